This is an optimization exercise on Yosys and OpenROAD, whose aim is small area, a short achievable clock period and few clock cycles, not a production implementation. Function was checked by simulation only, so behaviour that the tests miss may differ from the original. The runs stand in the order in which they began. Some may have run side by side, so a run need not build on the results above it, and the first need not be the original design. Not every run is shown, and edits may drop behaviour that the tests do not exercise. Power and IR drop assume default switching activity.

==> flow/design.v <==
`timescale 1ns / 1ps
`default_nettype none
package ihx_enc_pkg;
   localparam int MaxRecordBytes = 16;
   localparam int CountWidth     = 5;
   localparam int AddrWidth      = 16;
   localparam int IdxWidth       = 6;
   localparam int EndTextLen     = 12;
   localparam int CmdBits        = 2 + CountWidth + AddrWidth + 8 * MaxRecordBytes;
   localparam logic [1:0] ModeAll  = 2'd0;
   localparam logic [1:0] ModeEven = 2'd1;
   localparam logic [1:0] ModeOdd  = 2'd2;
   localparam logic [7:0] CharColon   = 8'h3a;
   localparam logic [7:0] CharZero    = 8'h30;
   localparam logic [7:0] CharNewline = 8'h0a;
   localparam logic [IdxWidth-1:0] IdxColon    = IdxWidth'(0);
   localparam logic [IdxWidth-1:0] IdxCountHi  = IdxWidth'(1);
   localparam logic [IdxWidth-1:0] IdxCountLo  = IdxWidth'(2);
   localparam logic [IdxWidth-1:0] IdxAddr3    = IdxWidth'(3);
   localparam logic [IdxWidth-1:0] IdxAddr2    = IdxWidth'(4);
   localparam logic [IdxWidth-1:0] IdxAddr1    = IdxWidth'(5);
   localparam logic [IdxWidth-1:0] IdxAddr0    = IdxWidth'(6);
   localparam logic [IdxWidth-1:0] IdxTypeHi   = IdxWidth'(7);
   localparam logic [IdxWidth-1:0] IdxTypeLo   = IdxWidth'(8);
   localparam logic [IdxWidth-1:0] IdxPayload  = IdxWidth'(9);
   typedef struct packed {
      logic [7:0] data_byte;
      logic       end_of_data;
   } req_type;
   typedef struct packed {
      logic [7:0] text_char;
      logic       last_of_run;
   } rsp_type;
   typedef struct packed {
      logic                                has_record;
      logic                                is_end;
      logic [CountWidth-1:0]               count;
      logic [AddrWidth-1:0]                addr;
      logic [MaxRecordBytes-1:0][7:0]      data;
   } cmd_type;
   typedef enum logic [1:0] {
      BackIdle,
      BackRecord,
      BackEnd
   } back_state_type;
endpackage
`default_nettype wire
`timescale 1ns / 1ps
`default_nettype none
import ihx_enc_pkg::*;
module ihx_cmd_fifo #(
   parameter int DEPTH = 2
) (
   input  wire                   clock,
   input  wire                   reset,
   input  wire                   push,
   input  ihx_enc_pkg::cmd_type  wdata,
   output logic                  full,
   input  wire                   pop,
   output ihx_enc_pkg::cmd_type  rdata,
   output logic                  empty
);
   localparam int PtrWidth = (DEPTH > 1) ? $clog2(DEPTH) : 1;
   localparam int CntWidth = $clog2(DEPTH + 1);
   logic [CmdBits-1:0]    entry_ff [0:DEPTH-1];
   logic [PtrWidth-1:0]   wr_ptr_ff, wr_ptr_in, rd_ptr_ff, rd_ptr_in;
   logic [CntWidth-1:0]   count_ff, count_in;
   logic                  do_push, do_pop;
   assign full    = (count_ff == CntWidth'(DEPTH));
   assign empty   = (count_ff == '0);
   assign do_push = push && !full;
   assign do_pop  = pop && !empty;
   assign rdata   = entry_ff[rd_ptr_ff];
   always_comb begin
      wr_ptr_in = wr_ptr_ff;
      rd_ptr_in = rd_ptr_ff;
      count_in  = count_ff;
      if (do_push) begin
         wr_ptr_in = (wr_ptr_ff == PtrWidth'(DEPTH - 1)) ? '0 : wr_ptr_ff + PtrWidth'(1);
      end
      if (do_pop) begin
         rd_ptr_in = (rd_ptr_ff == PtrWidth'(DEPTH - 1)) ? '0 : rd_ptr_ff + PtrWidth'(1);
      end
      if (do_push && !do_pop) begin
         count_in = count_ff + CntWidth'(1);
      end else if (do_pop && !do_push) begin
         count_in = count_ff - CntWidth'(1);
      end
   end
   always_ff @(posedge clock) begin
      if (reset) begin
         wr_ptr_ff <= '0;
         rd_ptr_ff <= '0;
         count_ff  <= '0;
      end else begin
         wr_ptr_ff <= wr_ptr_in;
         rd_ptr_ff <= rd_ptr_in;
         count_ff  <= count_in;
      end
   end
   always_ff @(posedge clock) begin
      if (do_push) begin
         entry_ff[wr_ptr_ff] <= wdata;
      end
   end
endmodule
`default_nettype wire
`timescale 1ns / 1ps
`default_nettype none
import ihx_enc_pkg::*;
module ihx_front #(
   parameter int RECORD_BYTES = 16
) (
   input  wire                   clock,
   input  wire                   reset,
   input  wire                   req_push,
   output logic                  req_full,
   input  ihx_enc_pkg::req_type  req_data,
   input  wire                   csr_we,
   input  wire [1:0]             csr_wdata,
   output logic                  cmd_push,
   output ihx_enc_pkg::cmd_type  cmd_wdata,
   input  wire                   cmd_full
);
   localparam int PosWidth = $clog2(RECORD_BYTES + 1);
   logic [1:0]                     mode_ff, mode_in;
   logic                           parity_ff, parity_in;
   logic [PosWidth-1:0]            pos_ff, pos_in, pos_next;
   logic [CountWidth-1:0]          count_ff, count_in, count_next;
   logic [AddrWidth-1:0]           addr_ff, addr_in;
   logic [MaxRecordBytes-1:0][7:0] kept_ff, kept_in;
   logic                           accept, keep;
   assign req_full = cmd_full;
   assign accept   = req_push && !cmd_full;
   always_comb begin
      mode_in   = csr_we ? csr_wdata : mode_ff;
      parity_in = parity_ff;
      pos_in    = pos_ff;
      count_in  = count_ff;
      addr_in   = addr_ff;
      kept_in   = kept_ff;
      cmd_push  = 1'b0;
      case (mode_ff)
         ModeEven: keep = !parity_ff;
         ModeOdd:  keep = parity_ff;
         default:  keep = 1'b1;
      endcase
      pos_next   = pos_ff + PosWidth'(1);
      count_next = count_ff;
      if (keep && !req_data.end_of_data && count_ff < CountWidth'(MaxRecordBytes)) begin
         kept_in[count_ff[3:0]] = req_data.data_byte;
         count_next = count_ff + CountWidth'(1);
      end
      cmd_wdata.has_record = 1'b1;
      cmd_wdata.is_end     = req_data.end_of_data;
      cmd_wdata.count      = count_next;
      cmd_wdata.addr       = addr_ff;
      cmd_wdata.data       = kept_in;
      if (accept) begin
         if (req_data.end_of_data) begin
            cmd_push             = 1'b1;
            cmd_wdata.has_record = (pos_ff != '0);
            parity_in            = 1'b0;
            pos_in               = '0;
            count_in             = '0;
            addr_in              = '0;
         end else begin
            parity_in = !parity_ff;
            if (pos_next == PosWidth'(RECORD_BYTES)) begin
               cmd_push = 1'b1;
               pos_in   = '0;
               count_in = '0;
               addr_in  = addr_ff + AddrWidth'(count_next);
            end else begin
               pos_in   = pos_next;
               count_in = count_next;
            end
         end
      end
   end
   always_ff @(posedge clock) begin
      if (reset) begin
         mode_ff   <= ModeAll;
         parity_ff <= 1'b0;
         pos_ff    <= '0;
         count_ff  <= '0;
         addr_ff   <= '0;
      end else begin
         mode_ff   <= mode_in;
         parity_ff <= parity_in;
         pos_ff    <= pos_in;
         count_ff  <= count_in;
         addr_ff   <= addr_in;
      end
   end
   always_ff @(posedge clock) begin
      if (accept) begin
         kept_ff <= kept_in;
      end
   end
endmodule
`default_nettype wire
`timescale 1ns / 1ps
`default_nettype none
import ihx_enc_pkg::*;
module ihx_back (
   input  wire                   clock,
   input  wire                   reset,
   input  wire                   cmd_empty,
   input  ihx_enc_pkg::cmd_type  cmd_rdata,
   output logic                  cmd_pop,
   output logic                  rsp_empty,
   input  wire                   rsp_pop,
   output ihx_enc_pkg::rsp_type  rsp_data
);
   ihx_enc_pkg::back_state_type        state_ff, state_in;
   logic [IdxWidth-1:0]   idx_ff, idx_in, offs, pay_end;
   logic [7:0]            sum_ff, sum_in, chk, cur_byte;
   ihx_enc_pkg::cmd_type               cmd_ff, cmd_in;
   logic                  out_valid_ff, out_valid_in;
   ihx_enc_pkg::rsp_type               out_ff, out_in;
   logic                  adv, emit, last;
   logic [7:0]            ch;
   function automatic [7:0] hex_char(input [3:0] nib);
      if (nib < 4'd10) begin
         hex_char = 8'h30 + {4'd0, nib};
      end else begin
         hex_char = 8'h57 + {4'd0, nib};
      end
   endfunction
   function automatic [7:0] end_char(input [3:0] idx);
      case (idx)
         4'd0:    end_char = CharColon;
         4'd8:    end_char = 8'h31;
         4'd9:    end_char = 8'h46;
         4'd10:   end_char = 8'h46;
         4'd11:   end_char = CharNewline;
         default: end_char = CharZero;
      endcase
   endfunction
   assign rsp_empty = !out_valid_ff;
   assign rsp_data  = out_ff;
   assign adv       = !out_valid_ff || rsp_pop;
   assign offs      = idx_ff - IdxPayload;
   assign pay_end   = {cmd_ff.count, 1'b0};
   assign cur_byte  = cmd_ff.data[offs[4:1]];
   assign chk       = 8'(~sum_ff + 8'd1);
   always_comb begin
      state_in = state_ff;
      idx_in   = idx_ff;
      sum_in   = sum_ff;
      cmd_in   = cmd_ff;
      cmd_pop  = 1'b0;
      emit     = 1'b0;
      last     = 1'b0;
      ch       = CharZero;
      case (state_ff)
         BackIdle: begin
            if (!cmd_empty) begin
               cmd_pop  = 1'b1;
               cmd_in   = cmd_rdata;
               idx_in   = '0;
               sum_in   = 8'({3'd0, cmd_rdata.count}) + cmd_rdata.addr[7:0]
                          + cmd_rdata.addr[15:8];
               state_in = cmd_rdata.has_record ? BackRecord : BackEnd;
            end
         end
         BackRecord: begin
            if (adv) begin
               emit   = 1'b1;
               idx_in = idx_ff + IdxWidth'(1);
               case (idx_ff)
                  IdxColon:   ch = CharColon;
                  IdxCountHi: ch = hex_char({3'd0, cmd_ff.count[4]});
                  IdxCountLo: ch = hex_char(cmd_ff.count[3:0]);
                  IdxAddr3:   ch = hex_char(cmd_ff.addr[15:12]);
                  IdxAddr2:   ch = hex_char(cmd_ff.addr[11:8]);
                  IdxAddr1:   ch = hex_char(cmd_ff.addr[7:4]);
                  IdxAddr0:   ch = hex_char(cmd_ff.addr[3:0]);
                  IdxTypeHi:  ch = CharZero;
                  IdxTypeLo:  ch = CharZero;
                  default: begin
                     if (offs < pay_end) begin
                        if (offs[0]) begin
                           ch     = hex_char(cur_byte[3:0]);
                           sum_in = sum_ff + cur_byte;
                        end else begin
                           ch = hex_char(cur_byte[7:4]);
                        end
                     end else if (offs == pay_end) begin
                        ch = hex_char(chk[7:4]);
                     end else if (offs == pay_end + IdxWidth'(1)) begin
                        ch = hex_char(chk[3:0]);
                     end else begin
                        ch       = CharNewline;
                        last     = !cmd_ff.is_end;
                        idx_in   = '0;
                        state_in = cmd_ff.is_end ? BackEnd : BackIdle;
                     end
                  end
               endcase
            end
         end
         BackEnd: begin
            if (adv) begin
               emit   = 1'b1;
               ch     = end_char(idx_ff[3:0]);
               idx_in = idx_ff + IdxWidth'(1);
               if (idx_ff == IdxWidth'(EndTextLen - 1)) begin
                  last     = 1'b1;
                  idx_in   = '0;
                  state_in = BackIdle;
               end
            end
         end
         default: state_in = BackIdle;
      endcase
   end
   always_comb begin
      out_valid_in = out_valid_ff;
      out_in       = out_ff;
      if (emit) begin
         out_valid_in       = 1'b1;
         out_in.text_char   = ch;
         out_in.last_of_run = last;
      end else if (rsp_pop) begin
         out_valid_in = 1'b0;
      end
   end
   always_ff @(posedge clock) begin
      if (reset) begin
         state_ff     <= BackIdle;
         idx_ff       <= '0;
         out_valid_ff <= 1'b0;
      end else begin
         state_ff     <= state_in;
         idx_ff       <= idx_in;
         out_valid_ff <= out_valid_in;
      end
   end
   always_ff @(posedge clock) begin
      sum_ff <= sum_in;
      cmd_ff <= cmd_in;
      out_ff <= out_in;
   end
endmodule
`default_nettype wire
`timescale 1ns / 1ps
`default_nettype none
import ihx_enc_pkg::*;
module intel_hex_record_encoder #(
   parameter int RECORD_BYTES = 16,
   parameter int CMD_DEPTH    = 2
) (
   input  wire                   clock,
   input  wire                   reset,
   input  wire                   req_push,
   output logic                  req_full,
   input  wire  [8:0]            req_data,
   output logic                  rsp_empty,
   input  wire                   rsp_pop,
   output logic [8:0]            rsp_data,
   input  wire                   csr_we,
   input  wire [1:0]             csr_wdata
);
   logic    cmd_push, cmd_full, cmd_pop, cmd_empty;
   ihx_enc_pkg::cmd_type cmd_wdata, cmd_rdata;
   ihx_enc_pkg::req_type req_s;
   ihx_enc_pkg::rsp_type rsp_s;
   assign req_s    = req_data;
   assign rsp_data = rsp_s;
   ihx_front #(
      .RECORD_BYTES (RECORD_BYTES)
   ) u_front (
      .clock     (clock),
      .reset     (reset),
      .req_push  (req_push),
      .req_full  (req_full),
      .req_data  (req_s),
      .csr_we    (csr_we),
      .csr_wdata (csr_wdata),
      .cmd_push  (cmd_push),
      .cmd_wdata (cmd_wdata),
      .cmd_full  (cmd_full)
   );
   ihx_cmd_fifo #(
      .DEPTH (CMD_DEPTH)
   ) u_fifo (
      .clock (clock),
      .reset (reset),
      .push  (cmd_push),
      .wdata (cmd_wdata),
      .full  (cmd_full),
      .pop   (cmd_pop),
      .rdata (cmd_rdata),
      .empty (cmd_empty)
   );
   ihx_back u_back (
      .clock     (clock),
      .reset     (reset),
      .cmd_empty (cmd_empty),
      .cmd_rdata (cmd_rdata),
      .cmd_pop   (cmd_pop),
      .rsp_empty (rsp_empty),
      .rsp_pop   (rsp_pop),
      .rsp_data  (rsp_s)
   );
endmodule
`default_nettype wire
==> flow/run.sh <==
#!/bin/bash
# synth_recipe.tcl (not shown) runs the flow's synth.tcl, then flattens the netlist and writes it again
# the make line also repeats each setting of config.mk as NAME=value (left out here)
make -C /OpenROAD-flow-scripts/flow DESIGN_CONFIG=/design/flow/config.mk WORK_HOME=/design/flow/orfs CLKGATE_MAP_FILE= SYNTH_SCRIPT=/design/flow/synth_recipe.tcl finish
==> flow/config.mk <==
export PLATFORM = sky130hd
export DESIGN_NAME = intel_hex_record_encoder
export DESIGN_NICKNAME = intel_hex_record_encoder
export VERILOG_FILES = /design/flow/design.v
export SDC_FILE = /design/flow/constraint.sdc
export NUM_CORES = 4
export LEC_CHECK = 0
export CAP_MARGIN = 20
export CORE_MARGIN = 2
export CORE_UTILIZATION = 40
export SLEW_MARGIN = 20
==> flow/constraint.sdc <==
create_clock -name core_clock -period 4.5 [get_ports {clock}]
set_input_delay 0.9000 -clock core_clock [delete_from_list [all_inputs] [get_ports {clock}]]
set_output_delay 0.9000 -clock core_clock [all_outputs]
set_load 0.01 [all_outputs]
==> reports/summary.txt, run 1 <==
crit share post-route: 91.70%
vias: 14670
combinational share of power: 23.7%
DP HPWL: 38420 µm
worst slack, placed: 0.4205 ns
CTS Buf Count: 66
fillcell total: 5789
H-tree levels: 3
switching part of the total: 29.94%
Detailed Routing Iterations Pass 1: 5
critical hold path startpoint: u_fifo.rd_ptr_ff$_SDFFE_PP0P_
Util after Layout: 45.79%
I/O pin count: 27
Most used DFF post-synth: edfxtp_1
Setup Skew: 0.01388 ns
Post-Syn Nets: 1779
Worst R2R End: u_back.sum_ff[6]$_DFFE_PP_
gr usage total: 17.12%
row count: 95
Final WS setup: 0.3736 ns
max-cap check violation count: 0
VDD IR max: 0.3101 mV
initial core utilization: 40.42%
Clock transition at path regs: 0.06 ns
die height: 264.8 µm
Pint: 12.13 mW
clock latency on the worst-skew pair: 0.60 ns
final wirelength: 59470 µm
Post-Syn Area per Cell: 15.95 µm²
Flop pwr share: 45.6%
sequential element share of the synthesized area: 68.97%
fin nets: 1844
Setup Viol. Count Final: 0
grt met1 use: 23.91%
Yosys reg bits: 639
async set-reset flop share out of synthesis: 0%
Max FO, Critical Path: 10
outcome: complete, no violations
Tot Pwr: 17.32 mW
fmax: 242.3 MHz
worst min path class: reg2reg
die area: 0.07009 mm²
CTS tree: built
CTS max path bufs: 3
Global Route met3 Usage: 2.332%
Mapped Cells: 1705
CP Data Required Time: 4.84 ns
Setup crit end kind: register
P_leak: 9.044 nW
Psw: 5.185 mW
Area growth syn-to-layout: 13.28%
Worst R2R Setup Slack: 0.37 ns
final hold slack: 0.5045 ns
Relative slew margins: 30.91%
Post-route DRC: 0
Routed Antenna Nets: 0
vias in the first global route: 14640
post-cts resize count: 0
Die W: 264.8 µm
max-slew violations: 0
first-pass GRT wire length: 90880 µm
Avg WL per Cell: 22.11 µm
via-per-instance ratio: 5.454
Syn Std Cell Area: 0.02720 mm²
GRT busiest layer: met2
R2R depth: 18
Ys Warns: 3
gpl congestion: 0.8936
share of cells above drive strength 1: 23.79%
Setup TNS: 0 ns
worst r2r src: u_back.idx_ff[3]$_SDFFE_PP0P_
Post-synth EDFFs: 596
core box area: 0.06728 mm²
initial DRC count: 1193
Num Clock Sinks: 639
final hold vios: 0
critical path arrival: 4.46 ns
initial antenna violation count: 0
Port Buffer Count: 25
post-route minimum period: 4.126 ns
CP Launch Point: u_back.idx_ff[3]$_SDFFE_PP0P_
RSZ-0062 raised after global routing: no
hold path depth: 2
largest net degree at the start of global routing: 73
CTS Hold Bufs: 0
remaining global-route overflow: 0
post-CTS setup buffers: 0
Cell variety after synth: 80
Clk pwr share: 30.7%
Slew @ Worst Pin: 1.036 ns
startpoint types: register
# diodes: 0
GR Util met2: 27.77%
critical path class: reg2reg
Root Buffer: clkbuf_16
Power Density: 562.2 mW/mm²
per-stage QoR:
| step | cells | area, µm² |
|---|---|---|
| floorplan | 1705 | 27240 |
| global placement | 2575 | 28720 |
| detailed placement | 2575 | 28720 |
| CTS | 2689 | 30810 |
| global route | 2689 | 30810 |
| finish | 2689 | 30810 |
cells by family (layout without fill, tap and decap cells):
logic type | Yosys count | in the layout | synth area share, %
compound gates | 232 | 232 | 5.746
xor+xnor | 53 | 53 | 1.762
fa+ha+maj | 58 | 58 | 2.889
buf+inv | 133 | 244 | 1.928
flops | 639 | 639 | 68.97
mux | 291 | 291 | 13.36
other cells | 1 | 1 | 0.01379
simple gates | 298 | 298 | 5.323
cells in the mapped netlist (9+ instances only):
master    instances  area [µm²]
mux4_2           29       653.1
inv_1            62       232.7
a21o_1           11       82.58
nand2b_1          9       56.30
mux2_2          246        2770
nand2_1          75       281.5
nor2_1           90       337.8
nor2b_1          10       62.56
edfxtp_1        596       17900
mux2i_1          11       110.1
o21ai_0          42       210.2
nand4_1          16       100.1
xor2_1           14       122.6
dfxtp_1          43       860.8
xnor2_1          37       324.1
a22oi_1          11       82.58
clkbuf_1         49       183.9
a31oi_1          10       62.56
nand3_1          19       95.09
nor3_1           23       115.1
ha_1             50       625.6
a22o_1           30       262.8
a21oi_1          60       300.3
or3_1            13       81.33
worst max path at each step:
stage          slack (ns)                                to  cells past startpoint
6_report             0.37        u_back.sum_ff[6]$_DFFE_PP_                     18
2_1_floorplan        0.03   u_fifo.entry_ff[0][0]$_DFFE_PP_                      5
5_1_grt              0.08        u_back.sum_ff[7]$_DFFE_PP_                     15
3_5_place_dp         0.42  u_front.addr_ff[13]$_SDFFE_PP0P_                     13
3_3_place_gp         0.46  u_front.addr_ff[15]$_SDFFE_PP0P_                     13
4_1_cts              0.43        u_back.sum_ff[6]$_DFFE_PP_                     20
area by class of cell:
class                           count  area [µm²]  area share (%)
Clock buffer                       83        1778           5.771
Clock inverter                     31       314.1           1.019
Inverter                           66       279.0          0.9057
Multi-Input combinational cell    933        7944           25.79
Sequential cell                   639       18760           60.90
Tap cell                          873        1092           3.546
Timing Repair Buffer               64       638.1           2.071
power groups by stage:
stage	Clock [mW]	Combinational [mW]	Sequential, mW
floorplan	0	2.84	7.90
global placement	0	4.04	8.01
detailed placement	0	4.11	8.03
CTS	5.46	4.13	7.91
global route	5.68	4.49	7.97
finish	5.32	4.10	7.90
flip-flops by register name, summed over array words and instances (netlist names), named ones only:
name / flops
u_fifo.count_ff: 2
u_front.kept_ff: 128
u_fifo.wr_ptr_ff: 1
u_front.parity_ff: 1
u_back.out_ff: 8
u_back.sum_ff: 8
u_back.state_ff: 2
u_back.out_valid_ff: 1
u_back.idx_ff: 6
u_front.addr_ff: 16
u_fifo.entry_ff: 302
u_front.pos_ff: 5
u_back.cmd_ff: 150
u_front.count_ff: 5
u_front.mode_ff: 2
u_fifo.rd_ptr_ff: 1
cell usage in the layout, fill, tap and decap left out, drive strengths merged, types with 7 or more instances in the layout:
| master | synthesis | routed |
|---|---|---|
| inv | 64 | 69 |
| clkinv | 2 | 22 |
| mux2i | 11 | 11 |
| or3 | 13 | 13 |
| nor2b | 10 | 10 |
| clkbuf | 49 | 83 |
| a21o | 11 | 11 |
| nand3 | 19 | 19 |
| nand4 | 16 | 16 |
| nor2 | 90 | 90 |
| edfxtp | 596 | 596 |
| nor4 | 8 | 8 |
| xnor2 | 38 | 38 |
| o211ai | 8 | 8 |
| mux4 | 32 | 32 |
| dfxtp | 43 | 43 |
| mux2 | 248 | 248 |
| nand2b | 9 | 9 |
| clkdlybuf4s50 | 0 | 24 |
| a21oi | 60 | 60 |
| nand2 | 75 | 75 |
| a31oi | 10 | 10 |
| fa | 8 | 8 |
| a211oi | 7 | 7 |
| buf | 18 | 40 |
| o21ai | 47 | 47 |
| a22oi | 11 | 11 |
| ha | 50 | 50 |
| nor3 | 26 | 26 |
| a22o | 30 | 30 |
| xor2 | 15 | 15 |
critical path, stage by stage, from the launching register on:
cell	delay, ns
dfxtp_1	0.56
inv_2	0.18
xnor2_2	0.44
inv_2	0.16
nor3_1	0.66
a22o_1	0.24
nor2_1	0.09
inv_1	0.07
ha_1	0.16
inv_1	0.07
fa_1	0.44
inv_1	0.08
a21oi_1	0.06
o21bai_1	0.19
a21o_1	0.15
a21oi_1	0.07
xnor2_1	0.12
nand2_1	0.06
o21ai_0	0.07
per-layer routing:
layer  up-vias  share of wire (%)
li1       6722                  -
met1      7492                 45
met2       371                 48
met3        80                4.5
met4         0                2.3
met5         -                  0
Testbench counts, summed over its fixed seeds: cycles 23,129.
==> inputs of run 2 (changes only) <==
==> flow/design.v (replaced) <==
`timescale 1ns / 1ps
`default_nettype none
package ihx_enc_pkg;
   localparam logic [1:0] ClsHex = 2'd0;    
   localparam logic [1:0] ClsChk = 2'd1;    
   localparam logic [1:0] ClsLit = 2'd2;    
   localparam logic [3:0] LitColon   = 4'd0;
   localparam logic [3:0] LitNewline = 4'd1;
   localparam logic [3:0] LitF       = 4'd2;
endpackage
`default_nettype wire
`timescale 1ns / 1ps
`default_nettype none
module ihx_cmd_fifo (
   input  wire        clock,
   input  wire        wr_en,
   input  wire [3:0]  wr_idx,
   input  wire [7:0]  wr_byte,
   input  wire [3:0]  rd_idx,
   output logic [7:0] rd_byte
);
   logic [7:0] mem_ff [0:15];
   assign rd_byte = mem_ff[rd_idx];
   always_ff @(posedge clock) begin
      if (wr_en) begin
         mem_ff[wr_idx] <= wr_byte;
      end
   end
endmodule
`default_nettype wire
`timescale 1ns / 1ps
`default_nettype none
module ihx_front (
   input  wire        clock,
   input  wire        reset,
   input  wire        req_push,
   output logic       req_full,
   input  wire [8:0]  req_data,
   input  wire        csr_we,
   input  wire [1:0]  csr_wdata,
   output logic       wr_en,
   output logic [3:0] wr_idx,
   output logic [7:0] wr_byte,
   input  wire        rd_ev,
   input  wire        job_take,
   output logic       job_v,
   output logic       job_has,
   output logic       job_end,
   output logic [4:0] job_cnt
);
   logic [1:0] mode_ff;
   logic       par_ff;
   logic [3:0] pos_ff;
   logic [4:0] cnt_ff;
   logic [3:0] wptr_ff;
   logic [4:0] free_ff, free_in;
   logic       full_ff;
   logic       job_v_in;
   logic       accept, eod, keepm, keep, blkend;
   assign req_full = full_ff;
   assign accept   = req_push && !full_ff;
   assign eod      = req_data[0];
   assign keepm    = (mode_ff == 2'd1) ? !par_ff : (mode_ff == 2'd2) ? par_ff : 1'b1;
   assign keep     = keepm && !eod;
   assign blkend   = eod || (pos_ff == 4'd15);
   assign wr_en   = accept && keep;
   assign wr_idx  = wptr_ff;
   assign wr_byte = req_data[8:1];
   assign free_in  = free_ff - {4'd0, wr_en} + {4'd0, rd_ev};
   assign job_v_in = (job_v && !job_take) || (accept && blkend);
   always_ff @(posedge clock) begin
      if (reset) begin
         mode_ff <= 2'd0;
         par_ff  <= 1'b0;
         pos_ff  <= 4'd0;
         cnt_ff  <= 5'd0;
         wptr_ff <= 4'd0;
         free_ff <= 5'd16;
         full_ff <= 1'b0;
         job_v   <= 1'b0;
      end else begin
         if (csr_we) begin
            mode_ff <= csr_wdata;
         end
         if (accept) begin
            par_ff <= eod ? 1'b0 : !par_ff;
            if (keep) begin
               wptr_ff <= wptr_ff + 4'd1;
            end
            if (blkend) begin
               pos_ff <= 4'd0;
               cnt_ff <= 5'd0;
            end else begin
               pos_ff <= pos_ff + 4'd1;
               cnt_ff <= cnt_ff + {4'd0, keep};
            end
         end
         free_ff <= free_in;
         full_ff <= job_v_in || (free_in == 5'd0);
         job_v   <= job_v_in;
      end
   end
   always_ff @(posedge clock) begin
      if (accept && blkend) begin
         job_has <= !eod || (pos_ff != 4'd0);
         job_end <= eod;
         job_cnt <= cnt_ff + {4'd0, keep};
      end
   end
endmodule
`default_nettype wire
`timescale 1ns / 1ps
`default_nettype none
import ihx_enc_pkg::*;
module ihx_back (
   input  wire        clock,
   input  wire        reset,
   input  wire        job_v,
   input  wire        job_has,
   input  wire        job_end,
   input  wire [4:0]  job_cnt,
   output logic       job_take,
   output logic [3:0] rd_idx,
   input  wire [7:0]  rd_byte,
   output logic       rd_ev,
   output logic       rsp_empty,
   input  wire        rsp_pop,
   output logic [8:0] rsp_data
);
   localparam logic [2:0] PhIdle = 3'd0;
   localparam logic [2:0] PhHdr  = 3'd1;
   localparam logic [2:0] PhDat  = 3'd2;
   localparam logic [2:0] PhTrl  = 3'd3;
   localparam logic [2:0] PhEof  = 3'd4;
   logic [2:0]  ph_ff, ph_in;
   logic [3:0]  k_ff, k_in;
   logic        hl_ff, hl_in;
   logic [4:0]  rem_ff, rem_in;
   logic [4:0]  rcnt_ff, rcnt_in;
   logic        rend_ff, rend_in;
   logic [15:0] addr_ff, addr_in;
   logic [7:0]  byte_ff, byte_in;
   logic [3:0]  rptr_ff, rptr_in;
   logic        s_emit, s_hi, s_last, take, rd;
   logic [1:0]  s_cls;
   logic [3:0]  s_nib;
   logic        g_v, g_hi, g_last;
   logic [1:0]  g_cls;
   logic [3:0]  g_nib;
   logic [7:0]  acc_ff;
   logic        o_v, o_last;
   logic [7:0]  o_ch;
   logic        adv;
   logic [3:0]  n;
   logic [7:0]  ch;
   assign adv       = !o_v || rsp_pop;
   assign rsp_empty = !o_v;
   assign rsp_data  = {o_ch, o_last};
   assign rd_idx    = rptr_ff;
   assign job_take  = adv && take;
   assign rd_ev     = adv && rd;
   always_comb begin
      ph_in   = ph_ff;
      k_in    = k_ff;
      hl_in   = hl_ff;
      rem_in  = rem_ff;
      rcnt_in = rcnt_ff;
      rend_in = rend_ff;
      addr_in = addr_ff;
      byte_in = byte_ff;
      rptr_in = rptr_ff;
      s_emit  = 1'b0;
      s_cls   = ClsHex;
      s_nib   = 4'd0;
      s_hi    = 1'b0;
      s_last  = 1'b0;
      take    = 1'b0;
      rd      = 1'b0;
      case (ph_ff)
         PhIdle: begin
            if (job_v) begin
               take    = 1'b1;
               s_emit  = 1'b1;
               s_cls   = ClsLit;
               s_nib   = LitColon;
               rcnt_in = job_cnt;
               rend_in = job_end;
               k_in    = 4'd1;
               ph_in   = job_has ? PhHdr : PhEof;
            end
         end
         PhHdr: begin
            s_emit = 1'b1;
            s_hi   = k_ff[0];
            k_in   = k_ff + 4'd1;
            case (k_ff)
               4'd1:    s_nib = {3'd0, rcnt_ff[4]};
               4'd2:    s_nib = rcnt_ff[3:0];
               4'd3:    s_nib = addr_ff[15:12];
               4'd4:    s_nib = addr_ff[11:8];
               4'd5:    s_nib = addr_ff[7:4];
               4'd6:    s_nib = addr_ff[3:0];
               default: s_nib = 4'd0;
            endcase
            if (k_ff == 4'd8) begin
               if (rcnt_ff != 5'd0) begin
                  rd     = 1'b1;
                  rem_in = rcnt_ff - 5'd1;
                  hl_in  = 1'b0;
                  ph_in  = PhDat;
               end else begin
                  k_in  = 4'd0;
                  ph_in = PhTrl;
               end
            end
         end
         PhDat: begin
            s_emit = 1'b1;
            s_hi   = !hl_ff;
            s_nib  = hl_ff ? byte_ff[3:0] : byte_ff[7:4];
            hl_in  = !hl_ff;
            if (hl_ff) begin
               if (rem_ff != 5'd0) begin
                  rd     = 1'b1;
                  rem_in = rem_ff - 5'd1;
               end else begin
                  k_in  = 4'd0;
                  ph_in = PhTrl;
               end
            end
         end
         PhTrl: begin
            s_emit = 1'b1;
            k_in   = k_ff + 4'd1;
            if (k_ff == 4'd0) begin
               s_cls = ClsChk;
               s_hi  = 1'b1;
            end else if (k_ff == 4'd1) begin
               s_cls = ClsChk;
            end else begin
               s_cls  = ClsLit;
               s_nib  = LitNewline;
               s_last = !rend_ff;
               if (rend_ff) begin
                  k_in  = 4'd0;
                  ph_in = PhEof;
               end else begin
                  addr_in = addr_ff + {11'd0, rcnt_ff};
                  ph_in   = PhIdle;
               end
            end
         end
         PhEof: begin
            s_emit = 1'b1;
            k_in   = k_ff + 4'd1;
            case (k_ff)
               4'd0:  begin s_cls = ClsLit; s_nib = LitColon; end
               4'd8:  s_nib = 4'd1;
               4'd9:  begin s_cls = ClsLit; s_nib = LitF; end
               4'd10: begin s_cls = ClsLit; s_nib = LitF; end
               4'd11: begin
                  s_cls   = ClsLit;
                  s_nib   = LitNewline;
                  s_last  = 1'b1;
                  addr_in = 16'd0;
                  ph_in   = PhIdle;
               end
               default: s_nib = 4'd0;
            endcase
         end
         default: ph_in = PhIdle;
      endcase
      if (rd) begin
         byte_in = rd_byte;
         rptr_in = rptr_ff + 4'd1;
      end
   end
   always_comb begin
      n = g_nib;
      if (g_cls == ClsChk) begin
         n = g_hi ? ~acc_ff[7:4] : ~acc_ff[3:0];
      end
      if (g_cls == ClsLit) begin
         case (g_nib)
            LitColon:   ch = 8'h3a;
            LitNewline: ch = 8'h0a;
            default:    ch = 8'h46;
         endcase
      end else if (n < 4'd10) begin
         ch = {4'h3, n};
      end else begin
         ch = 8'h57 + {4'd0, n};
      end
   end
   always_ff @(posedge clock) begin
      if (reset) begin
         ph_ff   <= PhIdle;
         rptr_ff <= 4'd0;
         addr_ff <= 16'd0;
         g_v     <= 1'b0;
         o_v     <= 1'b0;
      end else if (adv) begin
         ph_ff   <= ph_in;
         rptr_ff <= rptr_in;
         addr_ff <= addr_in;
         g_v     <= s_emit;
         o_v     <= g_v;
      end
   end
   always_ff @(posedge clock) begin
      if (adv) begin
         k_ff    <= k_in;
         hl_ff   <= hl_in;
         rem_ff  <= rem_in;
         rcnt_ff <= rcnt_in;
         rend_ff <= rend_in;
         byte_ff <= byte_in;
         g_cls   <= s_cls;
         g_nib   <= s_nib;
         g_hi    <= s_hi;
         g_last  <= s_last;
         o_ch    <= ch;
         o_last  <= g_last;
         if (g_v) begin
            if (g_cls == ClsLit && g_nib == LitColon) begin
               acc_ff <= 8'hff;
            end else if (g_cls == ClsHex) begin
               acc_ff <= acc_ff + (g_hi ? {g_nib, 4'd0} : {4'd0, g_nib});
            end
         end
      end
   end
endmodule
`default_nettype wire
`timescale 1ns / 1ps
`default_nettype none
module intel_hex_record_encoder #(
   parameter int RECORD_BYTES = 16,
   parameter int CMD_DEPTH    = 2
) (
   input  wire                   clock,
   input  wire                   reset,
   input  wire                   req_push,
   output logic                  req_full,
   input  wire  [8:0]            req_data,
   output logic                  rsp_empty,
   input  wire                   rsp_pop,
   output logic [8:0]            rsp_data,
   input  wire                   csr_we,
   input  wire [1:0]             csr_wdata
);
   logic       wr_en, rd_ev, job_take, job_v, job_has, job_end;
   logic [3:0] wr_idx, rd_idx;
   logic [7:0] wr_byte, rd_byte;
   logic [4:0] job_cnt;
   ihx_front u_front (
      .clock     (clock),
      .reset     (reset),
      .req_push  (req_push),
      .req_full  (req_full),
      .req_data  (req_data),
      .csr_we    (csr_we),
      .csr_wdata (csr_wdata),
      .wr_en     (wr_en),
      .wr_idx    (wr_idx),
      .wr_byte   (wr_byte),
      .rd_ev     (rd_ev),
      .job_take  (job_take),
      .job_v     (job_v),
      .job_has   (job_has),
      .job_end   (job_end),
      .job_cnt   (job_cnt)
   );
   ihx_cmd_fifo u_buf (
      .clock   (clock),
      .wr_en   (wr_en),
      .wr_idx  (wr_idx),
      .wr_byte (wr_byte),
      .rd_idx  (rd_idx),
      .rd_byte (rd_byte)
   );
   ihx_back u_back (
      .clock     (clock),
      .reset     (reset),
      .job_v     (job_v),
      .job_has   (job_has),
      .job_end   (job_end),
      .job_cnt   (job_cnt),
      .job_take  (job_take),
      .rd_idx    (rd_idx),
      .rd_byte   (rd_byte),
      .rd_ev     (rd_ev),
      .rsp_empty (rsp_empty),
      .rsp_pop   (rsp_pop),
      .rsp_data  (rsp_data)
   );
endmodule
`default_nettype wire
==> run 2 against run 1 <==
Effect of this change: still clean on timing, DRC and antenna; wire length shrank 66%; core utilization hardly changed; sequential share of layout area is 6.4 points lower; synthesized area is 61% lower; clock skew rose by 0.0012 ns; non-clock buffer count fell by 27; critical path depth fell by 4; sequential cell count decreased by 408; clock power decreased by 63%; hold slack got worse by 0.088 ns; critical path type unchanged; critical endpoint is now u_front.full_ff$_SDFF_PP0_.
==> reports/summary.txt, run 2 <==
clock latency on the worst-skew pair: 0.53 ns (was 0.60 ns)
crit share post-route: 85.20% (was 91.70%)
Ys Warns: 3 (unchanged)
XOR/XNOR share of the synthesized area: 1.671% (was 1.762%)
Routed Antenna Nets: 0 (unchanged)
post-cts resize count: 0 (unchanged)
die height: 165.9 µm (was 264.8 µm)
most area-consuming cells after synthesis: edfxtp_1, dfxtp_1, mux4_2 (was edfxtp_1, mux2_2, dfxtp_1)
initial antenna violation count: 0 (unchanged)
fraction of the mapped netlist area in simple logic gates: 9.501% (was 5.323%)
die area: 0.02752 mm² (was 0.07009 mm²)
remaining global-route overflow: 0 (unchanged)
DP HPWL: 14040 µm (was 38420 µm)
main combinational cell family by area after synthesis: multiplexers (unchanged)
gr usage total: 14.66% (was 17.12%)
Synth top area share: 52.42% (was 65.81%)
count leader, synth: edfxtp_1 (unchanged)
Util after Layout: 45.76% (was 45.79%)
gpl congestion: 0.8930 (was 0.8936)
design area: 0.01186 mm² (was 0.03081 mm²)
Root Buffer: clkbuf_16 (unchanged)
Setup Skew: 0.01513 ns (was 0.01388 ns)
RSZ-0062 raised after global routing: no (unchanged)
async set-reset flop share out of synthesis: 0% (unchanged)
final wirelength: 20020 µm (was 59470 µm)
Setup TNS: 0 ns (unchanged)
Post-Place Cell Area: 0.01107 mm² (was 0.02872 mm²)
Largest Register: u_buf.mem_ff (was u_fifo.entry_ff)
VDD IR max: 0.3507 mV (was 0.3101 mV)
Syn Std Cell Area: 0.01048 mm² (was 0.02720 mm²)
crit-path cells: or3b_1 > a211o_1 > a21oi_4 > buf_4 > inv_1 > ha_1 > inv_1 > ha_1 > fa_1 > a21o_1 > a21oi_1 > xnor2_1 > nand2b_1 > o32ai_1 (was inv_2 > xnor2_2 > inv_2 > nor3_1 > a22o_1 > nor2_1 > inv_1 > ha_1 > inv_1 > fa_1 > inv_1 > a21oi_1 > o21bai_1 > a21o_1 > a21oi_1 > xnor2_1 > nand2_1 > o21ai_0)
mux cell area share after synthesis: 11.45% (was 13.36%)
Detailed Routing Iterations Pass 1: 5 (unchanged)
Max FO, Critical Path: 14 (was 10)
Setup crit end kind: register (unchanged)
Setup Viol. Count Final: 0 (unchanged)
slowest cell on the critical path: or3b_1 (was nor3_1)
outcome: complete, no violations (unchanged)
post-route minimum period: 3.834 ns (was 4.126 ns)
Compound-Gate Fraction of Synth Area: 8.857% (was 5.746%)
largest net degree at the start of global routing: 38 (was 73)
row count: 59 (was 95)
Tot Pwr: 5.460 mW (was 17.32 mW)
max reg flops: 128 (was 302)
Post-Syn Nets: 794 (was 1779)
Die W: 165.9 µm (was 264.8 µm)
fillcell total: 2261 (was 5789)
worst min path class: reg2reg (unchanged)
Port Buffer Count: 25 (unchanged)
H-tree levels: 1 (was 3)
fin nets: 820 (was 1844)
largest registers: u_buf.mem_ff: 128 flops, u_back.addr_ff: 16 flops (was u_fifo.entry_ff: 302 flops, u_back.cmd_ff: 150 flops, u_front.kept_ff: 128 flops)
Clock transition at path regs: 0.06 ns (about the same)
share of cells above drive strength 1: 13.20% (was 23.79%)
CTS tree: built (unchanged)
fmax: 260.8 MHz (was 242.3 MHz)
Post-route DRC: 0 (unchanged)
sequential element share of the synthesized area: 61.59% (was 68.97%)
Most used DFF post-synth: edfxtp_1 (unchanged)
CTS Hold Bufs: 0 (unchanged)
max-cap check violation count: 0 (unchanged)
# diodes: 0 (unchanged)
initial DRC count: 492 (was 1193)
Cell variety after synth: 76 (was 80)
Area growth syn-to-layout: 13.12% (was 13.28%)
Commonest cells post-synth: edfxtp_1, nor2_1, dfxtp_1 (was edfxtp_1, mux2_2, nor2_1)
vias in the first global route: 6336 (was 14640)
crit-path max cell delay: 0.61 ns (was 0.66 ns)
post-CTS setup buffers: 0 (unchanged)
Power Density: 460.5 mW/mm² (was 562.2 mW/mm²)
Adder-Cell Fraction of Synth Area: 4.392% (was 2.889%)
Slew @ Worst Pin: 0.8751 ns (was 1.036 ns)
initial core utilization: 40.46% (was 40.42%)
Avg WL per Cell: 17.83 µm (was 22.11 µm)
core box area: 0.02591 mm² (was 0.06728 mm²)
Post-synth EDFFs: 183 (was 596)
Relative slew margins: 41.66% (was 30.91%)
final hold vios: 0 (unchanged)
vias: 6100 (was 14670)
CTS Buf Count: 25 (was 66)
max-slew violations: 0 (unchanged)
CP Data Required Time: 4.92 ns (was 4.84 ns)
critical path class: reg2reg (unchanged)
via-per-instance ratio: 5.432 (was 5.454)
most frequent cells in the layout: edfxtp_1, nor2_1, dfxtp_1 (was edfxtp_1, mux2_2, nor2_1)
critical path arrival: 4.26 ns (was 4.46 ns)
commonest non-fill, non-tap cell in the layout: edfxtp_1 (unchanged)
Num Clock Sinks: 231 (was 639)
first-pass GRT wire length: 32860 µm (was 90880 µm)
I/O pin count: 27 (unchanged)
Post-Syn Area per Cell: 14.11 µm² (was 15.95 µm²)
CTS max path bufs: 3 (unchanged)
startpoint types: register (unchanged)
cell taking the most area after synthesis: edfxtp_1 (unchanged)
Yosys reg bits: 231 (was 639)
P_leak: 3.968 nW (was 9.044 nW)
Mapped Cells: 743 (was 1705)
==> run 2: cell types whose count changed in the layout (fill, tap and decap cells not counted), sizes merged, moves of 14 or more <==
cell    delta
a21oi     -24
a22o      -29
buf       -28
clkbuf    -52
edfxtp   -413
ha        -18
inv       -44
mux2     -244
mux2i     +14
nand2     -42
nor2      -30
nor3      -16
o21ai     -23
xnor2     -28
==> run 2: kinds of logic (layout without fill, tap and decap cells) <==
group | count (synthesis) | after routing
other cells | 1 | 1
fa+ha+maj | 35 | 35
compound gates | 133 | 133
mux | 69 | 69
buf+inv | 63 | 108
simple gates | 191 | 191
xor+xnor | 20 | 20
flops | 231 | 231
==> run 2: metrics by stage <==
stage | hold slack [ns] | instances | worst slack (ns)
CTS | 0.4197 | 1123 | 0.6586
global placement | 0.4074 | 1077 | 0.7530
global route | 0.4289 | 1123 | 0.4200
detailed placement | 0.4063 | 1077 | 0.6978
floorplan | 0.4003 | 743 | 1.102
finish | 0.4168 | 1123 | 0.6661
==> run 2: worst paths after layout <==
check | endpoint | slack (ns) | startpoint | cells past startpoint
max reg2reg | u_front.full_ff$_SDFF_PP0_ | 0.67 | u_back.ph_ff[1]$_SDFFE_PP0P_ | 14
min reg2reg | u_back.rcnt_ff[1]$_DFFE_PP_ | 0.42 | u_front.job_cnt[1]$_DFFE_PP_ | 0
max | u_front.full_ff$_SDFF_PP0_ | 0.67 | u_back.ph_ff[1]$_SDFFE_PP0P_ | 14
min | u_back.rcnt_ff[1]$_DFFE_PP_ | 0.42 | u_front.job_cnt[1]$_DFFE_PP_ | 0
==> run 2: final cells by class <==
| cell class | count | area, µm² | share of cell area, % |
|---|---|---|---|
| inverter | 25 | 93.84 | 0.7914 |
| sequential | 231 | 6457 | 54.46 |
| timing repair buffer | 37 | 340.3 | 2.870 |
| tap | 335 | 419.2 | 3.535 |
| multi-input combinational | 449 | 3764 | 31.74 |
| clock inverter | 15 | 135.1 | 1.140 |
| clock buffer | 31 | 648.1 | 5.466 |
==> run 2: layer usage <==
metal / GRT usage [%] / routed length [µm] / up-vias
met3: 2.622 / 875 / 30
met4: 4.537 / 420 / 0
li1: - / - / 2925
met1: 18.18 / 8477 / 3008
met2: 26.12 / 10250 / 137
met5: 0 / 0 / -
==> run 2: worst max-delay path, delay by kind of cell, from the launching register on <==
family | cells | cell delay, ns
buffers and inverters | 3 | 0.33
adder cells (fa/ha/maj) | 3 | 0.89
flip-flops | 1 | 0.52
AO/OA/AOI/OAI | 5 | 1.16
XOR/XNOR | 1 | 0.14
AND/OR/NAND/NOR | 2 | 0.69
==> run 2: power breakdown <==
group / total, mW / switching (mW) / internal (mW)
Sequential: 2.62 / 0.131 / 2.49
Clock: 1.95 / 0.806 / 1.14
Combinational: 0.889 / 0.487 / 0.402
Total: 5.46 / 1.42 / 4.04
Testbench counts for the RTL of run 2, summed over its fixed seeds: cycles 22,533.
==> inputs of run 3 (changes only) <==
--- a/flow/design.v
+++ b/flow/design.v
@@ -55,6 +55,8 @@
    logic [3:0] wptr_ff;
-   logic [4:0] free_ff, free_in;
+   logic [4:0] free_ff, free_in, free_up, free_dn;
    logic       full_ff;
-   logic       job_v_in;
-   logic       accept, eod, keepm, keep, blkend;
+   logic       job_v_in, free0_in;
+   logic       accept, eod, keep, blkend;
+   logic [1:0] mode_in;
+   logic       par_in, keep_ff;
    assign req_full = full_ff;
@@ -62,5 +64,6 @@
    assign eod      = req_data[0];
-   assign keepm    = (mode_ff == 2'd1) ? !par_ff : (mode_ff == 2'd2) ? par_ff : 1'b1;
-   assign keep     = keepm && !eod;
+   assign keep     = keep_ff && !eod;
    assign blkend   = eod || (pos_ff == 4'd15);
+   assign mode_in = csr_we ? csr_wdata : mode_ff;
+   assign par_in  = accept ? (!eod && !par_ff) : par_ff;
    assign wr_en   = accept && keep;
@@ -68,4 +71,7 @@
    assign wr_byte = req_data[8:1];
-   assign free_in  = free_ff - {4'd0, wr_en} + {4'd0, rd_ev};
+   assign free_up  = free_ff + 5'd1;
+   assign free_dn  = free_ff - 5'd1;
+   assign free_in  = (wr_en == rd_ev) ? free_ff : (wr_en ? free_dn : free_up);
    assign job_v_in = (job_v && !job_take) || (accept && blkend);
+   assign free0_in = !rd_ev && (free_ff == 5'd0 || (free_ff == 5'd1 && wr_en));
    always_ff @(posedge clock) begin
@@ -74,2 +80,3 @@
          par_ff  <= 1'b0;
+         keep_ff <= 1'b1;
          pos_ff  <= 4'd0;
@@ -81,7 +88,6 @@
       end else begin
-         if (csr_we) begin
-            mode_ff <= csr_wdata;
-         end
+         mode_ff <= mode_in;
+         par_ff  <= par_in;
+         keep_ff <= (mode_in == 2'd1) ? !par_in : (mode_in == 2'd2) ? par_in : 1'b1;
          if (accept) begin
-            par_ff <= eod ? 1'b0 : !par_ff;
             if (keep) begin
@@ -98,3 +104,3 @@
          free_ff <= free_in;
-         full_ff <= job_v_in || (free_in == 5'd0);
+         full_ff <= job_v_in || free0_in;
          job_v   <= job_v_in;
@@ -129,17 +135,12 @@
 );
-   localparam logic [2:0] PhIdle = 3'd0;
-   localparam logic [2:0] PhHdr  = 3'd1;
-   localparam logic [2:0] PhDat  = 3'd2;
-   localparam logic [2:0] PhTrl  = 3'd3;
-   localparam logic [2:0] PhEof  = 3'd4;
-   logic [2:0]  ph_ff, ph_in;
+   logic        ph_idle, ph_hdr, ph_dat, ph_trl, ph_eof;
+   logic        idle_in, hdr_in, dat_in, trl_in, eof_in;
    logic [3:0]  k_ff, k_in;
-   logic        hl_ff, hl_in;
-   logic [4:0]  rem_ff, rem_in;
-   logic [4:0]  rcnt_ff, rcnt_in;
+   logic [4:0]  rem_ff, rem_in, rem_dec;
    logic        rend_ff, rend_in;
-   logic [15:0] addr_ff, addr_in;
-   logic [7:0]  byte_ff, byte_in;
-   logic [3:0]  rptr_ff, rptr_in;
-   logic        s_emit, s_hi, s_last, take, rd;
+   logic        rda_ff, rda_in;       
+   logic [15:0] addr_ff, addr_inc;
+   logic [7:0]  byte_ff;
+   logic [3:0]  rptr_ff;
+   logic        s_emit, s_hi, s_last, take, rd, addr_clr;
    logic [1:0]  s_cls;
@@ -150,3 +151,5 @@
    logic [7:0]  acc_ff;
-   logic        o_v, o_last;
+   logic [4:0]  acc_lo_sum;
+   logic [3:0]  acc_hi_sum, acc_hi_inc;
+   logic        o_empty, o_last;
    logic [7:0]  o_ch;
@@ -155,122 +158,104 @@
    logic [7:0]  ch;
-   assign adv       = !o_v || rsp_pop;
-   assign rsp_empty = !o_v;
+   assign adv       = o_empty || rsp_pop;
+   assign rsp_empty = o_empty;
    assign rsp_data  = {o_ch, o_last};
    assign rd_idx    = rptr_ff;
+   assign rd        = rda_ff;
+   assign take      = ph_idle && job_v;
    assign job_take  = adv && take;
    assign rd_ev     = adv && rd;
+   assign rem_dec   = rem_ff - 5'd1;
+   assign addr_inc  = addr_ff + 16'd1;
    always_comb begin
-      ph_in   = ph_ff;
-      k_in    = k_ff;
-      hl_in   = hl_ff;
-      rem_in  = rem_ff;
-      rcnt_in = rcnt_ff;
-      rend_in = rend_ff;
-      addr_in = addr_ff;
-      byte_in = byte_ff;
-      rptr_in = rptr_ff;
-      s_emit  = 1'b0;
-      s_cls   = ClsHex;
-      s_nib   = 4'd0;
-      s_hi    = 1'b0;
-      s_last  = 1'b0;
-      take    = 1'b0;
-      rd      = 1'b0;
-      case (ph_ff)
-         PhIdle: begin
-            if (job_v) begin
-               take    = 1'b1;
-               s_emit  = 1'b1;
-               s_cls   = ClsLit;
-               s_nib   = LitColon;
-               rcnt_in = job_cnt;
-               rend_in = job_end;
-               k_in    = 4'd1;
-               ph_in   = job_has ? PhHdr : PhEof;
-            end
+      idle_in  = ph_idle;
+      hdr_in   = ph_hdr;
+      dat_in   = ph_dat;
+      trl_in   = ph_trl;
+      eof_in   = ph_eof;
+      k_in     = k_ff + 4'd1;
+      rem_in   = rd ? rem_dec : rem_ff;
+      rend_in  = rend_ff;
+      rda_in   = 1'b0;
+      s_emit   = 1'b0;
+      s_cls    = ClsHex;
+      s_nib    = 4'd0;
+      s_hi     = 1'b0;
+      s_last   = 1'b0;
+      addr_clr = 1'b0;
+      if (ph_idle) begin
+         k_in = 4'd1;
+         if (job_v) begin
+            s_emit  = 1'b1;
+            s_cls   = ClsLit;
+            s_nib   = LitColon;
+            rem_in  = job_cnt;
+            rend_in = job_end;
+            idle_in = 1'b0;
+            hdr_in  = job_has;
+            eof_in  = !job_has;
          end
-         PhHdr: begin
-            s_emit = 1'b1;
-            s_hi   = k_ff[0];
-            k_in   = k_ff + 4'd1;
-            case (k_ff)
-               4'd1:    s_nib = {3'd0, rcnt_ff[4]};
-               4'd2:    s_nib = rcnt_ff[3:0];
-               4'd3:    s_nib = addr_ff[15:12];
-               4'd4:    s_nib = addr_ff[11:8];
-               4'd5:    s_nib = addr_ff[7:4];
-               4'd6:    s_nib = addr_ff[3:0];
-               default: s_nib = 4'd0;
-            endcase
-            if (k_ff == 4'd8) begin
-               if (rcnt_ff != 5'd0) begin
-                  rd     = 1'b1;
-                  rem_in = rcnt_ff - 5'd1;
-                  hl_in  = 1'b0;
-                  ph_in  = PhDat;
-               end else begin
-                  k_in  = 4'd0;
-                  ph_in = PhTrl;
-               end
-            end
-         end
-         PhDat: begin
-            s_emit = 1'b1;
-            s_hi   = !hl_ff;
-            s_nib  = hl_ff ? byte_ff[3:0] : byte_ff[7:4];
-            hl_in  = !hl_ff;
-            if (hl_ff) begin
-               if (rem_ff != 5'd0) begin
-                  rd     = 1'b1;
-                  rem_in = rem_ff - 5'd1;
-               end else begin
-                  k_in  = 4'd0;
-                  ph_in = PhTrl;
-               end
-            end
+      end
+      if (ph_hdr) begin
+         s_emit = 1'b1;
+         s_hi   = k_ff[0];
+         case (k_ff[2:0])
+            3'd1:    s_nib = {3'd0, rem_ff[4]};
+            3'd2:    s_nib = rem_ff[3:0];
+            3'd3:    s_nib = addr_ff[15:12];
+            3'd4:    s_nib = addr_ff[11:8];
+            3'd5:    s_nib = addr_ff[7:4];
+            3'd6:    s_nib = addr_ff[3:0];
+            default: s_nib = 4'd0;
+         endcase
+         rda_in = (k_ff[2:0] == 3'd7) && (rem_ff != 5'd0);
+         if (k_ff[3]) begin
+            k_in   = 4'd0;
+            hdr_in = 1'b0;
+            dat_in = rd;
+            trl_in = !rd;
          end
-         PhTrl: begin
-            s_emit = 1'b1;
-            k_in   = k_ff + 4'd1;
-            if (k_ff == 4'd0) begin
-               s_cls = ClsChk;
-               s_hi  = 1'b1;
-            end else if (k_ff == 4'd1) begin
-               s_cls = ClsChk;
-            end else begin
-               s_cls  = ClsLit;
-               s_nib  = LitNewline;
-               s_last = !rend_ff;
-               if (rend_ff) begin
-                  k_in  = 4'd0;
-                  ph_in = PhEof;
-               end else begin
-                  addr_in = addr_ff + {11'd0, rcnt_ff};
-                  ph_in   = PhIdle;
-               end
-            end
+      end
+      if (ph_dat) begin
+         s_emit = 1'b1;
+         s_hi   = !k_ff[0];
+         s_nib  = k_ff[0] ? byte_ff[3:0] : byte_ff[7:4];
+         k_in   = {3'd0, !k_ff[0]};
+         rda_in = !k_ff[0] && (rem_ff != 5'd0);
+         if (k_ff[0] && !rd) begin
+            dat_in = 1'b0;
+            trl_in = 1'b1;
          end
-         PhEof: begin
-            s_emit = 1'b1;
-            k_in   = k_ff + 4'd1;
-            case (k_ff)
-               4'd0:  begin s_cls = ClsLit; s_nib = LitColon; end
-               4'd8:  s_nib = 4'd1;
-               4'd9:  begin s_cls = ClsLit; s_nib = LitF; end
-               4'd10: begin s_cls = ClsLit; s_nib = LitF; end
-               4'd11: begin
-                  s_cls   = ClsLit;
-                  s_nib   = LitNewline;
-                  s_last  = 1'b1;
-                  addr_in = 16'd0;
-                  ph_in   = PhIdle;
-               end
-               default: s_nib = 4'd0;
-            endcase
+      end
+      if (ph_trl) begin
+         s_emit = 1'b1;
+         if (k_ff[1]) begin
+            s_cls  = ClsLit;
+            s_nib  = LitNewline;
+            s_last = !rend_ff;
+            k_in   = 4'd0;
+            trl_in = 1'b0;
+            eof_in = rend_ff;
+            idle_in = !rend_ff;
+         end else begin
+            s_cls = ClsChk;
+            s_hi  = !k_ff[0];
          end
-         default: ph_in = PhIdle;
-      endcase
-      if (rd) begin
-         byte_in = rd_byte;
-         rptr_in = rptr_ff + 4'd1;
+      end
+      if (ph_eof) begin
+         s_emit = 1'b1;
+         case (k_ff)
+            4'd0:  begin s_cls = ClsLit; s_nib = LitColon; end
+            4'd8:  s_nib = 4'd1;
+            4'd9:  begin s_cls = ClsLit; s_nib = LitF; end
+            4'd10: begin s_cls = ClsLit; s_nib = LitF; end
+            4'd11: begin
+               s_cls    = ClsLit;
+               s_nib    = LitNewline;
+               s_last   = 1'b1;
+               addr_clr = 1'b1;
+               eof_in   = 1'b0;
+               idle_in  = 1'b1;
+            end
+            default: s_nib = 4'd0;
+         endcase
       end
@@ -294,5 +279,13 @@
    end
+   assign acc_lo_sum = {1'b0, acc_ff[3:0]} + {1'b0, g_nib};
+   assign acc_hi_sum = acc_ff[7:4] + g_nib;
+   assign acc_hi_inc = acc_ff[7:4] + 4'd1;
    always_ff @(posedge clock) begin
       if (reset) begin
-         ph_ff   <= PhIdle;
+         ph_idle <= 1'b1;
+         ph_hdr  <= 1'b0;
+         ph_dat  <= 1'b0;
+         ph_trl  <= 1'b0;
+         ph_eof  <= 1'b0;
+         rda_ff  <= 1'b0;
          rptr_ff <= 4'd0;
@@ -300,9 +293,20 @@
          g_v     <= 1'b0;
-         o_v     <= 1'b0;
+         o_empty <= 1'b1;
       end else if (adv) begin
-         ph_ff   <= ph_in;
-         rptr_ff <= rptr_in;
-         addr_ff <= addr_in;
+         ph_idle <= idle_in;
+         ph_hdr  <= hdr_in;
+         ph_dat  <= dat_in;
+         ph_trl  <= trl_in;
+         ph_eof  <= eof_in;
+         rda_ff  <= rda_in;
+         if (rd) begin
+            rptr_ff <= rptr_ff + 4'd1;
+         end
+         if (rd) begin
+            addr_ff <= addr_inc;
+         end else if (addr_clr) begin
+            addr_ff <= 16'd0;
+         end
          g_v     <= s_emit;
-         o_v     <= g_v;
+         o_empty <= !g_v;
       end
@@ -312,7 +316,7 @@
          k_ff    <= k_in;
-         hl_ff   <= hl_in;
          rem_ff  <= rem_in;
-         rcnt_ff <= rcnt_in;
          rend_ff <= rend_in;
-         byte_ff <= byte_in;
+         if (rd) begin
+            byte_ff <= rd_byte;
+         end
          g_cls   <= s_cls;
@@ -327,3 +331,10 @@
             end else if (g_cls == ClsHex) begin
-               acc_ff <= acc_ff + (g_hi ? {g_nib, 4'd0} : {4'd0, g_nib});
+               if (g_hi) begin
+                  acc_ff[7:4] <= acc_hi_sum;
+               end else begin
+                  acc_ff[3:0] <= acc_lo_sum[3:0];
+                  if (acc_lo_sum[4]) begin
+                     acc_ff[7:4] <= acc_hi_inc;
+                  end
+               end
             end
--- a/flow/config.mk
+++ b/flow/config.mk
@@ -10,2 +10,5 @@
 export CORE_UTILIZATION = 40
+export CTS_CLUSTER_DIAMETER = 100
+export CTS_CLUSTER_SIZE = 30
+export SETUP_SLACK_MARGIN = 2.4
 export SLEW_MARGIN = 20
==> run 3 against run 2 <==
Effect of this change: still clean; count of clock-buffer cells in the layout down 16; sequential cell count decreased by 2; sequential power decreased by 7%; cell count is 1.6% lower; core utilization rose by 0.39 points; non-clock buffer count up 28; worst setup slack improved by 1.8 ns; register-to-register slack gained 1.8 ns; sequential share of layout area rose by 0.49 points; critical path type is now reg2out; largest cell class unchanged; largest power group unchanged.
==> reports/summary.txt, run 3 <==
die height: 163.7 µm (was 165.9 µm)
critical path arrival: 1.14 ns (was 4.26 ns)
critical path class: reg2out (was reg2reg)
largest net degree at the start of global routing: 49 (was 38)
cell family with most CP delay: flip-flops (was compound AO/OA/AOI/OAI gates)
DP HPWL: 14660 µm (was 14040 µm)
Num Clock Sinks: 229 (was 231)
Syn Std Cell Area: 0.01020 mm² (was 0.01048 mm²)
Setup Viol. Count Final: 0 (unchanged)
Post-route DRC: 0 (unchanged)
Post-Syn Nets: 778 (was 794)
final hold vios: 0 (unchanged)
fin nets: 819 (was 820)
first-pass GRT wire length: 34740 µm (was 32860 µm)
P_leak: 3.845 nW (was 3.968 nW)
vias in the first global route: 6262 (was 6336)
Worst R2R Setup Slack: 2.47 ns (was 0.67 ns)
row count: 58 (was 59)
crit-path max cell delay: 0.39 ns (was 0.61 ns)
clock latency on the worst-skew pair: 0.48 ns (was 0.53 ns)
initial DRC count: 564 (was 492)
VDD IR max: 0.2471 mV (was 0.3507 mV)
max-cap check violation count: 0 (unchanged)
Worst R2R End: u_back.acc_ff[7]$_SDFFCE_PP1P_ (was u_front.full_ff$_SDFF_PP0_)
max reg flops: 128 (unchanged)
final wirelength: 21730 µm (was 20020 µm)
die area: 0.02678 mm² (was 0.02752 mm²)
Largest Register: u_buf.mem_ff (unchanged)
worst min path class: reg2reg (unchanged)
via-per-instance ratio: 5.581 (was 5.432)
Root Buffer: clkbuf_16 (unchanged)
CP Buf/Inv Count: 1 (was 3)
I/O pin count: 27 (unchanged)
outcome: complete, no violations (unchanged)
Avg WL per Cell: 19.66 µm (was 17.83 µm)
Slew @ Worst Pin: 0.8560 ns (was 0.8751 ns)
crit share post-route: 45.33% (was 85.20%)
combinational share of power: 10.6% (was 16.3%)
CTS tree: built (unchanged)
remaining global-route overflow: 0 (unchanged)
sequential element share of the synthesized area: 62.34% (was 61.59%)
initial core utilization: 40.61% (was 40.46%)
grt met1 use: 22.27% (was 18.18%)
Die W: 163.7 µm (was 165.9 µm)
fmax: 490.2 MHz (was 260.8 MHz)
Pint: 3.015 mW (was 4.036 mW)
Detailed Routing Iterations Pass 1: 5 (unchanged)
largest registers: u_buf.mem_ff: 128 flops, u_back.addr_ff: 16 flops (unchanged)
RSZ-0062 raised after global routing: no (unchanged)
slowest cell on the critical path: dfxtp_4 (was or3b_1)
CTS max path bufs: 3 (unchanged)
gr usage total: 16.70% (was 14.66%)
gpl congestion: 0.8462 (was 0.8930)
CP Launch Point: u_back.o_empty$_SDFFE_PP1N_ (was u_back.ph_ff[1]$_SDFFE_PP0P_)
Most used DFF post-synth: edfxtp_1 (unchanged)
Post-synth EDFFs: 177 (was 183)
startpoint types: register (unchanged)
Ys Warns: 3 (unchanged)
CTS Buf Count: 11 (was 25)
Synth top area share: 52.13% (was 52.42%)
Relative slew margins: 42.85% (was 41.66%)
Tot Pwr: 3.947 mW (was 5.460 mW)
GR Util met2: 29.24% (was 26.12%)
Routed Antenna Nets: 0 (unchanged)
R2R depth: 7 (was 14)
switching part of the total: 23.61% (was 26.08%)
count leader, synth: edfxtp_1 (unchanged)
Setup Skew: 0.02244 ns (was 0.01513 ns)
worst r2r src: u_back.g_nib[0]$_DFFE_PN_ (was u_back.ph_ff[1]$_SDFFE_PP0P_)
Setup TNS: 0 ns (unchanged)
Worst path depth: 1 (was 14)
Clock transition at path regs: 0.11 ns (was 0.06 ns)
Clk pwr share: 27.8% (was 35.7%)
Setup crit end kind: output port (was register)
Setup crit end: rsp_empty (was u_front.full_ff$_SDFF_PP0_)
vias: 6167 (was 6100)
Cell variety after synth: 65 (was 76)
GRT busiest layer: met2 (unchanged)
Mapped Cells: 730 (was 743)
commonest non-fill, non-tap cell in the layout: edfxtp_1 (unchanged)
Psw: 0.9318 mW (was 1.424 mW)
core box area: 0.02511 mm² (was 0.02591 mm²)
Post-Syn Area per Cell: 13.97 µm² (was 14.11 µm²)
Port Buffer Count: 25 (unchanged)
cell taking the most area after synthesis: edfxtp_1 (unchanged)
most frequent cells in the layout: edfxtp_1, dfxtp_1, nor2_1 (was edfxtp_1, nor2_1, dfxtp_1)
CP Data Required Time: 3.60 ns (was 4.92 ns)
Commonest cells post-synth: edfxtp_1, nor2_1, dfxtp_1 (unchanged)
async set-reset flop share out of synthesis: 0% (unchanged)
most area-consuming cells after synthesis: edfxtp_1, dfxtp_1, mux4_2 (unchanged)
Power Density: 340.6 mW/mm² (was 460.5 mW/mm²)
# diodes: 0 (unchanged)
Area growth syn-to-layout: 13.66% (was 13.12%)
Global Route met3 Usage: 1.854% (was 2.622%)
post-route minimum period: 2.040 ns (was 3.834 ns)
Flop pwr share: 61.6% (was 48.1%)
Max FO, Critical Path: 3 (was 14)
initial antenna violation count: 0 (unchanged)
max-slew violations: 0 (unchanged)
crit-path cells: dlygate4sd2_1 (was or3b_1 > a211o_1 > a21oi_4 > buf_4 > inv_1 > ha_1 > inv_1 > ha_1 > fa_1 > a21o_1 > a21oi_1 > xnor2_1 > nand2b_1 > o32ai_1)
Yosys reg bits: 229 (was 231)
share of cells above drive strength 1: 20.39% (was 13.20%)
H-tree levels: 1 (unchanged)
[run 3: layer usage]
metal  vias to the layer above  share of wire (%)
met5                         -                  0
met4                         0                2.0
met1                      3164                 44
met3                        27                3.2
li1                       2860                  -
met2                       116                 51
[run 3: logic make-up after synthesis]
| kind of cell | Yosys count | synth area share (%) |
|---|---|---|
| other cells | 1 | 0.03678 |
| xor+xnor | 20 | 1.718 |
| simple gates | 197 | 9.964 |
| buf+inv | 64 | 2.872 |
| flops | 229 | 62.34 |
| mux | 60 | 10.93 |
| compound gates | 127 | 8.063 |
| fa+ha+maj | 32 | 4.074 |
[run 3: final cells by class]
type | instances | area, µm²
clock inverters | 2 | 16.27
well taps | 330 | 412.9
fillers | 2229 | 13520
multi-input cells | 437 | 3806
repair buffers | 65 | 588.1
inverters | 27 | 107.6
flip-flops and latches | 229 | 6367
clock buffers | 15 | 290.3
[run 3: through the flow]
stage	hold slack [ns]	instances	utilization, %	instance area, µm²	setup WS, ns
finish	0.4307	1105	46.15	11590	2.460
CTS	0.4343	1097	45.88	11520	2.380
global route	0.4382	1105	46.15	11590	2.400
detailed placement	0.4083	1058	43.09	10820	1.105
floorplan	0.4003	730	-	10280	2.238
global placement	0.4158	1058	43.09	10820	1.221
[run 3: worst min-delay path by stage]
stage / startpoint / end / cells after the start
floorplan: u_back.g_last$_DFFE_PN_ / u_back.o_last$_DFFE_PN_ / 0
global placement: u_back.g_last$_DFFE_PN_ / u_back.o_last$_DFFE_PN_ / 0
detailed placement: u_back.g_last$_DFFE_PN_ / u_back.o_last$_DFFE_PN_ / 0
CTS: u_back.g_last$_DFFE_PN_ / u_back.o_last$_DFFE_PN_ / 0
global route: u_back.g_last$_DFFE_PN_ / u_back.o_last$_DFFE_PN_ / 0
finish: u_back.g_last$_DFFE_PN_ / u_back.o_last$_DFFE_PN_ / 0
[run 3: repair_timing]
action | 4_1_cts | 5_1_grt
setup buffers | 22 | 8
cloned | 0 | 0
endpoints found under the hold margin | 0 | 0
hold buffers | 0 | 0
gates resized for setup | 61 | 11
setup endpoints to repair | 237 | 109
pin swaps | 10 | 7
[run 3: power groups by stage]
stage	registers, mW	clock network [mW]	logic [mW]
floorplan	2.46	0	0.257
global placement	2.49	0	0.364
detailed placement	2.49	0	0.377
CTS	2.43	1.13	0.406
global route	2.44	1.19	0.468
finish	2.43	1.10	0.419
Testbench counts for the RTL of run 3, summed over its fixed seeds: cycles 22,533.
==> inputs of run 4 (changes only) <==
--- a/flow/design.v
+++ b/flow/design.v
@@ -44,2 +44,3 @@
    input  wire        rd_ev,
+   input  wire [3:0]  rd_ptr,
    input  wire        job_take,
@@ -54,6 +55,6 @@
    logic [4:0] cnt_ff;
-   logic [3:0] wptr_ff;
-   logic [4:0] free_ff, free_in, free_up, free_dn;
+   logic [3:0] wptr_ff, wptr_inc;
+   logic       full16_ff, full16_in, one_free;
    logic       full_ff;
-   logic       job_v_in, free0_in;
+   logic       job_v_in;
    logic       accept, eod, keep, blkend;
@@ -71,37 +72,38 @@
    assign wr_byte = req_data[8:1];
-   assign free_up  = free_ff + 5'd1;
-   assign free_dn  = free_ff - 5'd1;
-   assign free_in  = (wr_en == rd_ev) ? free_ff : (wr_en ? free_dn : free_up);
+   assign job_cnt  = cnt_ff;
+   assign job_has  = !job_end || (pos_ff != 4'd0);
    assign job_v_in = (job_v && !job_take) || (accept && blkend);
-   assign free0_in = !rd_ev && (free_ff == 5'd0 || (free_ff == 5'd1 && wr_en));
+   assign wptr_inc  = wptr_ff + 4'd1;
+   assign one_free  = (wptr_inc == rd_ptr);
+   assign full16_in = !rd_ev && (full16_ff || (one_free && wr_en));
    always_ff @(posedge clock) begin
       if (reset) begin
-         mode_ff <= 2'd0;
-         par_ff  <= 1'b0;
-         keep_ff <= 1'b1;
-         pos_ff  <= 4'd0;
-         cnt_ff  <= 5'd0;
-         wptr_ff <= 4'd0;
-         free_ff <= 5'd16;
-         full_ff <= 1'b0;
-         job_v   <= 1'b0;
+         mode_ff   <= 2'd0;
+         par_ff    <= 1'b0;
+         keep_ff   <= 1'b1;
+         pos_ff    <= 4'd0;
+         cnt_ff    <= 5'd0;
+         wptr_ff   <= 4'd0;
+         full16_ff <= 1'b0;
+         full_ff   <= 1'b0;
+         job_v     <= 1'b0;
       end else begin
-         mode_ff <= mode_in;
-         par_ff  <= par_in;
-         keep_ff <= (mode_in == 2'd1) ? !par_in : (mode_in == 2'd2) ? par_in : 1'b1;
-         if (accept) begin
-            if (keep) begin
-               wptr_ff <= wptr_ff + 4'd1;
-            end
-            if (blkend) begin
-               pos_ff <= 4'd0;
-               cnt_ff <= 5'd0;
-            end else begin
+         mode_ff   <= mode_in;
+         par_ff    <= par_in;
+         keep_ff   <= (mode_in == 2'd1) ? !par_in : (mode_in == 2'd2) ? par_in : 1'b1;
+         if (job_take) begin
+            pos_ff <= 4'd0;
+            cnt_ff <= 5'd0;
+         end else if (accept) begin
+            cnt_ff <= cnt_ff + {4'd0, keep};
+            if (!blkend) begin
                pos_ff <= pos_ff + 4'd1;
-               cnt_ff <= cnt_ff + {4'd0, keep};
             end
          end
-         free_ff <= free_in;
-         full_ff <= job_v_in || free0_in;
-         job_v   <= job_v_in;
+         if (wr_en) begin
+            wptr_ff <= wptr_inc;
+         end
+         full16_ff <= full16_in;
+         full_ff   <= job_v_in || full16_in;
+         job_v     <= job_v_in;
       end
@@ -110,5 +112,3 @@
       if (accept && blkend) begin
-         job_has <= !eod || (pos_ff != 4'd0);
          job_end <= eod;
-         job_cnt <= cnt_ff + {4'd0, keep};
       end
@@ -273,6 +273,12 @@
          endcase
-      end else if (n < 4'd10) begin
-         ch = {4'h3, n};
       end else begin
-         ch = 8'h57 + {4'd0, n};
+         case (n)
+            4'ha:    ch = 8'h61;
+            4'hb:    ch = 8'h62;
+            4'hc:    ch = 8'h63;
+            4'hd:    ch = 8'h64;
+            4'he:    ch = 8'h65;
+            4'hf:    ch = 8'h66;
+            default: ch = {4'h3, n};
+         endcase
       end
@@ -378,2 +384,3 @@
       .rd_ev     (rd_ev),
+      .rd_ptr    (rd_idx),
       .job_take  (job_take),
--- a/flow/config.mk
+++ b/flow/config.mk
@@ -9,6 +9,6 @@
 export CORE_MARGIN = 2
-export CORE_UTILIZATION = 40
+export CORE_UTILIZATION = 55
 export CTS_CLUSTER_DIAMETER = 100
 export CTS_CLUSTER_SIZE = 30
-export SETUP_SLACK_MARGIN = 2.4
+export SETUP_SLACK_MARGIN = 2.5
 export SLEW_MARGIN = 20
==> run 4 against run 3 <==
Effect of this change: die area decreased by 30%; synthesized cell count decreased by 5.1%; clock skew increased by 0.0075 ns; via count decreased by 6.3%; largest power group unchanged; core utilization increased by 18 points; sequential share of layout area about the same; non-clock buffer count decreased by 1; sequential cell count decreased by 10; register-to-register slack improved by 0.05 ns.
==> reports/summary.txt, run 4 <==
Mapped Cells: 693 (was 730)
clock latency on the worst-skew pair: 0.47 ns (was 0.48 ns)
commonest non-fill, non-tap cell in the layout: edfxtp_1 (unchanged)
row count: 48 (was 58)
Post-Syn Area per Cell: 14.09 µm² (was 13.97 µm²)
Relative slew margins: 51.60% (was 42.85%)
Area growth syn-to-layout: 13.85% (was 13.66%)
critical hold path startpoint: u_back.g_last$_DFFE_PN_ (unchanged)
Detailed Routing Iterations Pass 1: 6 (was 5)
async set-reset flop share out of synthesis: 0% (unchanged)
largest net degree at the start of global routing: 32 (was 49)
core box area: 0.01736 mm² (was 0.02511 mm²)
cell taking the most area after synthesis: edfxtp_1 (unchanged)
Yosys reg bits: 219 (was 229)
Die W: 137.3 µm (was 163.7 µm)
Tot Pwr: 3.852 mW (was 3.947 mW)
GR Util met2: 38.47% (was 29.24%)
Syn Std Cell Area: 0.009767 mm² (was 0.01020 mm²)
most area-consuming cells after synthesis: edfxtp_1, dfxtp_1, mux4_2 (unchanged)
first-pass GRT wire length: 31510 µm (was 34740 µm)
Setup Viol. Count Final: 0 (unchanged)
Most used DFF post-synth: edfxtp_1 (unchanged)
outcome: complete, no violations (unchanged)
Setup Skew: 0.02994 ns (was 0.02244 ns)
fmax: 504.2 MHz (was 490.2 MHz)
critical path class: reg2reg (was reg2out)
crit-path max cell delay: 0.39 ns (about the same)
fillcell total: 1257 (was 2229)
via-per-instance ratio: 6.003 (was 5.581)
Root Buffer: clkbuf_16 (unchanged)
Clock transition at path regs: 0.11 ns (about the same)
Power Density: 346.4 mW/mm² (was 340.6 mW/mm²)
worst min path class: reg2reg (unchanged)
hold path depth: 0 (unchanged)
sequential element share of the synthesized area: 62.41% (was 62.34%)
gr usage total: 22.01% (was 16.70%)
Num Clock Sinks: 219 (was 229)
die height: 137.3 µm (was 163.7 µm)
fin nets: 779 (was 819)
dpl cells: 911 (was 1058)
share of cells above drive strength 1: 20.87% (was 20.39%)
most frequent cells in the layout: edfxtp_1, nor2_1, dfxtp_1 (was edfxtp_1, dfxtp_1, nor2_1)
final hold slack: 0.4318 ns (was 0.4307 ns)
VDD IR max: 0.3685 mV (was 0.2471 mV)
Setup crit end kind: register (was output port)
post-route minimum period: 1.984 ns (was 2.040 ns)
Worst R2R End: u_back.acc_ff[6]$_SDFFCE_PP1P_ (was u_back.acc_ff[7]$_SDFFCE_PP1P_)
largest registers: u_buf.mem_ff: 128 flops, u_back.addr_ff: 16 flops (unchanged)
GRT busiest layer: met2 (unchanged)
Avg WL per Cell: 21.00 µm (was 19.66 µm)
Worst R2R Setup Slack: 2.52 ns (was 2.47 ns)
Post-synth EDFFs: 171 (was 177)
remaining global-route overflow: 0 (unchanged)
final wirelength: 20230 µm (was 21730 µm)
I/O pin count: 27 (unchanged)
startpoint types: register (unchanged)
slowest cell on the critical path: edfxtp_1 (was dfxtp_4)
vias in the first global route: 5525 (was 6262)
Max FO, Critical Path: 4 (was 3)
Slew @ Worst Pin: 0.7237 ns (was 0.8560 ns)
RSZ-0062 raised after global routing: yes (was no)
Ys Warns: 3 (unchanged)
Cell variety after synth: 63 (was 65)
CTS max path bufs: 3 (unchanged)
die area: 0.01884 mm² (was 0.02678 mm²)
register area: 0.006110 mm² (was 0.006367 mm²)
worst r2r src: u_back.g_nib[0]$_DFFE_PN_ (unchanged)
CTS Buf Count: 11 (unchanged)
Largest Register: u_buf.mem_ff (unchanged)
R2R depth: 7 (unchanged)
max-cap check violation count: 0 (unchanged)
Synth top area share: 52.57% (was 52.13%)
Global Route met3 Usage: 2.281% (was 1.854%)
initial antenna violation count: 0 (unchanged)
Setup TNS: 0 ns (unchanged)
max-slew violations: 0 (unchanged)
vias: 5781 (was 6167)
count leader, synth: edfxtp_1 (unchanged)
DP HPWL: 13390 µm (was 14660 µm)
gpl congestion: 0.8447 (was 0.8462)
CTS tree: built (unchanged)
final hold vios: 0 (unchanged)
CP Data Required Time: 4.68 ns (was 3.60 ns)
max reg flops: 128 (unchanged)
# diodes: 0 (unchanged)
critical path arrival: 2.16 ns (was 1.14 ns)
P_leak: 3.674 nW (was 3.845 nW)
Routed Antenna Nets: 0 (unchanged)
Post-route DRC: 0 (unchanged)
Commonest cells post-synth: edfxtp_1, nor2_1, dfxtp_1 (unchanged)
H-tree levels: 1 (unchanged)
Port Buffer Count: 25 (unchanged)
initial core utilization: 56.27% (was 40.61%)
initial DRC count: 432 (was 564)
crit share post-route: 44.08% (was 45.33%)
Post-Syn Nets: 736 (was 778)
grt met1 use: 30.52% (was 22.27%)
Worst Hold Path EP: u_back.o_last$_DFFE_PN_ (unchanged)
post-route non-filler standard cell count: 963 (was 1105)
footprint of the multi-input gates: 0.003670 mm² (was 0.003806 mm²)
crit-path cells: ha_2 > inv_2 > fa_2 > nor2b_2 > o21ai_1 > a211o_1 > a21oi_4 (was dlygate4sd2_1)
-- run 4: changes by cell type after synthesis, moves of 7 or more --
cell and change:
mux4_2 -11, and3_1 -8, mux4_1 +11, a21oi_1 -8, a22oi_1 -7
-- run 4: kinds of logic (layout without fill, tap and decap cells) --
group	after synthesis	count (layout)	synth area share, %
AOI/OAI and AO/OA	110	110	7.200
xor gates and xnor gates	27	27	2.421
adders and majority gates	27	27	3.613
buffers and inverters	60	105	2.806
DFF	219	219	62.41
muxes	62	62	12.03
other	1	1	0.03840
and+or+nand+nor	187	187	9.480
-- run 4: layout make-up --
class                   instances  area share, %
repair buffers                 64          5.660
repair inverters                3         0.1913
well taps                     225          2.532
multi-input cells             414          33.00
flip-flops and latches        219          54.95
clock inverters                 2         0.2025
inverters                      23         0.9227
clock buffers                  13          2.543
-- run 4: stage by stage --
stage | setup slack (ns) | util, % | area, µm²
global placement | 1.411 | 59.13 | 10260
detailed placement | 1.421 | 59.13 | 10260
floorplan | 2.334 | - | 9879
CTS | 2.488 | 64.03 | 11110
global route | 2.415 | 64.06 | 11120
finish | 2.516 | 64.06 | 11120
-- run 4: worst max path at each step --
| stage | start | to | slack (ns) | cells past startpoint |
|---|---|---|---|---|
| 5_1_grt | u_back.k_ff[1]$_DFFE_PN_ | u_back.g_nib[1]$_DFFE_PN_ | 2.42 | 6 |
| 6_report | u_back.g_nib[0]$_DFFE_PN_ | u_back.acc_ff[6]$_SDFFCE_PP1P_ | 2.52 | 7 |
| 4_1_cts | u_back.g_nib[0]$_DFFE_PN_ | u_back.acc_ff[6]$_SDFFCE_PP1P_ | 2.49 | 7 |
| 2_1_floorplan | req_data[0] | u_buf.mem_ff[3][0]$_DFFE_PP_ | 2.33 | 4 |
| 3_3_place_gp | req_push | u_buf.mem_ff[1][2]$_DFFE_PP_ | 1.41 | 5 |
| 3_5_place_dp | req_push | u_buf.mem_ff[1][4]$_DFFE_PP_ | 1.42 | 5 |
-- run 4: report_power, final --
part	internal (mW)	leakage, nW	switching [mW]
logic	0.197	1.53	0.237
registers	2.27	1.99	0.0733
clock network	0.464	0.150	0.607
-- run 4: repair_timing --
item,4_1_cts,5_1_grt
hold buffers,0,0
setup buffers,32,1
gates resized for setup,84,22
pin swaps,15,4
setup endpoints to repair,229,88
gates cloned,4,0
-- run 4: layer usage --
layer	part of all wire (%)	wire, µm
met2	51	10230
met1	44	8844
met4	1.8	359
met3	3.9	796
met5	0	0
-- run 4: critical path: cells and delay by family, from the launching register on --
family	cells	cell delay, ns
buf+inv	1	0.04
compound gates	3	0.58
fa+ha+maj	2	0.54
flops	1	0.39
simple gates	1	0.13
Testbench counts for the RTL of run 4, summed over its fixed seeds: cycles 22,533.
==> inputs of run 5 (changes only) <==
--- a/flow/design.v
+++ b/flow/design.v
@@ -54,3 +54,2 @@
    logic [3:0] pos_ff;
-   logic [4:0] cnt_ff;
    logic [3:0] wptr_ff, wptr_inc;
@@ -72,3 +71,3 @@
    assign wr_byte = req_data[8:1];
-   assign job_cnt  = cnt_ff;
+   assign job_cnt  = {full16_ff, wptr_ff - rd_ptr};
    assign job_has  = !job_end || (pos_ff != 4'd0);
@@ -84,3 +83,2 @@
          pos_ff    <= 4'd0;
-         cnt_ff    <= 5'd0;
          wptr_ff   <= 4'd0;
@@ -95,8 +93,4 @@
             pos_ff <= 4'd0;
-            cnt_ff <= 5'd0;
-         end else if (accept) begin
-            cnt_ff <= cnt_ff + {4'd0, keep};
-            if (!blkend) begin
-               pos_ff <= pos_ff + 4'd1;
-            end
+         end else if (accept && !blkend) begin
+            pos_ff <= pos_ff + 4'd1;
          end
@@ -137,3 +131,5 @@
    logic        idle_in, hdr_in, dat_in, trl_in, eof_in;
-   logic [3:0]  k_ff, k_in;
+   logic [5:0]  k_ff, k_in, k_step;
+   logic [11:0] kj;
+   logic        odd_ff, odd_in;
    logic [4:0]  rem_ff, rem_in, rem_dec;
@@ -152,3 +148,4 @@
    logic [4:0]  acc_lo_sum;
-   logic [3:0]  acc_hi_sum, acc_hi_inc;
+   logic [3:0]  acc_hi_sum, acc_hi_inc, acc_hi_lo, acc_gen, acc_prop;
+   logic        acc_cy;
    logic        o_empty, o_last;
@@ -158,2 +155,4 @@
    logic [7:0]  ch;
+   localparam logic [5:0] KJ0 = 6'b000000;
+   localparam logic [5:0] KJ1 = 6'b100000;
    assign adv       = o_empty || rsp_pop;
@@ -168,2 +167,15 @@
    assign addr_inc  = addr_ff + 16'd1;
+   assign k_step = {!k_ff[0], k_ff[5:1]};
+   assign kj[0]  = !k_ff[5] && !k_ff[0];
+   assign kj[1]  = k_ff[5] && !k_ff[4];
+   assign kj[2]  = k_ff[4] && !k_ff[3];
+   assign kj[3]  = k_ff[3] && !k_ff[2];
+   assign kj[4]  = k_ff[2] && !k_ff[1];
+   assign kj[5]  = k_ff[1] && !k_ff[0];
+   assign kj[6]  = k_ff[0] && k_ff[5];
+   assign kj[7]  = !k_ff[5] && k_ff[4];
+   assign kj[8]  = !k_ff[4] && k_ff[3];
+   assign kj[9]  = !k_ff[3] && k_ff[2];
+   assign kj[10] = !k_ff[2] && k_ff[1];
+   assign kj[11] = !k_ff[1] && k_ff[0];
    always_comb begin
@@ -174,3 +186,4 @@
       eof_in   = ph_eof;
-      k_in     = k_ff + 4'd1;
+      k_in     = k_step;
+      odd_in   = !odd_ff;
       rem_in   = rd ? rem_dec : rem_ff;
@@ -181,3 +194,3 @@
       s_nib    = 4'd0;
-      s_hi     = 1'b0;
+      s_hi     = odd_ff;
       s_last   = 1'b0;
@@ -185,3 +198,4 @@
       if (ph_idle) begin
-         k_in = 4'd1;
+         k_in   = KJ1;
+         odd_in = 1'b1;
          if (job_v) begin
@@ -199,15 +213,11 @@
          s_emit = 1'b1;
-         s_hi   = k_ff[0];
-         case (k_ff[2:0])
-            3'd1:    s_nib = {3'd0, rem_ff[4]};
-            3'd2:    s_nib = rem_ff[3:0];
-            3'd3:    s_nib = addr_ff[15:12];
-            3'd4:    s_nib = addr_ff[11:8];
-            3'd5:    s_nib = addr_ff[7:4];
-            3'd6:    s_nib = addr_ff[3:0];
-            default: s_nib = 4'd0;
-         endcase
-         rda_in = (k_ff[2:0] == 3'd7) && (rem_ff != 5'd0);
-         if (k_ff[3]) begin
-            k_in   = 4'd0;
+         s_nib  = ({4{kj[1]}} & {3'd0, rem_ff[4]})
+                | ({4{kj[2]}} & rem_ff[3:0])
+                | ({4{kj[3]}} & addr_ff[15:12])
+                | ({4{kj[4]}} & addr_ff[11:8])
+                | ({4{kj[5]}} & addr_ff[7:4])
+                | ({4{kj[6]}} & addr_ff[3:0]);
+         rda_in = kj[7] && (rem_ff != 5'd0);
+         if (kj[8]) begin
+            k_in   = KJ0;
             hdr_in = 1'b0;
@@ -219,7 +229,6 @@
          s_emit = 1'b1;
-         s_hi   = !k_ff[0];
-         s_nib  = k_ff[0] ? byte_ff[3:0] : byte_ff[7:4];
-         k_in   = {3'd0, !k_ff[0]};
-         rda_in = !k_ff[0] && (rem_ff != 5'd0);
-         if (k_ff[0] && !rd) begin
+         s_nib  = odd_ff ? byte_ff[7:4] : byte_ff[3:0];
+         k_in   = KJ0;
+         rda_in = odd_ff && (rem_ff != 5'd0);
+         if (!odd_ff && !rd) begin
             dat_in = 1'b0;
@@ -230,9 +239,9 @@
          s_emit = 1'b1;
-         if (k_ff[1]) begin
-            s_cls  = ClsLit;
-            s_nib  = LitNewline;
-            s_last = !rend_ff;
-            k_in   = 4'd0;
-            trl_in = 1'b0;
-            eof_in = rend_ff;
+         if (kj[2]) begin
+            s_cls   = ClsLit;
+            s_nib   = LitNewline;
+            s_last  = !rend_ff;
+            k_in    = KJ0;
+            trl_in  = 1'b0;
+            eof_in  = rend_ff;
             idle_in = !rend_ff;
@@ -240,3 +249,2 @@
             s_cls = ClsChk;
-            s_hi  = !k_ff[0];
          end
@@ -245,17 +253,21 @@
          s_emit = 1'b1;
-         case (k_ff)
-            4'd0:  begin s_cls = ClsLit; s_nib = LitColon; end
-            4'd8:  s_nib = 4'd1;
-            4'd9:  begin s_cls = ClsLit; s_nib = LitF; end
-            4'd10: begin s_cls = ClsLit; s_nib = LitF; end
-            4'd11: begin
-               s_cls    = ClsLit;
-               s_nib    = LitNewline;
-               s_last   = 1'b1;
-               addr_clr = 1'b1;
-               eof_in   = 1'b0;
-               idle_in  = 1'b1;
-            end
-            default: s_nib = 4'd0;
-         endcase
+         if (kj[0]) begin
+            s_cls = ClsLit;
+            s_nib = LitColon;
+         end
+         if (kj[8]) begin
+            s_nib = 4'd1;
+         end
+         if (kj[9] || kj[10]) begin
+            s_cls = ClsLit;
+            s_nib = LitF;
+         end
+         if (kj[11]) begin
+            s_cls    = ClsLit;
+            s_nib    = LitNewline;
+            s_last   = 1'b1;
+            addr_clr = 1'b1;
+            eof_in   = 1'b0;
+            idle_in  = 1'b1;
+         end
       end
@@ -288,2 +300,8 @@
    assign acc_hi_inc = acc_ff[7:4] + 4'd1;
+   assign acc_gen    = acc_ff[3:0] & g_nib;
+   assign acc_prop   = acc_ff[3:0] | g_nib;
+   assign acc_cy     = acc_gen[3] | (acc_prop[3] & acc_gen[2])
+                       | (acc_prop[3] & acc_prop[2] & acc_gen[1])
+                       | (acc_prop[3] & acc_prop[2] & acc_prop[1] & acc_gen[0]);
+   assign acc_hi_lo  = acc_cy ? acc_hi_inc : acc_ff[7:4];
    always_ff @(posedge clock) begin
@@ -322,2 +340,3 @@
          k_ff    <= k_in;
+         odd_ff  <= odd_in;
          rem_ff  <= rem_in;
@@ -341,5 +360,3 @@
                   acc_ff[3:0] <= acc_lo_sum[3:0];
-                  if (acc_lo_sum[4]) begin
-                     acc_ff[7:4] <= acc_hi_inc;
-                  end
+                  acc_ff[7:4] <= acc_hi_lo;
                end
--- a/flow/config.mk
+++ b/flow/config.mk
@@ -9,3 +9,3 @@
 export CORE_MARGIN = 2
-export CORE_UTILIZATION = 55
+export CORE_UTILIZATION = 70
 export CTS_CLUSTER_DIAMETER = 100
==> run 5 against run 4 <==
Effect of this change: synthesized area increased by 0.37%; fmax barely moved; register-to-register slack hardly changed; via count up 4.8%; combinational power is 34% lower; count of clock-buffer cells in the layout increased by 3; worst setup slack worse by 0.0012 ns; design area down 1.5%; sequential cell count is 2 lower; critical endpoint is now u_buf.mem_ff[11][1]$_DFFE_PP_.
==> reports/summary.txt, run 5 <==
final hold vios: 0 (unchanged)
crit share post-route: 44.11% (was 44.08%)
CTS max path bufs: 3 (unchanged)
Post-route DRC: 0 (unchanged)
most frequent cells in the layout: edfxtp_1, nand2_1, mux4_2 (was edfxtp_1, nor2_1, dfxtp_1)
Setup Viol. Count Final: 0 (unchanged)
register area: 0.006100 mm² (was 0.006110 mm²)
core box area: 0.01377 mm² (was 0.01736 mm²)
post-route minimum period: 1.985 ns (was 1.984 ns)
Mapped Cells: 710 (was 693)
critical path class: in2reg (was reg2reg)
Post-Syn Area per Cell: 13.81 µm² (was 14.09 µm²)
die height: 122.3 µm (was 137.3 µm)
Port Buffer Count: 25 (unchanged)
gr usage total: 28.85% (was 22.01%)
fin nets: 781 (was 779)
startpoint types: input pin (was register)
CTS tree: built (unchanged)
H-tree levels: 1 (unchanged)
via-per-instance ratio: 6.564 (was 6.003)
final hold slack: 0.4511 ns (was 0.4318 ns)
max-cap check violation count: 0 (unchanged)
Yosys reg bits: 217 (was 219)
max reg flops: 128 (unchanged)
P_leak: 3.730 nW (was 3.674 nW)
RSZ-0062 raised after global routing: no (was yes)
Routed Antenna Nets: 0 (unchanged)
clock latency on the worst-skew pair: 0.47 ns (about the same)
Die W: 122.3 µm (was 137.3 µm)
most area-consuming cells after synthesis: edfxtp_1, mux4_2, dfxtp_1 (was edfxtp_1, dfxtp_1, mux4_2)
Setup crit end kind: register (unchanged)
vias in the first global route: 5875 (was 5525)
Final WS setup: 2.515 ns (was 2.516 ns)
critical path arrival: 2.18 ns (was 2.16 ns)
Largest Register: u_buf.mem_ff (unchanged)
Synth top area share: 53.30% (was 52.57%)
Setup Skew: 0.03211 ns (was 0.02994 ns)
remaining global-route overflow: 0 (unchanged)
CTS Buf Count: 11 (unchanged)
Avg WL per Cell: 22.51 µm (was 21.00 µm)
footprint of the multi-input gates: 0.003656 mm² (was 0.003670 mm²)
Slew @ Worst Pin: 0.7236 ns (was 0.7237 ns)
vias: 6059 (was 5781)
CP Launch Point: req_data[0] (was u_back.g_nib[0]$_DFFE_PN_)
Clock transition at path regs: 0.12 ns (was 0.11 ns)
initial core utilization: 71.18% (was 56.27%)
Root Buffer: clkbuf_16 (unchanged)
Max FO, Critical Path: 8 (was 4)
Syn Std Cell Area: 0.009803 mm² (was 0.009767 mm²)
worst r2r src: u_back.g_nib[3]$_DFFE_PN_ (was u_back.g_nib[0]$_DFFE_PN_)
Cell variety after synth: 68 (was 63)
sequential element share of the synthesized area: 62.08% (was 62.41%)
commonest non-fill, non-tap cell in the layout: edfxtp_1 (unchanged)
Post-Place Cell Area: 0.01023 mm² (was 0.01026 mm²)
share of cells above drive strength 1: 20.05% (was 20.87%)
first-pass GRT wire length: 32320 µm (was 31510 µm)
outcome: complete, no violations (unchanged)
Num Clock Sinks: 217 (was 219)
Relative slew margins: 51.61% (was 51.60%)
Commonest cells post-synth: edfxtp_1, nand2_1, dfxtp_1 (was edfxtp_1, nor2_1, dfxtp_1)
CTS Hold Bufs: 0 (unchanged)
initial antenna violation count: 0 (unchanged)
Most used DFF post-synth: edfxtp_1 (unchanged)
count leader, synth: edfxtp_1 (unchanged)
Power Density: 332.3 mW/mm² (was 346.4 mW/mm²)
max-slew violations: 0 (unchanged)
row count: 43 (was 48)
largest net degree at the start of global routing: 39 (was 32)
Detailed Routing Iterations Pass 1: 5 (was 6)
initial DRC count: 633 (was 432)
I/O pin count: 27 (unchanged)
fmax: 503.8 MHz (was 504.2 MHz)
CP Data Required Time: 4.69 ns (was 4.68 ns)
final wirelength: 20780 µm (was 20230 µm)
design area: 0.01095 mm² (was 0.01112 mm²)
critical hold path startpoint: u_back.g_last$_DFFE_PN_ (unchanged)
DP HPWL: 13610 µm (was 13390 µm)
die area: 0.01497 mm² (was 0.01884 mm²)
cell taking the most area after synthesis: edfxtp_1 (unchanged)
Area growth syn-to-layout: 11.69% (was 13.85%)
worst slack, placed: 1.409 ns (was 1.421 ns)
gpl congestion: 0.8768 (was 0.8447)
VDD IR max: 0.4773 mV (was 0.3685 mV)
Setup TNS: 0 ns (unchanged)
Post-synth EDFFs: 174 (was 171)
fillcell total: 775 (was 1257)
largest registers: u_buf.mem_ff: 128 flops, u_back.addr_ff: 16 flops (unchanged)
# diodes: 0 (unchanged)
worst min path class: reg2reg (unchanged)
Tot Pwr: 3.639 mW (was 3.852 mW)
async set-reset flop share out of synthesis: 0% (unchanged)
Ys Warns: 3 (unchanged)
Post-Syn Nets: 752 (was 736)
[run 5: cell types whose count changed after synthesis, moves of 6 or more]
cell | previous run | this run
and2_1 | 4 | 12
inv_1 | 22 | 30
mux4_1 | 11 | 0
mux4_2 | 29 | 41
nand2_1 | 42 | 60
nor2_1 | 59 | 36
nor2b_1 | 8 | 15
xor2_1 | 16 | 10
[run 5: final timing paths]
path,endpoint,slack (ns),depth (start not counted)
worst max-delay path,u_buf.mem_ff[11][1]$_DFFE_PP_,2.52,6
worst min-delay path,u_back.o_last$_DFFE_PN_,0.45,0
worst max register to register,u_back.acc_ff[0]$_SDFFCE_PP1P_,2.52,4
worst min register to register,u_back.o_last$_DFFE_PN_,0.45,0
[run 5: area by class of cell]
class	count	area share [%]
sequential	217	55.71
multi-input combinational	424	33.39
timing repair buffer	52	4.491
clock buffer	16	2.685
tap	180	2.057
inverter	32	1.337
clock inverter	1	0.2743
timing repair inverter	1	0.05714
[run 5: logic make-up after synthesis]
kind of cell / synth area share [%]
flip-flops: 62.08
AND/OR/NAND/NOR: 11.01
AO/OA/AOI/OAI: 7.339
buffers and inverters: 2.808
multiplexers: 11.21
adder cells (fa/ha/maj): 3.548
XOR/XNOR: 1.965
other: 0.03825
[run 5: timing repair]
| action | CTS | global route |
|---|---|---|
| pin swaps | 4 | 6 |
| cloned | 1 | 1 |
| setup endpoints to repair | 196 | 72 |
| gates resized for setup | 69 | 26 |
| setup buffers | 14 | 9 |
[run 5: per-layer routing]
layer  wire length, µm  part of all wire, %  vias to the layer above  track usage (%)
met5                 0                    0                        -                0
met4               595                  2.9                        0            8.621
met3              1307                  6.3                       34            3.485
met2             10820                   52                      259            50.28
met1              8060                   39                     3020            38.55
li1                  -                    -                     2746                -
[run 5: per-stage QoR]
stage	utilization (%)	std cells
floorplan	-	710
CTS	78.75	913
global placement	74.26	881
global route	79.50	923
finish	79.50	923
detailed placement	74.26	881
[run 5: report_power, final]
group	total, mW	switching (mW)	internal, mW
combinational	0.288	0.163	0.125
sequential	2.28	0.0496	2.23
clock	1.08	0.601	0.474
[run 5: critical path: stages]
cell and delay [ns]:
clkdlybuf4s15_2 0.24, nor4bb_4 0.32, buf_4 0.20, nand2_8 0.09, nor3b_4 0.26, buf_12 0.16
Testbench counts for the RTL of run 5, summed over its fixed seeds: cycles 22,533.
==> inputs of run 6 (changes only) <==
--- a/flow/config.mk
+++ b/flow/config.mk
@@ -7,2 +7,3 @@
 export LEC_CHECK = 0
+export ABC_AREA = 1
 export CAP_MARGIN = 20
==> run 6 against run 5 <==
Effect of this change: still clean; die area rose by 1.7%; clock skew rose by 0.0060 ns; clock power barely moved; register-to-register slack improved by 0.09 ns; sequential power rose by 2%; synthesized area rose by 1.7%; fmax rose by 2.2%; sequential cell count did not move; critical path type unchanged; critical endpoint is now u_buf.mem_ff[10][4]$_DFFE_PP_; highest routed layer unchanged.
==> reports/summary.txt, run 6 <==
Largest Register: u_buf.mem_ff (unchanged)
Commonest cells post-synth: edfxtp_1, nor2_1, nand2_1 (was edfxtp_1, nand2_1, dfxtp_1)
core box area: 0.01388 mm² (was 0.01377 mm²)
Yosys reg bits: 217 (unchanged)
final hold slack: 0.4485 ns (was 0.4511 ns)
remaining global-route overflow: 0 (unchanged)
die height: 123.4 µm (was 122.3 µm)
Die W: 123.4 µm (was 122.3 µm)
H-tree levels: 1 (unchanged)
gpl congestion: 0.9458 (was 0.8768)
Num Clock Sinks: 217 (unchanged)
grt met1 use: 41.96% (was 38.55%)
largest net degree at the start of global routing: 70 (was 39)
CP Buf/Inv Count: 3 (unchanged)
max reg flops: 128 (unchanged)
Util after Layout: 79.25% (was 79.50%)
crit-path cells: clkdlybuf4s50_1 > inv_1 > nand3_4 > inv_8 > nand2_4 > nor2_4 (was clkdlybuf4s15_2 > nor4bb_4 > buf_4 > nand2_8 > nor3b_4 > buf_12)
crit-path max cell delay: 0.44 ns (was 0.32 ns)
Setup Viol. Count Final: 0 (unchanged)
cell family with most CP delay: buffers and inverters (was simple AND/OR/NAND/NOR gates)
RSZ-0062 raised after global routing: no (unchanged)
commonest non-fill, non-tap cell in the layout: edfxtp_1 (unchanged)
Mapped Cells: 952 (was 710)
initial antenna violation count: 0 (unchanged)
max-cap check violation count: 0 (unchanged)
Most used DFF post-synth: edfxtp_1 (unchanged)
final wirelength: 23120 µm (was 20780 µm)
most area-consuming cells after synthesis: edfxtp_1, dfxtp_1, nor2_1 (was edfxtp_1, mux4_2, dfxtp_1)
Setup TNS: 0 ns (unchanged)
most frequent cells in the layout: edfxtp_1, nand2_1, nor2_1 (was edfxtp_1, nand2_1, mux4_2)
die area: 0.01522 mm² (was 0.01497 mm²)
GRT busiest layer: met2 (unchanged)
P_leak: 3.964 nW (was 3.730 nW)
I/O pin count: 27 (unchanged)
cell taking the most area after synthesis: edfxtp_1 (unchanged)
initial DRC count: 957 (was 633)
Slew @ Worst Pin: 0.7826 ns (was 0.7236 ns)
critical path arrival: 2.07 ns (was 2.18 ns)
via-per-instance ratio: 6.335 (was 6.564)
Syn Std Cell Area: 0.009972 mm² (was 0.009803 mm²)
CP Data Required Time: 4.63 ns (was 4.69 ns)
Root Buffer: clkbuf_16 (unchanged)
Post-Syn Nets: 994 (was 752)
Max FO, Critical Path: 8 (unchanged)
CTS tree: built (unchanged)
DP HPWL: 14920 µm (was 13610 µm)
crit share post-route: 43.15% (was 44.11%)
dpl cells: 1124 (was 881)
VDD IR max: 0.3791 mV (was 0.4773 mV)
# diodes: 0 (unchanged)
Post-route DRC: 0 (unchanged)
Power Density: 352.0 mW/mm² (was 332.3 mW/mm²)
max-slew violations: 0 (unchanged)
largest registers: u_buf.mem_ff: 128 flops, u_back.addr_ff: 16 flops (unchanged)
Post-synth EDFFs: 174 (unchanged)
count leader, synth: edfxtp_1 (unchanged)
Setup crit end kind: register (unchanged)
Clock transition at path regs: 0.11 ns (was 0.12 ns)
GR Util met2: 52.75% (was 50.28%)
gr usage total: 31.69% (was 28.85%)
Detailed Routing Iterations Pass 1: 6 (was 5)
critical path class: in2reg (unchanged)
clock latency on the worst-skew pair: 0.48 ns (was 0.47 ns)
Ys Warns: 3 (unchanged)
Avg WL per Cell: 20.03 µm (was 22.51 µm)
post-route minimum period: 1.942 ns (was 1.985 ns)
Routed Antenna Nets: 0 (unchanged)
worst min path class: reg2reg (unchanged)
row count: 43 (unchanged)
Synth top area share: 52.40% (was 53.30%)
Relative slew margins: 47.67% (was 51.61%)
initial core utilization: 71.84% (was 71.18%)
fmax: 515.0 MHz (was 503.8 MHz)
outcome: complete, no violations (unchanged)
sequential element share of the synthesized area: 61.03% (was 62.08%)
post-route non-filler standard cell count: 1154 (was 923)
fin nets: 1015 (was 781)
vias in the first global route: 7268 (was 5875)
first-pass GRT wire length: 36880 µm (was 32320 µm)
Cell variety after synth: 52 (was 68)
Global Route met3 Usage: 4.244% (was 3.485%)
async set-reset flop share out of synthesis: 0% (unchanged)
Port Buffer Count: 25 (unchanged)
vias: 7311 (was 6059)
Post-Syn Area per Cell: 10.47 µm² (was 13.81 µm²)
slowest cell on the critical path: clkdlybuf4s50_1 (was nor4bb_4)
Area growth syn-to-layout: 10.31% (was 11.69%)
share of cells above drive strength 1: 12.42% (was 20.05%)
final hold vios: 0 (unchanged)
CTS max path bufs: 3 (unchanged)
CTS Buf Count: 11 (unchanged)
startpoint types: input pin (unchanged)
Setup Skew: 0.03808 ns (was 0.03211 ns)
[run 6: worst paths after layout]
| check | startpoint | cells after the start | slack [ns] | endpoint |
|---|---|---|---|---|
| min | u_back.g_last$_DFFE_PN_ | 0 | 0.45 | u_back.o_last$_DFFE_PN_ |
| max | req_data[0] | 6 | 2.56 | u_buf.mem_ff[10][4]$_DFFE_PP_ |
| min reg2reg | u_back.g_last$_DFFE_PN_ | 0 | 0.45 | u_back.o_last$_DFFE_PN_ |
| max reg2reg | u_back.rptr_ff[1]$_SDFFE_PP0P_ | 10 | 2.61 | u_back.rem_ff[3]$_DFFE_PN_ |
[run 6: cell families after synthesis]
| group | after synthesis | share of synthesized area (%) |
|---|---|---|
| other | 1 | 0.03761 |
| multiplexers | 1 | 0.1004 |
| buffers and inverters | 126 | 5.194 |
| XOR/XNOR | 10 | 0.8784 |
| adder cells (fa/ha/maj) | 26 | 3.488 |
| AND/OR/NAND/NOR | 349 | 15.94 |
| flip-flops | 217 | 61.03 |
| AO/OA/AOI/OAI | 222 | 13.34 |
[run 6: timing repair]
item / CTS / global route
pin swaps: 8 / 3
setup endpoints to repair: 209 / 37
endpoints found under the hold margin: 0 / 0
setup buffers: 11 / 2
hold buffers: 0 / 0
resized for setup: 46 / 29
cloned: 3 / 0
[run 6: report_power, final]
part	internal, mW	total, mW	switching (mW)
Combinational	0.160	0.473	0.313
Clock	0.464	1.07	0.607
Sequential	2.26	2.33	0.0638
Total	2.89	3.87	0.983
[run 6: worst reg2reg max path, stage by stage, from the launching register on]
cell        delay [ns]
dfxtp_1           0.38
buf_12            0.22
clkinvlp_4        0.22
ha_1              0.31
nand2_1           0.05
nor2_1            0.12
a211oi_2          0.05
a21oi_1           0.11
o21ai_0           0.10
nand2_1           0.07
inv_1             0.04
[run 6: per-stage QoR]
step / power, mW / instance area [µm²] / setup slack (ns)
3_5_place_dp: 2.822 / 10430 / 1.507
4_1_cts: 3.867 / 10980 / 2.453
6_report: 3.872 / 11000 / 2.558
2_1_floorplan: 2.652 / 10110 / 2.514
5_1_grt: 4.011 / 11000 / 2.492
3_3_place_gp: 2.793 / 10430 / 1.585
[run 6: final cells by class]
type                       instances  area (µm²)
multi-input combinational        610        3583
fill                             868        2880
tap                              180       225.2
clock buffer                      13       282.8
timing repair inverter             2       15.01
clock inverter                     1       30.03
timing repair buffer              41       405.4
sequential                       217        6090
inverter                          90       369.1
[run 6: layer usage]
| layer | vias to the layer above | wire length (µm) |
|---|---|---|
| met5 | - | 0 |
| met4 | 0 | 779 |
| met3 | 64 | 1808 |
| met2 | 400 | 11310 |
| met1 | 3467 | 9226 |
| li1 | 3380 | - |
==> inputs of run 7 (changes only) <==
--- a/flow/config.mk
+++ b/flow/config.mk
@@ -10,3 +10,3 @@
 export CORE_MARGIN = 2
-export CORE_UTILIZATION = 70
+export CORE_UTILIZATION = 60
 export CTS_CLUSTER_DIAMETER = 100
==> run 7 against run 6 <==
Effect of this change: still clean on timing, DRC and antenna; global-route usage shrank 5.9 points; fmax shrank 1.0%; sequential cell count is the same; design area grew 0.49%; clock skew shrank 0.013 ns; wire length shrank 2.6%; count of clock-buffer cells in the layout grew 1; synthesized area is the same; synthesized cell count is the same; core utilization shrank 12 points; clock power grew 4%; critical endpoint is now req_full.
==> reports/summary.txt, run 7 <==
startpoint types: register (was input pin)
mux cell area share after synthesis: 0.1004% (unchanged)
Area growth syn-to-layout: 10.85% (was 10.31%)
max-cap check violation count: 0 (unchanged)
Setup Viol. Count Final: 0 (unchanged)
hold path depth: 0 (unchanged)
max-slew violations: 0 (unchanged)
first-pass GRT wire length: 35820 µm (was 36880 µm)
largest net degree at the start of global routing: 70 (unchanged)
Post-synth EDFFs: 174 (unchanged)
core box area: 0.01641 mm² (was 0.01388 mm²)
Compound-Gate Fraction of Synth Area: 13.34% (unchanged)
Slew @ Worst Pin: 0.8016 ns (was 0.7826 ns)
XOR/XNOR share of the synthesized area: 0.8783% (unchanged)
highest routed layer: met4 (unchanged)
remaining global-route overflow: 0 (unchanged)
most area-consuming cells after synthesis: edfxtp_1, dfxtp_1, nor2_1 (unchanged)
Relative slew margins: 46.39% (was 47.67%)
R2R depth: 7 (was 10)
crit share post-route: 43.59% (was 43.15%)
gr usage total: 25.79% (was 31.69%)
Pint: 2.922 mW (was 2.889 mW)
Worst R2R End: u_back.acc_ff[5]$_SDFFCE_PP1P_ (was u_back.rem_ff[3]$_DFFE_PN_)
Largest Register: u_buf.mem_ff (unchanged)
switching part of the total: 25.19% (was 25.40%)
initial core utilization: 60.78% (was 71.84%)
met3 WL: 1244 µm (was 1808 µm)
final hold vios: 0 (unchanged)
Avg WL per Cell: 18.77 µm (was 20.03 µm)
Tot Pwr: 3.906 mW (was 3.872 mW)
gpl congestion: 0.9140 (was 0.9458)
clock latency on the worst-skew pair: 0.47 ns (was 0.48 ns)
Routed Antenna Nets: 0 (unchanged)
Setup crit end: req_full (was u_buf.mem_ff[10][4]$_DFFE_PP_)
Clock transition at path regs: 0.11 ns (about the same)
Mapped Cells: 952 (unchanged)
share of cells above drive strength 1: 12.67% (was 12.42%)
CP Launch Point: u_front.full_ff$_SDFF_PP0_ (was req_data[0])
Setup TNS: 0 ns (unchanged)
Psw: 0.9840 mW (was 0.9833 mW)
fraction of the mapped netlist area in simple logic gates: 15.93% (unchanged)
Yosys reg bits: 217 (unchanged)
Synth top area share: 52.40% (unchanged)
Num Clock Sinks: 217 (unchanged)
row count: 47 (was 43)
DP HPWL: 14900 µm (was 14920 µm)
Root Buffer: clkbuf_16 (unchanged)
CTS tree: built (unchanged)
Commonest cells post-synth: edfxtp_1, nor2_1, nand2_1 (unchanged)
fin nets: 1017 (was 1015)
outcome: complete, no violations (unchanged)
Syn Std Cell Area: 0.009972 mm² (unchanged)
async set-reset flop share out of synthesis: 0% (unchanged)
Flop pwr share: 59.6% (was 60.1%)
Power Density: 353.3 mW/mm² (was 352.0 mW/mm²)
met2 wire len: 11110 µm (was 11310 µm)
die height: 132.9 µm (was 123.4 µm)
Post-Syn Nets: 994 (unchanged)
H-tree levels: 1 (unchanged)
worst min path class: reg2reg (unchanged)
I/O pin count: 27 (unchanged)
# diodes: 0 (unchanged)
initial antenna violation count: 0 (unchanged)
Setup crit end kind: output port (was register)
commonest non-fill, non-tap cell in the layout: edfxtp_1 (unchanged)
Detailed Routing Iterations Pass 1: 5 (was 6)
Adder-Cell Fraction of Synth Area: 3.488% (unchanged)
register area: 0.006092 mm² (was 0.006090 mm²)
CTS Hold Bufs: 0 (unchanged)
CP Data Required Time: 3.60 ns (was 4.63 ns)
count leader, synth: edfxtp_1 (unchanged)
Post-route DRC: 0 (unchanged)
fillcell total: 1223 (was 868)
initial DRC count: 649 (was 957)
crit-path max cell delay: 0.37 ns (was 0.44 ns)
Worst path depth: 1 (was 6)
combinational share of power: 11.9% (was 12.2%)
slowest cell on the critical path: dfxtp_4 (was clkdlybuf4s50_1)
CTS max path bufs: 3 (unchanged)
Max FO, Critical Path: 2 (was 8)
Clk pwr share: 28.5% (was 27.7%)
cell family with most CP delay: flip-flops (was buffers and inverters)
critical path arrival: 1.06 ns (was 2.07 ns)
Setup Skew: 0.02466 ns (was 0.03808 ns)
Post-Syn Area per Cell: 10.47 µm² (unchanged)
design area: 0.01105 mm² (was 0.01100 mm²)
vias in the first global route: 6747 (was 7268)
main combinational cell family by area after synthesis: simple AND/OR/NAND/NOR gates (unchanged)
Ys Warns: 3 (unchanged)
CTS Buf Count: 11 (unchanged)
Cell variety after synth: 52 (unchanged)
Worst R2R Setup Slack: 2.63 ns (was 2.61 ns)
final wirelength: 22510 µm (was 23120 µm)
met1 wire length: 9565 µm (was 9226 µm)
vias: 7122 (was 7311)
via-per-instance ratio: 5.940 (was 6.335)
critical path class: reg2out (was in2reg)
Post-Place Cell Area: 0.01048 mm² (was 0.01043 mm²)
Most used DFF post-synth: edfxtp_1 (unchanged)
crit-path cells: clkdlybuf4s15_2 (was clkdlybuf4s50_1 > inv_1 > nand3_4 > inv_8 > nand2_4 > nor2_4)
largest registers: u_buf.mem_ff: 128 flops, u_back.addr_ff: 16 flops (unchanged)
Die W: 132.9 µm (was 123.4 µm)
Port Buffer Count: 25 (unchanged)
post-route minimum period: 1.962 ns (was 1.942 ns)
die area: 0.01767 mm² (was 0.01522 mm²)
max reg flops: 128 (unchanged)
fmax: 509.8 MHz (was 515.0 MHz)
P_leak: 3.949 nW (was 3.964 nW)
VDD IR max: 0.3793 mV (was 0.3791 mV)
RSZ-0062 raised after global routing: no (unchanged)
cell taking the most area after synthesis: edfxtp_1 (unchanged)
footprint of the multi-input gates: 0.003583 mm² (unchanged)
sequential element share of the synthesized area: 61.03% (unchanged)
CP Buf/Inv Count: 1 (was 3)
worst r2r src: u_back.g_cls[1]$_DFFE_PN_ (was u_back.rptr_ff[1]$_SDFFE_PP0P_)
most frequent cells in the layout: edfxtp_1, nand2_1, nor2_1 (unchanged)
## run 7: cell counts after synthesis
No cell type changed its count.
## run 7: routing by layer
| layer | global-route usage, % | vias to the layer above |
|---|---|---|
| met4 | 6.571 | 0 |
| li1 | - | 3391 |
| met3 | 2.720 | 45 |
| met2 | 43.96 | 277 |
| met1 | 35.87 | 3409 |
| met5 | 0 | - |
## run 7: layout make-up
| type | count | area share (%) |
|---|---|---|
| Clock buffer | 14 | 2.592 |
| Multi-Input combinational cell | 610 | 32.42 |
| Inverter | 90 | 3.328 |
| Timing Repair inverter | 2 | 0.1358 |
| Tap cell | 220 | 2.490 |
| Timing Repair Buffer | 43 | 3.543 |
| Clock inverter | 3 | 0.3848 |
| Sequential cell | 217 | 55.11 |
## run 7: power groups by stage
stage / clock network, mW / logic [mW] / registers, mW
2_1_floorplan: 0 / 0.296 / 2.36
3_3_place_gp: 0 / 0.438 / 2.37
3_5_place_dp: 0 / 0.449 / 2.37
4_1_cts: 1.12 / 0.458 / 2.33
5_1_grt: 1.19 / 0.520 / 2.34
6_report: 1.11 / 0.466 / 2.33
## run 7: how the worst min path moves through the flow
stage                                          to  slack [ns]               startpoint
after floorplan           u_back.o_last$_DFFE_PN_        0.40  u_back.g_last$_DFFE_PN_
after global placement    u_back.o_last$_DFFE_PN_        0.40  u_back.g_last$_DFFE_PN_
after detailed placement  u_back.o_last$_DFFE_PN_        0.42  u_back.g_last$_DFFE_PN_
after CTS                 u_back.o_last$_DFFE_PN_        0.44  u_back.g_last$_DFFE_PN_
after global routing      u_back.o_last$_DFFE_PN_        0.44  u_back.g_last$_DFFE_PN_
final                     u_back.o_last$_DFFE_PN_        0.44  u_back.g_last$_DFFE_PN_
## run 7: timing repair
item                                   4_1_cts  5_1_grt
gates resized for setup                     42       26
setup endpoints to repair                  181      163
gates cloned                                 3        0
pin swaps                                    5        6
setup buffers                               10        5
endpoints found under the hold margin        0        0
## run 7: per-stage QoR
step / std cells / utilization (%) / hold slack (ns) / worst slack (ns)
3_5_place_dp: 1164 / 63.88 / 0.4176 / 1.450
6_report: 1199 / 67.38 / 0.4372 / 2.538
3_3_place_gp: 1164 / 63.88 / 0.4019 / 1.544
4_1_cts: 1194 / 66.92 / 0.4438 / 2.445
5_1_grt: 1199 / 67.38 / 0.4442 / 2.488
2_1_floorplan: 952 / - / 0.4003 / 2.514
## run 7: cell families (layout without fill, tap and decap cells)
family,count (synthesis),in the layout
XOR/XNOR,10,10
other,1,1
multiplexers,1,1
adder cells (fa/ha/maj),26,26
flip-flops,217,217
AND/OR/NAND/NOR,349,350
AO/OA/AOI/OAI,222,222
buffers and inverters,126,152

## static timing again, ports no longer ideal
Ports are ideal in the flow. The routed layouts listed here were re-timed in OpenROAD. Step 1, drivers: a clkbuf_16 drives clock and a buf_2 each remaining input, both assumed. Step 2 also shifts input and output timing later by t, the mid clock arrival at the registers, as if the neighbouring blocks saw the same clock. Slacks: ideal ports / drivers / drivers and shift; pairs: ideal ports / drivers.
run | t (ns) | slack for setup (ns) | worst setup path after step 2 | slew at the worst register clock pin (ns) | worst slew at a driven data input, ns
run 1 | 0.655 | 0.374 / 0.374 / 0.374 | register to register | 0.06 / 0.06 | 0.06
run 2 | 0.567 | 0.666 / 0.666 / 0.666 | register to register | 0.06 / 0.06 | 0.04
run 3 | 0.514 | 2.460 / 2.416 / 2.009 | input to register | 0.12 / 0.12 | 0.04
run 4 | 0.504 | 2.516 / 2.504 / 2.056 | input to register | 0.12 / 0.12 | 0.03
run 5 | 0.500 | 2.515 / 2.502 / 2.038 | input to register | 0.12 / 0.12 | 0.04
run 6 | 0.504 | 2.558 / 2.556 / 2.065 | input to register | 0.12 / 0.12 | 0.04
run 7 | 0.502 | 2.538 / 2.494 / 2.058 | input to register | 0.11 / 0.11 | 0.03
After both steps setup and hold are still met in every run listed. The setup slack of run 6, which loses most, moves by -0.002 ns with the drivers and by -0.493 ns with both steps.
